This is an optimization exercise on Yosys and OpenROAD, whose aim is small area and a short achievable clock period, not a production implementation.
In this exercise RTL edits were held to simulation tests only and were not proved equivalent to the original.
Runs are listed by start time; runs that overlapped did not see each other's results, and the first one shown may already differ from the original design.
Some runs may be left out. An edit can pass the tests and still lose a function that they never use.
Power figures rest on the tool's default switching activity, not on a simulated workload.

## design/flow/design.v

```verilog
package y86_pkg;
    typedef logic [63:0] word_t;
    typedef logic [3:0]  reg_id_t;
    localparam int NUM_REGS = 15;
    localparam reg_id_t RRSP  = 4'h4;   
    localparam reg_id_t RNONE = 4'hf;   
    localparam logic [3:0] IHALT   = 4'h0;
    localparam logic [3:0] INOP    = 4'h1;
    localparam logic [3:0] IRRMOVQ = 4'h2;
    localparam logic [3:0] IIRMOVQ = 4'h3;
    localparam logic [3:0] IRMMOVQ = 4'h4;
    localparam logic [3:0] IMRMOVQ = 4'h5;
    localparam logic [3:0] IOPQ    = 4'h6;
    localparam logic [3:0] IJXX    = 4'h7;
    localparam logic [3:0] ICALL   = 4'h8;
    localparam logic [3:0] IRET    = 4'h9;
    localparam logic [3:0] IPUSHQ  = 4'ha;
    localparam logic [3:0] IPOPQ   = 4'hb;
    localparam logic [2:0] SAOK = 3'd1;
    localparam logic [2:0] SADR = 3'd2;
    localparam logic [2:0] SINS = 3'd3;
    localparam logic [2:0] SHLT = 3'd4;
    typedef struct packed {
        logic [3:0] icode;
        reg_id_t    ra;
        reg_id_t    rb;
        word_t      valp;
        logic [2:0] stat;
    } d_stage_t;
    localparam d_stage_t BUBBLE_D = {INOP, RNONE, RNONE, 64'd0, SAOK};
endpackage
`timescale 1ns/1ps
module decode_reg (
    input  logic              clk_i,
    input  logic              rst_n_i,
    input  logic              stall_i,
    input  logic              bubble_i,
    input  y86_pkg::d_stage_t fetch_i,
    output y86_pkg::d_stage_t d_o
);
    y86_pkg::d_stage_t d_q;
    always_ff @(posedge clk_i) begin
        if (!rst_n_i) begin
            d_q <= y86_pkg::BUBBLE_D;
        end else if (bubble_i) begin
            d_q <= y86_pkg::BUBBLE_D;   
        end else if (!stall_i) begin
            d_q <= fetch_i;
        end
    end
    assign d_o = d_q;
endmodule
`timescale 1ns/1ps
module reg_select (
    input  y86_pkg::d_stage_t d_i,
    output y86_pkg::reg_id_t  src_a_o,
    output y86_pkg::reg_id_t  src_b_o,
    output y86_pkg::reg_id_t  dst_e_o,
    output y86_pkg::reg_id_t  dst_m_o
);
    always_comb begin
        src_a_o = y86_pkg::RNONE;
        src_b_o = y86_pkg::RNONE;
        dst_e_o = y86_pkg::RNONE;
        dst_m_o = y86_pkg::RNONE;
        case (d_i.icode)
            y86_pkg::IRRMOVQ: begin
                src_a_o = d_i.ra;
                dst_e_o = d_i.rb;
            end
            y86_pkg::IIRMOVQ: begin
                dst_e_o = d_i.rb;
            end
            y86_pkg::IRMMOVQ: begin
                src_a_o = d_i.ra;
                src_b_o = d_i.rb;   
            end
            y86_pkg::IMRMOVQ: begin
                src_b_o = d_i.rb;
                dst_m_o = d_i.ra;
            end
            y86_pkg::IOPQ: begin
                src_a_o = d_i.ra;
                src_b_o = d_i.rb;
                dst_e_o = d_i.rb;
            end
            y86_pkg::ICALL: begin
                src_b_o = y86_pkg::RRSP;
                dst_e_o = y86_pkg::RRSP;
            end
            y86_pkg::IPUSHQ: begin
                src_a_o = d_i.ra;
                src_b_o = y86_pkg::RRSP;
                dst_e_o = y86_pkg::RRSP;
            end
            y86_pkg::IPOPQ, y86_pkg::IRET: begin
                src_a_o = y86_pkg::RRSP;
                src_b_o = y86_pkg::RRSP;
                dst_e_o = y86_pkg::RRSP;
                if (d_i.icode == y86_pkg::IPOPQ) dst_m_o = d_i.ra;
            end
            default: ;   
        endcase
    end
endmodule
`timescale 1ns/1ps
module reg_file (
    input  logic              clk_i,
    input  logic              rst_n_i,
    input  y86_pkg::reg_id_t  src_a_i,
    input  y86_pkg::reg_id_t  src_b_i,
    output y86_pkg::word_t    rval_a_o,
    output y86_pkg::word_t    rval_b_o,
    input  y86_pkg::reg_id_t  w_dstm_i,
    input  y86_pkg::word_t    w_valm_i,
    input  y86_pkg::reg_id_t  w_dste_i,
    input  y86_pkg::word_t    w_vale_i
);
    y86_pkg::word_t regs [y86_pkg::NUM_REGS];
    always_ff @(posedge clk_i) begin
        if (!rst_n_i) begin
            for (int i = 0; i < y86_pkg::NUM_REGS; i++) begin
                regs[i] <= '0;
            end
        end else begin
            if (w_dste_i != y86_pkg::RNONE) begin
                regs[w_dste_i] <= w_vale_i;
            end
            if (w_dstm_i != y86_pkg::RNONE) begin
                regs[w_dstm_i] <= w_valm_i;
            end
        end
    end
    assign rval_a_o = regs[src_a_i];
    assign rval_b_o = regs[src_b_i];
endmodule
`timescale 1ns/1ps
module operand_forward (
    input  y86_pkg::d_stage_t d_i,
    input  y86_pkg::reg_id_t  src_a_i,
    input  y86_pkg::reg_id_t  src_b_i,
    input  y86_pkg::word_t    rval_a_i,
    input  y86_pkg::word_t    rval_b_i,
    input  y86_pkg::reg_id_t  e_dste_i,
    input  y86_pkg::word_t    e_vale_i,
    input  y86_pkg::reg_id_t  m_dstm_i,
    input  y86_pkg::word_t    m_valm_i,
    input  y86_pkg::reg_id_t  m_dste_i,
    input  y86_pkg::word_t    m_vale_i,
    input  y86_pkg::reg_id_t  w_dstm_i,
    input  y86_pkg::word_t    w_valm_i,
    input  y86_pkg::reg_id_t  w_dste_i,
    input  y86_pkg::word_t    w_vale_i,
    output y86_pkg::word_t    val_a_o,
    output y86_pkg::word_t    val_b_o
);
    always_comb begin
        if (d_i.icode == y86_pkg::ICALL || d_i.icode == y86_pkg::IJXX) begin
            val_a_o = d_i.valp;
        end else if (src_a_i == y86_pkg::RNONE) begin
            val_a_o = '0;   
        end else if (src_a_i == e_dste_i) begin
            val_a_o = e_vale_i;
        end else if (src_a_i == m_dstm_i) begin
            val_a_o = m_valm_i;
        end else if (src_a_i == m_dste_i) begin
            val_a_o = m_vale_i;
        end else if (src_a_i == w_dstm_i) begin
            val_a_o = w_valm_i;
        end else if (src_a_i == w_dste_i) begin
            val_a_o = w_vale_i;
        end else begin
            val_a_o = rval_a_i;
        end
    end
    always_comb begin
        if (src_b_i == y86_pkg::RNONE) begin
            val_b_o = '0;
        end else if (src_b_i == e_dste_i) begin
            val_b_o = e_vale_i;
        end else if (src_b_i == m_dstm_i) begin
            val_b_o = m_valm_i;
        end else if (src_b_i == m_dste_i) begin
            val_b_o = m_vale_i;
        end else if (src_b_i == w_dstm_i) begin
            val_b_o = w_valm_i;
        end else if (src_b_i == w_dste_i) begin
            val_b_o = w_vale_i;
        end else begin
            val_b_o = rval_b_i;
        end
    end
endmodule
`timescale 1ns/1ps
module y86_decode (
    input  logic          clk_i,
    input  logic          rst_n_i,
    input  logic          stall_i,
    input  logic          bubble_i,
    input  logic [3:0]    f_icode_i,
    input  logic [3:0]    f_ra_i,
    input  logic [3:0]    f_rb_i,
    input  logic [63:0]   f_valp_i,
    input  logic [2:0]    f_stat_i,
    input  logic [3:0]    e_dste_i,
    input  logic [63:0]   e_vale_i,
    input  logic [3:0]    m_dstm_i,
    input  logic [63:0]   m_valm_i,
    input  logic [3:0]    m_dste_i,
    input  logic [63:0]   m_vale_i,
    input  logic [3:0]    w_dstm_i,
    input  logic [63:0]   w_valm_i,
    input  logic [3:0]    w_dste_i,
    input  logic [63:0]   w_vale_i,
    output logic [63:0]   d_vala_o,
    output logic [63:0]   d_valb_o,
    output logic [3:0]    d_dste_o,
    output logic [3:0]    d_dstm_o,
    output logic [3:0]    d_srca_o,
    output logic [3:0]    d_srcb_o,
    output logic [2:0]    d_stat_o
);
    y86_pkg::d_stage_t fetch_d;
    y86_pkg::d_stage_t d_q;
    y86_pkg::word_t    rval_a;
    y86_pkg::word_t    rval_b;
    assign fetch_d = {f_icode_i, f_ra_i, f_rb_i, f_valp_i, f_stat_i};
    decode_reg u_decode_reg (
        .clk_i    (clk_i),
        .rst_n_i  (rst_n_i),
        .stall_i  (stall_i),
        .bubble_i (bubble_i),
        .fetch_i  (fetch_d),
        .d_o      (d_q)
    );
    reg_select u_reg_select (
        .d_i     (d_q),
        .src_a_o (d_srca_o),
        .src_b_o (d_srcb_o),
        .dst_e_o (d_dste_o),
        .dst_m_o (d_dstm_o)
    );
    reg_file u_reg_file (
        .clk_i    (clk_i),
        .rst_n_i  (rst_n_i),
        .src_a_i  (d_srca_o),
        .src_b_i  (d_srcb_o),
        .rval_a_o (rval_a),
        .rval_b_o (rval_b),
        .w_dstm_i (w_dstm_i),
        .w_valm_i (w_valm_i),
        .w_dste_i (w_dste_i),
        .w_vale_i (w_vale_i)
    );
    operand_forward u_operand_forward (
        .d_i      (d_q),
        .src_a_i  (d_srca_o),
        .src_b_i  (d_srcb_o),
        .rval_a_i (rval_a),
        .rval_b_i (rval_b),
        .e_dste_i (e_dste_i),
        .e_vale_i (e_vale_i),
        .m_dstm_i (m_dstm_i),
        .m_valm_i (m_valm_i),
        .m_dste_i (m_dste_i),
        .m_vale_i (m_vale_i),
        .w_dstm_i (w_dstm_i),
        .w_valm_i (w_valm_i),
        .w_dste_i (w_dste_i),
        .w_vale_i (w_vale_i),
        .val_a_o  (d_vala_o),
        .val_b_o  (d_valb_o)
    );
    assign d_stat_o = d_q.stat;   
endmodule
```

## design/flow/run.sh

```bash
#!/bin/bash
# synth_recipe.tcl (not shown) runs the flow's synth.tcl, then flattens the netlist and writes it again
# the make line also repeats each setting of config.mk as NAME=value (left out here)
make -C /OpenROAD-flow-scripts/flow DESIGN_CONFIG=/design/flow/config.mk WORK_HOME=/design/flow/orfs CLKGATE_MAP_FILE= SYNTH_SCRIPT=/design/flow/synth_recipe.tcl finish
```

## design/flow/config.mk

```make
export PLATFORM = sky130hd
export DESIGN_NAME = y86_decode
export DESIGN_NICKNAME = y86_decode
export VERILOG_FILES = /design/flow/design.v
export SDC_FILE = /design/flow/constraint.sdc
export NUM_CORES = 4
export LEC_CHECK = 0
export CAP_MARGIN = 20
export CORE_MARGIN = 2
export CORE_UTILIZATION = 40
export SETUP_SLACK_MARGIN = 0.2
export SLEW_MARGIN = 20
```

## design/flow/constraint.sdc

```tcl
create_clock -name core_clock -period 6.5 [get_ports {clk_i}]
set_input_delay 1.3000 -clock core_clock [delete_from_list [all_inputs] [get_ports {clk_i}]]
set_output_delay 1.3000 -clock core_clock [all_outputs]
set_load 0.01 [all_outputs]
```

==> out/qor.csv, run 1 <==
stage,metric,value,unit
critical_path,Crit path arrival time,5050,ps
critical_path,"Cell Chain, Critical Path","buf_4, nor2b_1, buf_4, o21ai_4, nand2_8, a21oi_1, nand2_4, and2_4, buf_4, o221ai_1, o31ai_1, buf_4, clkdlybuf4s50_1",
clock_tree,H-tree lvl count,4,
critical_path,type of destination of the critical path,output port,
routing,Post-DRT Antenna Nets,0,
critical_path,r2r endpoint,u_decode_reg.d_q[78],
routing,routed wirelength normalized by instance count,40.13,um
yosys,multiplexer share of the synthesized area,8.115,%
routing,Detail Route met3 WL,50.26,mm
clock_tree,clock transition at the registers of the reported paths,60,ps
place,total half-perimeter wirelength after legalization and detailed placement,201.6,mm
yosys,fraction of synthesis flops using an asynchronous set or reset pin,0,%
yosys,top area cells in the synthesized netlist,"sky130_fd_sc_hd__edfxtp_1 45%, sky130_fd_sc_hd__a22o_1 12%, sky130_fd_sc_hd__a221oi_1 6.8%",
floorplanning,die height,417.6,um
place,post-placement cell count,8456,
routing,routed length on met1,119.6,mm
worst_hold_path,hold depth,2,
worst_hold_path,Hold Path Sink,u_decode_reg.d_q[0],
critical_path,Register-to-Register Path Depth,3,
worst_hold_path,Worst Hold Class,flop to flop,
sta,unrepaired setup endpoints after global routing,yes,
floorplanning,CORE AREA,0.1697,mm^2
critical_path,max incr delay on CP,540,ps
routing,total wire length after detailed routing,350.9,mm
global_route,total routing resource utilization after global routing,38.55,%
floorplanning,initial cell density of the core,40.33,%
sta,Max transition margin,22.72,%
yosys,Mapped Cells,6319,
yosys,register bit total from synthesis,1103,
global_route,maximum number of pins on one net before global-route repair,144,
sta,number of slew-limit violations in the final report,0,
yosys,number of distinct standard cells referenced by the synthesized netlist,79,
clock_tree,total of hold buffers inserted after clock tree synthesis,0,
yosys,sequential-to-total area share from yosys stat,47.25,%
clock_tree,worst-case clock buffer depth,3,
routing,number of DRC markers after the initial detailed-route iteration,12300,
yosys,flip-flop cell with the highest count after synthesis,sky130_fd_sc_hd__edfxtp_1,
clock_tree,number of buffers created by CTS,134,
yosys,most used standard cell by instance count after synthesis,sky130_fd_sc_hd__edfxtp_1,
critical_path,most numerous cell on the critical path,sky130_fd_sc_hd__buf_4,
final_layout,relative area change from synthesis to final layout,19.54,%
clock_tree,clock tree from TritonCTS,built,
yosys,warning count from the yosys run,4,
sta,final setup vio count,0,
place,cell area after placement,0.07701,mm^2
floorplanning,area enclosed by the die boundary,0.1744,mm^2
pwr,peak ir drop on the vdd network,0.2773,mV
yosys,area share of xor/xnor cells in the synthesized design,0.3456,%
worst_hold_path,startpoint of the worst hold path,u_decode_reg.d_q[0],
sta,maximum operating frequency,157.5,MHz
critical_path,critical setup path kind,flop to output port,
yosys,commonest cells in the synthesized netlist,"1024 x sky130_fd_sc_hd__edfxtp_1, 962 x sky130_fd_sc_hd__a22o_1, 801 x sky130_fd_sc_hd__clkbuf_1, 532 x sky130_fd_sc_hd__a221oi_1, 427 x sky130_fd_sc_hd__nand2_1",
sta,min cycle time layout,6350,ps
floorplanning,number of ports placed on the die boundary,570,
global_route,number of antenna violations at the first check in global routing,30,
floorplanning,count of standard-cell rows,151,
sta,"Hold Violations, Final",0,
global_route,grt total ovfl,0,
yosys,combined area of all synthesized cells,0.06843,mm^2
routing,number of DRC violations after detailed routing,0,
yosys,area fraction of the dominant cell type after synthesis,44.94,%
yosys,compound-cell area share of the yosys netlist,28.71,%
routing,via count normalized by instance count,7.687,
routing,max layer used,met5,
routing,Detailed Routing Iterations Pass 1,9,
critical_path,Crit path required time,5200,ps
routing,vias after detailed routing,67220,
routing,routed wl met2,149.7,mm
sta,Fin Clk Skew,0,ps
global_route,global-route wire length before repair,483.3,mm
run_status,result of the run,no timing/DRC/antenna violations,
floorplanning,die outline width,417.6,um
yosys,Post-synth EDFFs,1024,
final_layout,number of nets at the end of the flow,6816,
yosys,average cell area after synthesis,10.83,um^2
yosys,cell type with the largest total area after synthesis,sky130_fd_sc_hd__edfxtp_1,
global_route,number of global-route vias before repair,64260,
sta,final worst path period share,97.70,%
yosys,"basic-gate share of the synthesized area counting and, or, nand and nor cells",9.563,%
critical_path,type of origin of the critical path,flop,
sta,transition at the pin with the smallest max-transition slack,1159,ps
final_layout,area of all placed cells without fillers,0.08180,mm^2
clock_tree,Sinks on Clock Net,1103,
critical_path,RR Startpoint,u_decode_reg.d_q[78],
flow_run,Max Cap Violations,0,
clock_tree,latest clock arrival within the worst-skew pair,810,ps
yosys,fraction of the mapped netlist area in adder cells,0,%
critical_path,CP max-delay cell,sky130_fd_sc_hd__clkdlybuf4s50_1,
pwr,Cell Pwr Density,233.6,mW/mm^2
final_layout,fraction of final layout cells sized beyond drive strength 1,12.89,%
pwr,leakage power,28.20,nW
sta,TNS Setup,0,ps
place,count of input and output buffers,569,
critical_path,highest fanout seen on the critical path,20,
yosys,dominant combinational cell family by area after synthesis,compound AO/OA/AOI/OAI gates,
final_layout,"Cell Count, Final, Fillers Out",8745,
critical_path,Register-to-Register Setup Slack,5610,ps
clock_tree,root buffer cell,sky130_fd_sc_hd__clkbuf_16,
place,gpl congestion,0.9199,
[per-layer routing]
layer  vias to the layer above  GRT usage [%]
met2                      6603          56.54
met4                        28          28.95
met3                      1666          12.28
met5                         -              0
li1                      25940              -
met1                     32980          47.37
[worst max path at each step]
stage                         startpoint                     to  slack [ps]  cells after the start
floorplan                    w_dstm_i[3]  u_reg_file.regs[1][0]         950                      3
global placement             w_dstm_i[1]           d_valb_o[11]         410                      8
detailed placement           w_dstm_i[1]            d_valb_o[8]         350                      8
CTS                 u_decode_reg.d_q[76]           d_valb_o[21]         200                     13
global route        u_decode_reg.d_q[78]           d_vala_o[11]         110                     15
finish              u_decode_reg.d_q[78]           d_vala_o[48]         150                     13
[area by class of cell]
type | count | area [um^2]
multi-input combinational | 4230 | 32810
timing repair buffer | 911 | 9507
tap | 2218 | 2775
clock inverter | 75 | 588.1
inverter | 13 | 90.09
fill | 15020 | 87860
antenna | 27 | 67.56
clock buffer | 168 | 3630
sequential | 1103 | 32340
[flip-flops by register name (all words and copies together), names as in the netlist]
name / flops
u_decode_reg.d_q: 79
u_reg_file.regs: 1024
[layout by cell type, fill, tap and decap left out, drive strengths merged, types with 127 or more instances in the layout]
master / Yosys / routed
nand2: 429 / 430
mux4: 127 / 127
nand3: 181 / 181
and3: 157 / 157
a22o: 962 / 962
nor3: 166 / 166
clkbuf: 801 / 168
a221oi: 532 / 532
mux2i: 197 / 197
buf: 236 / 340
a22oi: 211 / 211
edfxtp: 1024 / 1024
clkdlybuf4s50: 0 / 568
nor2: 220 / 220
[per-stage QoR]
step                total power [mW]  hold slack, ps  worst slack (ps)  util, %
floorplan                      10.17           445.9             945.1        -
global placement               11.56           462.8             410.4    45.36
detailed placement             11.61           468.8             345.5    45.39
CTS                            18.92           491.6             202.0    48.11
global route                   19.43           531.5             109.1    48.18
finish                         19.11           484.4             149.6    48.21
[power by group]
part | total [mW] | internal, mW | switching [mW] | leakage [nW]
combinational | 3.07 | 1.13 | 1.94 | 15.6
clock | 7.45 | 4.21 | 3.24 | 2.07
sequential | 8.59 | 8.31 | 0.280 | 10.6
total | 19.1 | 13.7 | 5.46 | 28.2
[kinds of logic (layout without fill, tap and decap cells)]
kind of cell / after synthesis / in the layout
compound gates: 2391 / 2391
xor+xnor: 27 / 27
buf+inv: 1050 / 1167
flops: 1103 / 1103
mux: 388 / 388
other cells: 1 / 91
simple gates: 1359 / 1360
[worst max-delay path: cells and delay by family (launching register included)]
family | cells | cell delay [ps]
AND/OR/NAND/NOR | 4 | 1220
AO/OA/AOI/OAI | 4 | 1070
buffers and inverters | 5 | 1580
flip-flops | 1 | 320
[repair_timing]
| item | 4_1_cts | 5_1_grt |
|---|---|---|
| setup buffers | 14 | 0 |
| gates resized for setup | 24 | 19 |
| setup endpoints to repair | 103 | 75 |
| pin swaps | 5 | 1 |
| cloned | 4 | 0 |
==> run 2: changes to the inputs <==
--- a/design/flow/design.v
+++ b/design/flow/design.v
@@ -37,16 +37,51 @@
     input  logic              bubble_i,
-    input  y86_pkg::d_stage_t fetch_i,
-    output y86_pkg::d_stage_t d_o
+    input  y86_pkg::reg_id_t  src_a_i,
+    input  y86_pkg::reg_id_t  src_b_i,
+    input  y86_pkg::reg_id_t  dst_e_i,
+    input  y86_pkg::reg_id_t  dst_m_i,
+    input  logic              use_p_i,
+    input  y86_pkg::word_t    valp_i,
+    input  logic [2:0]        stat_i,
+    output y86_pkg::reg_id_t  src_a_o,
+    output y86_pkg::reg_id_t  src_b_o,
+    output y86_pkg::reg_id_t  dst_e_o,
+    output y86_pkg::reg_id_t  dst_m_o,
+    output logic              use_p_o,
+    output logic [14:0]       rd_a_o,    
+    output logic [14:0]       rd_b_o,
+    output logic              none_a_o,  
+    output logic              none_b_o,
+    output y86_pkg::word_t    valp_o,
+    output logic [2:0]        stat_o
 );
-    y86_pkg::d_stage_t d_q;
     always_ff @(posedge clk_i) begin
-        if (!rst_n_i) begin
-            d_q <= y86_pkg::BUBBLE_D;
-        end else if (bubble_i) begin
-            d_q <= y86_pkg::BUBBLE_D;   
+        if (!rst_n_i || bubble_i) begin
+            src_a_o <= y86_pkg::RNONE;
+            src_b_o <= y86_pkg::RNONE;
+            dst_e_o <= y86_pkg::RNONE;
+            dst_m_o <= y86_pkg::RNONE;
+            use_p_o <= 1'b0;
+            rd_a_o  <= '0;
+            rd_b_o  <= '0;
+            none_a_o <= 1'b1;
+            none_b_o <= 1'b1;
+            stat_o  <= y86_pkg::SAOK;
         end else if (!stall_i) begin
-            d_q <= fetch_i;
+            src_a_o <= src_a_i;
+            src_b_o <= src_b_i;
+            dst_e_o <= dst_e_i;
+            dst_m_o <= dst_m_i;
+            use_p_o <= use_p_i;
+            none_a_o <= (src_a_i == y86_pkg::RNONE);
+            none_b_o <= (src_b_i == y86_pkg::RNONE);
+            for (int r = 0; r < y86_pkg::NUM_REGS; r++) begin
+                rd_a_o[r] <= (src_a_i == 4'(r));
+                rd_b_o[r] <= (src_b_i == 4'(r));
+            end
+            stat_o  <= stat_i;
         end
     end
-    assign d_o = d_q;
+    always_ff @(posedge clk_i) begin
+        if (!stall_i) valp_o <= valp_i;
+    end
 endmodule
@@ -54,3 +89,5 @@
 module reg_select (
-    input  y86_pkg::d_stage_t d_i,
+    input  logic [3:0]        icode_i,
+    input  y86_pkg::reg_id_t  ra_i,
+    input  y86_pkg::reg_id_t  rb_i,
     output y86_pkg::reg_id_t  src_a_o,
@@ -58,3 +95,4 @@
     output y86_pkg::reg_id_t  dst_e_o,
-    output y86_pkg::reg_id_t  dst_m_o
+    output y86_pkg::reg_id_t  dst_m_o,
+    output logic              use_p_o    
 );
@@ -65,22 +103,26 @@
         dst_m_o = y86_pkg::RNONE;
-        case (d_i.icode)
+        use_p_o = 1'b0;
+        case (icode_i)
             y86_pkg::IRRMOVQ: begin
-                src_a_o = d_i.ra;
-                dst_e_o = d_i.rb;
+                src_a_o = ra_i;
+                dst_e_o = rb_i;
             end
             y86_pkg::IIRMOVQ: begin
-                dst_e_o = d_i.rb;
+                dst_e_o = rb_i;
             end
             y86_pkg::IRMMOVQ: begin
-                src_a_o = d_i.ra;
-                src_b_o = d_i.rb;   
+                src_a_o = ra_i;
+                src_b_o = rb_i;   
             end
             y86_pkg::IMRMOVQ: begin
-                src_b_o = d_i.rb;
-                dst_m_o = d_i.ra;
+                src_b_o = rb_i;
+                dst_m_o = ra_i;
             end
             y86_pkg::IOPQ: begin
-                src_a_o = d_i.ra;
-                src_b_o = d_i.rb;
-                dst_e_o = d_i.rb;
+                src_a_o = ra_i;
+                src_b_o = rb_i;
+                dst_e_o = rb_i;
+            end
+            y86_pkg::IJXX: begin
+                use_p_o = 1'b1;
             end
@@ -89,5 +131,6 @@
                 dst_e_o = y86_pkg::RRSP;
+                use_p_o = 1'b1;
             end
             y86_pkg::IPUSHQ: begin
-                src_a_o = d_i.ra;
+                src_a_o = ra_i;
                 src_b_o = y86_pkg::RRSP;
@@ -99,3 +142,3 @@
                 dst_e_o = y86_pkg::RRSP;
-                if (d_i.icode == y86_pkg::IPOPQ) dst_m_o = d_i.ra;
+                if (icode_i == y86_pkg::IPOPQ) dst_m_o = ra_i;
             end
@@ -106,2 +149,87 @@
 `timescale 1ns/1ps
+module g_aoi222 (
+    input  logic a1, a2, b1, b2, c1, c2,
+    output logic y
+);
+    assign y = ~(a1 & a2 | b1 & b2 | c1 & c2);
+endmodule
+module g_aoi22 (
+    input  logic a1, a2, b1, b2,
+    output logic y
+);
+    assign y = ~(a1 & a2 | b1 & b2);
+endmodule
+module g_nand4 (
+    input  logic a, b, c, d,
+    output logic y
+);
+    assign y = ~(a & b & c & d);
+endmodule
+module g_nand3 (
+    input  logic a, b, c,
+    output logic y
+);
+    assign y = ~(a & b & c);
+endmodule
+module g_nand2 (
+    input  logic a, b,
+    output logic y
+);
+    assign y = ~(a & b);
+endmodule
+module g_nor2 (
+    input  logic a, b,
+    output logic y
+);
+    assign y = ~(a | b);
+endmodule
+module g_nor3 (
+    input  logic a, b, c,
+    output logic y
+);
+    assign y = ~(a | b | c);
+endmodule
+module g_xnor2 (
+    input  logic a, b,
+    output logic y
+);
+    assign y = ~(a ^ b);
+endmodule
+module g_inv (
+    input  logic a,
+    output logic y
+);
+    assign y = ~a;
+endmodule
+module g_and2 (
+    input  logic a, b,
+    output logic y
+);
+    assign y = a & b;
+endmodule
+module rf_wbit (
+    input  logic sel_m_i, sel_e_i, sel_h_i,
+    input  logic valm_i, vale_i, q_i,
+    output logic d_o
+);
+    assign d_o = sel_m_i & valm_i | sel_e_i & vale_i | sel_h_i & q_i;
+endmodule
+module rf_rbit (
+    input  logic [14:0] sel_i,
+    input  logic [14:0] d_i,
+    output logic        q_o
+);
+    logic [4:0] n;
+    logic       n34;
+    for (genvar g = 0; g < 5; g++) begin : g_grp
+        g_aoi222 u_aoi (
+            .a1 (sel_i[3*g]),   .a2 (d_i[3*g]),
+            .b1 (sel_i[3*g+1]), .b2 (d_i[3*g+1]),
+            .c1 (sel_i[3*g+2]), .c2 (d_i[3*g+2]),
+            .y  (n[g])
+        );
+    end
+    g_and2  u_and  (.a (n[3]), .b (n[4]), .y (n34));
+    g_nand4 u_nand (.a (n[0]), .b (n[1]), .c (n[2]), .d (n34), .y (q_o));
+endmodule
 module reg_file (
@@ -109,4 +237,4 @@
     input  logic              rst_n_i,
-    input  y86_pkg::reg_id_t  src_a_i,
-    input  y86_pkg::reg_id_t  src_b_i,
+    input  logic [14:0]       rd_a_i,    
+    input  logic [14:0]       rd_b_i,
     output y86_pkg::word_t    rval_a_o,
@@ -118,25 +246,110 @@
 );
-    y86_pkg::word_t regs [y86_pkg::NUM_REGS];
+    localparam int N = y86_pkg::NUM_REGS;
+    y86_pkg::word_t regs [N];
+    y86_pkg::word_t regs_d [N];
+    logic [N-1:0] sel_m, sel_e, sel_h;
+    always_comb begin
+        for (int r = 0; r < N; r++) begin
+            sel_m[r] = rst_n_i && (w_dstm_i == 4'(r));
+            sel_e[r] = rst_n_i && (w_dste_i == 4'(r)) && (w_dstm_i != 4'(r));
+            sel_h[r] = rst_n_i && (w_dste_i != 4'(r)) && (w_dstm_i != 4'(r));
+        end
+    end
+    for (genvar r = 0; r < N; r++) begin : g_reg
+        for (genvar b = 0; b < 64; b++) begin : g_bit
+            rf_wbit u_w (
+                .sel_m_i (sel_m[r]), .sel_e_i (sel_e[r]), .sel_h_i (sel_h[r]),
+                .valm_i  (w_valm_i[b]), .vale_i (w_vale_i[b]), .q_i (regs[r][b]),
+                .d_o     (regs_d[r][b])
+            );
+        end
+    end
     always_ff @(posedge clk_i) begin
-        if (!rst_n_i) begin
-            for (int i = 0; i < y86_pkg::NUM_REGS; i++) begin
-                regs[i] <= '0;
-            end
-        end else begin
-            if (w_dste_i != y86_pkg::RNONE) begin
-                regs[w_dste_i] <= w_vale_i;
-            end
-            if (w_dstm_i != y86_pkg::RNONE) begin
-                regs[w_dstm_i] <= w_valm_i;
-            end
+        for (int r = 0; r < N; r++) begin
+            regs[r] <= regs_d[r];
         end
     end
-    assign rval_a_o = regs[src_a_i];
-    assign rval_b_o = regs[src_b_i];
+    for (genvar b = 0; b < 64; b++) begin : g_rd
+        logic [N-1:0] col;
+        for (genvar r = 0; r < N; r++) begin : g_col
+            assign col[r] = regs[r][b];
+        end
+        rf_rbit u_ra (.sel_i (rd_a_i), .d_i (col), .q_o (rval_a_o[b]));
+        rf_rbit u_rb (.sel_i (rd_b_i), .d_i (col), .q_o (rval_b_o[b]));
+    end
 endmodule
 `timescale 1ns/1ps
+module fwd_hit_n (
+    input  y86_pkg::reg_id_t  src_i,
+    input  y86_pkg::reg_id_t  dst_i,
+    output logic              hit_n_o
+);
+    logic [3:0] x;
+    for (genvar j = 0; j < 4; j++) begin : g_x
+        g_xnor2 u_x (.a (src_i[j]), .b (dst_i[j]), .y (x[j]));
+    end
+    g_nand4 u_n (.a (x[0]), .b (x[1]), .c (x[2]), .d (x[3]), .y (hit_n_o));
+endmodule
+module fwd_sel (
+    input  y86_pkg::reg_id_t  src_i,
+    input  logic              none_i,    
+    input  y86_pkg::reg_id_t  e_dste_i,
+    input  y86_pkg::reg_id_t  m_dstm_i,
+    input  y86_pkg::reg_id_t  m_dste_i,
+    input  y86_pkg::reg_id_t  w_dstm_i,
+    input  y86_pkg::reg_id_t  w_dste_i,
+    output logic [5:0]        sel_o      
+);
+    logic [4:0] hn;       
+    logic [4:1] prior;   
+    logic       lo_n, hi_n;
+    fwd_hit_n u_h0 (.src_i (src_i), .dst_i (e_dste_i), .hit_n_o (hn[0]));
+    fwd_hit_n u_h1 (.src_i (src_i), .dst_i (m_dstm_i), .hit_n_o (hn[1]));
+    fwd_hit_n u_h2 (.src_i (src_i), .dst_i (m_dste_i), .hit_n_o (hn[2]));
+    fwd_hit_n u_h3 (.src_i (src_i), .dst_i (w_dstm_i), .hit_n_o (hn[3]));
+    fwd_hit_n u_h4 (.src_i (src_i), .dst_i (w_dste_i), .hit_n_o (hn[4]));
+    g_inv   u_b1 (.a (hn[0]), .y (prior[1]));
+    g_nand2 u_b2 (.a (hn[0]), .b (hn[1]), .y (prior[2]));
+    g_nand3 u_b3 (.a (hn[0]), .b (hn[1]), .c (hn[2]), .y (prior[3]));
+    g_nand4 u_b4 (.a (hn[0]), .b (hn[1]), .c (hn[2]), .d (hn[3]), .y (prior[4]));
+    g_nor2  u_s0 (.a (hn[0]), .b (none_i), .y (sel_o[0]));
+    g_nor3  u_s1 (.a (hn[1]), .b (none_i), .c (prior[1]), .y (sel_o[1]));
+    g_nor3  u_s2 (.a (hn[2]), .b (none_i), .c (prior[2]), .y (sel_o[2]));
+    g_nor3  u_s3 (.a (hn[3]), .b (none_i), .c (prior[3]), .y (sel_o[3]));
+    g_nor3  u_s4 (.a (hn[4]), .b (none_i), .c (prior[4]), .y (sel_o[4]));
+    g_nand3 u_lo (.a (hn[0]), .b (hn[1]), .c (hn[2]), .y (lo_n));
+    g_nand2 u_hi (.a (hn[3]), .b (hn[4]), .y (hi_n));
+    g_nor2  u_sr (.a (lo_n), .b (hi_n), .y (sel_o[5]));
+endmodule
+module fwd_bit (
+    input  logic [5:0] sel_i,    
+    input  logic       e_vale_i, m_valm_i, m_vale_i, w_valm_i, w_vale_i, rval_i,
+    output logic       val_o
+);
+    logic n0, n1, n2;
+    g_aoi22 u_0 (.a1 (sel_i[0]), .a2 (e_vale_i), .b1 (sel_i[1]), .b2 (m_valm_i), .y (n0));
+    g_aoi22 u_1 (.a1 (sel_i[2]), .a2 (m_vale_i), .b1 (sel_i[3]), .b2 (w_valm_i), .y (n1));
+    g_aoi22 u_2 (.a1 (sel_i[4]), .a2 (w_vale_i), .b1 (sel_i[5]), .b2 (rval_i),   .y (n2));
+    g_nand3 u_o (.a (n0), .b (n1), .c (n2), .y (val_o));
+endmodule
+module fwd_bit_p (
+    input  logic [5:0] sel_i,
+    input  logic       use_p_i, valp_i,
+    input  logic       e_vale_i, m_valm_i, m_vale_i, w_valm_i, w_vale_i, rval_i,
+    output logic       val_o
+);
+    logic n0, n1, n2, n3;
+    g_aoi22 u_0 (.a1 (sel_i[0]), .a2 (e_vale_i), .b1 (sel_i[1]), .b2 (m_valm_i), .y (n0));
+    g_aoi22 u_1 (.a1 (sel_i[2]), .a2 (m_vale_i), .b1 (sel_i[3]), .b2 (w_valm_i), .y (n1));
+    g_aoi22 u_2 (.a1 (sel_i[4]), .a2 (w_vale_i), .b1 (sel_i[5]), .b2 (rval_i),   .y (n2));
+    g_nand2 u_3 (.a (use_p_i), .b (valp_i), .y (n3));
+    g_nand4 u_o (.a (n0), .b (n1), .c (n2), .d (n3), .y (val_o));
+endmodule
 module operand_forward (
-    input  y86_pkg::d_stage_t d_i,
+    input  logic              use_p_i,
+    input  y86_pkg::word_t    valp_i,
     input  y86_pkg::reg_id_t  src_a_i,
     input  y86_pkg::reg_id_t  src_b_i,
+    input  logic              none_a_i,   
+    input  logic              none_b_i,
     input  y86_pkg::word_t    rval_a_i,
@@ -156,36 +369,29 @@
 );
-    always_comb begin
-        if (d_i.icode == y86_pkg::ICALL || d_i.icode == y86_pkg::IJXX) begin
-            val_a_o = d_i.valp;
-        end else if (src_a_i == y86_pkg::RNONE) begin
-            val_a_o = '0;   
-        end else if (src_a_i == e_dste_i) begin
-            val_a_o = e_vale_i;
-        end else if (src_a_i == m_dstm_i) begin
-            val_a_o = m_valm_i;
-        end else if (src_a_i == m_dste_i) begin
-            val_a_o = m_vale_i;
-        end else if (src_a_i == w_dstm_i) begin
-            val_a_o = w_valm_i;
-        end else if (src_a_i == w_dste_i) begin
-            val_a_o = w_vale_i;
-        end else begin
-            val_a_o = rval_a_i;
-        end
-    end
-    always_comb begin
-        if (src_b_i == y86_pkg::RNONE) begin
-            val_b_o = '0;
-        end else if (src_b_i == e_dste_i) begin
-            val_b_o = e_vale_i;
-        end else if (src_b_i == m_dstm_i) begin
-            val_b_o = m_valm_i;
-        end else if (src_b_i == m_dste_i) begin
-            val_b_o = m_vale_i;
-        end else if (src_b_i == w_dstm_i) begin
-            val_b_o = w_valm_i;
-        end else if (src_b_i == w_dste_i) begin
-            val_b_o = w_vale_i;
-        end else begin
-            val_b_o = rval_b_i;
+    localparam int NS = 2;
+    localparam int W  = 64 / NS;
+    for (genvar s = 0; s < NS; s++) begin : g_slice
+        logic [5:0] sel_a, sel_b;
+        fwd_sel u_sel_a (
+            .src_i (src_a_i), .none_i (none_a_i), .e_dste_i (e_dste_i), .m_dstm_i (m_dstm_i),
+            .m_dste_i (m_dste_i), .w_dstm_i (w_dstm_i), .w_dste_i (w_dste_i),
+            .sel_o (sel_a)
+        );
+        fwd_sel u_sel_b (
+            .src_i (src_b_i), .none_i (none_b_i), .e_dste_i (e_dste_i), .m_dstm_i (m_dstm_i),
+            .m_dste_i (m_dste_i), .w_dstm_i (w_dstm_i), .w_dste_i (w_dste_i),
+            .sel_o (sel_b)
+        );
+        for (genvar b = s*W; b < (s+1)*W; b++) begin : g_bit
+            fwd_bit_p u_a (
+                .sel_i (sel_a), .use_p_i (use_p_i), .valp_i (valp_i[b]),
+                .e_vale_i (e_vale_i[b]), .m_valm_i (m_valm_i[b]), .m_vale_i (m_vale_i[b]),
+                .w_valm_i (w_valm_i[b]), .w_vale_i (w_vale_i[b]), .rval_i (rval_a_i[b]),
+                .val_o (val_a_o[b])
+            );
+            fwd_bit u_b (
+                .sel_i (sel_b),
+                .e_vale_i (e_vale_i[b]), .m_valm_i (m_valm_i[b]), .m_vale_i (m_vale_i[b]),
+                .w_valm_i (w_valm_i[b]), .w_vale_i (w_vale_i[b]), .rval_i (rval_b_i[b]),
+                .val_o (val_b_o[b])
+            );
         end
@@ -222,7 +428,19 @@
 );
-    y86_pkg::d_stage_t fetch_d;
-    y86_pkg::d_stage_t d_q;
+    y86_pkg::reg_id_t  f_srca, f_srcb, f_dste, f_dstm;
+    logic              f_usep, d_usep;
+    logic [14:0]       d_rda, d_rdb;
+    logic              d_nonea, d_noneb;
+    y86_pkg::word_t    d_valp;
     y86_pkg::word_t    rval_a;
     y86_pkg::word_t    rval_b;
-    assign fetch_d = {f_icode_i, f_ra_i, f_rb_i, f_valp_i, f_stat_i};
+    reg_select u_reg_select (
+        .icode_i  (f_icode_i),
+        .ra_i     (f_ra_i),
+        .rb_i     (f_rb_i),
+        .src_a_o  (f_srca),
+        .src_b_o  (f_srcb),
+        .dst_e_o  (f_dste),
+        .dst_m_o  (f_dstm),
+        .use_p_o  (f_usep)
+    );
     decode_reg u_decode_reg (
@@ -232,11 +450,20 @@
         .bubble_i (bubble_i),
-        .fetch_i  (fetch_d),
-        .d_o      (d_q)
-    );
-    reg_select u_reg_select (
-        .d_i     (d_q),
-        .src_a_o (d_srca_o),
-        .src_b_o (d_srcb_o),
-        .dst_e_o (d_dste_o),
-        .dst_m_o (d_dstm_o)
+        .src_a_i  (f_srca),
+        .src_b_i  (f_srcb),
+        .dst_e_i  (f_dste),
+        .dst_m_i  (f_dstm),
+        .use_p_i  (f_usep),
+        .valp_i   (f_valp_i),
+        .stat_i   (f_stat_i),
+        .src_a_o  (d_srca_o),
+        .src_b_o  (d_srcb_o),
+        .dst_e_o  (d_dste_o),
+        .dst_m_o  (d_dstm_o),
+        .use_p_o  (d_usep),
+        .rd_a_o   (d_rda),
+        .rd_b_o   (d_rdb),
+        .none_a_o (d_nonea),
+        .none_b_o (d_noneb),
+        .valp_o   (d_valp),
+        .stat_o   (d_stat_o)
     );
@@ -245,4 +472,4 @@
         .rst_n_i  (rst_n_i),
-        .src_a_i  (d_srca_o),
-        .src_b_i  (d_srcb_o),
+        .rd_a_i   (d_rda),
+        .rd_b_i   (d_rdb),
         .rval_a_o (rval_a),
@@ -255,5 +482,8 @@
     operand_forward u_operand_forward (
-        .d_i      (d_q),
+        .use_p_i  (d_usep),
+        .valp_i   (d_valp),
         .src_a_i  (d_srca_o),
         .src_b_i  (d_srcb_o),
+        .none_a_i (d_nonea),
+        .none_b_i (d_noneb),
         .rval_a_i (rval_a),
@@ -273,3 +503,2 @@
     );
-    assign d_stat_o = d_q.stat;   
 endmodule
==> design/flow/flow/run.sh (new file) <==
#!/bin/bash
# Standard layout (standard.sh, unchanged synthesis) with smaller port buffers.
set -euo pipefail
export BUFFER_PORTS_ARGS="-buffer_cell sky130_fd_sc_hd__buf_2"
bash standard.sh finish > standard.log 2>&1
==> design/flow/standard.sh (new file) <==
#!/bin/bash
# synth_recipe.tcl (not shown) runs the flow's synth.tcl, then flattens the netlist and writes it again
# the make line also repeats each setting of config.mk as NAME=value (left out here)
make -C /OpenROAD-flow-scripts/flow DESIGN_CONFIG=/design/flow/config.mk WORK_HOME=/design/flow/orfs CLKGATE_MAP_FILE= SYNTH_SCRIPT=/design/flow/synth_recipe.tcl "${@:-finish}"
--- a/design/flow/config.mk
+++ b/design/flow/config.mk
@@ -8,5 +8,10 @@
 export CAP_MARGIN = 20
+export CELL_PAD_IN_SITES_DETAIL_PLACEMENT = 2
+export CELL_PAD_IN_SITES_GLOBAL_PLACEMENT = 3
 export CORE_MARGIN = 2
-export CORE_UTILIZATION = 40
-export SETUP_SLACK_MARGIN = 0.2
+export CORE_UTILIZATION = 30
+export PLACE_DENSITY = 0.45
+export SETUP_SLACK_MARGIN = 2.5
 export SLEW_MARGIN = 20
+export SYNTH_HIERARCHICAL = 1
+export SYNTH_MINIMUM_KEEP_SIZE = 0
removed: design/flow/run.sh
==> out/qor.csv, run 2 <==
stage,metric,value,unit,change
yosys,fraction of synthesis flops using an asynchronous set or reset pin,0,%,unchanged
yosys,Mapped Cells,4901,,-22%
critical_path,highest fanout seen on the critical path,11,,-45%
critical_path,type of origin of the critical path,input port,,
sta,unrepaired setup endpoints after global routing,yes,,
yosys,register bit total from synthesis,1076,,-2.4%
critical_path,critical setup path kind,input port to output port,,
final_layout,total area of multi-input combinational cells,0.02763,mm^2,-16%
sta,Max transition margin,9.723,%,-13 points
final_layout,most frequent cells in the layout,"1600 x sky130_fd_sc_hd__a222oi_1, 973 x sky130_fd_sc_hd__dfxtp_1, 968 x sky130_fd_sc_hd__inv_1",,
run_status,result of the run,no timing/DRC/antenna violations,,
yosys,commonest cells in the synthesized netlist,"1600 x sky130_fd_sc_hd__a222oi_1, 1012 x sky130_fd_sc_hd__dfxtp_1, 972 x sky130_fd_sc_hd__inv_1, 384 x sky130_fd_sc_hd__a22oi_2, 216 x sky130_fd_sc_hd__nand4_1",,
final_layout,Post-Route Utilization,41.16,%,-7.1 points
routing,routed wl met2,183.2,mm,+22%
place,count of input and output buffers,569,,unchanged
routing,total wire length after detailed routing,418.2,mm,+19%
routing,number of DRC violations after detailed routing,0,,unchanged
final_layout,area of all placed cells without fillers,0.07138,mm^2,-13%
worst_hold_path,hold depth,2,,unchanged
global_route,maximum number of pins on one net before global-route repair,63,,-56%
global_route,total routing resource utilization after global routing,44.14,%,+5.6 points
sta,final worst path period share,70.79,%,-27 points
routing,number of DRC markers after the initial detailed-route iteration,17400,,+42%
sta,"Hold Violations, Final",0,,unchanged
final_layout,Filler Cells Inserted,18080,,+20%
global_route,global-route wire length before repair,553.2,mm,+14%
floorplanning,number of ports placed on the die boundary,570,,unchanged
global_route,number of antenna violations at the first check in global routing,36,,+20%
sta,number of slew-limit violations in the final report,0,,unchanged
clock_tree,Sinks on Clock Net,1076,,-2.4%
final_layout,"Cell Count, Final, Fillers Out",8471,,-3.1%
sta,worst-case hold slack,476.3,ps,-8.097 ps
yosys,area fraction of the dominant cell type after synthesis,38.81,%,-6.1 points
critical_path,r2r endpoint,u_decode_reg.rd_a_o[8],,
clock_tree,clock transition at the registers of the reported paths,60,ps,about the same
critical_path,Crit path required time,5200,ps,about the same
floorplanning,area enclosed by the die boundary,0.1774,mm^2,+1.7%
yosys,most used standard cell by instance count after synthesis,sky130_fd_sc_hd__a222oi_1,,
yosys,combined area of all synthesized cells,0.05220,mm^2,-24%
yosys,cell type with the largest total area after synthesis,sky130_fd_sc_hd__dfxtp_1,,
yosys,number of distinct standard cells referenced by the synthesized netlist,55,,-30%
critical_path,Register-to-Register Path Depth,3,,unchanged
final_layout,area used by sequential logic in the layout,0.02232,mm^2,-31%
pwr,internal power of the cells,12.13,mW,-11%
clock_tree,H-tree lvl count,4,,unchanged
sta,final setup vio count,0,,unchanged
place,gpl congestion,0.8234,,-10%
clock_tree,clock tree from TritonCTS,built,,
final_layout,"most common cell after layout, fill and taps aside",sky130_fd_sc_hd__a222oi_1,,
final_layout,biggest registers after layout,"u_reg_file.regs (960), u_decode_reg.valp_o (64)",,
sta,Fin Clk Skew,0,ps,unchanged
floorplanning,CORE AREA,0.1734,mm^2,+2.2%
critical_path,Register-to-Register Setup Slack,4760,ps,-850 ps
routing,vias after detailed routing,64620,,-3.9%
sta,TNS Setup,0,ps,unchanged
worst_hold_path,startpoint of the worst hold path,u_decode_reg.stat_o[0],,
pwr,sequential cell fraction of total power,41.8,%,-3.2 points
pwr,switching power total,4.990,mW,-8.5%
routing,routed length on met1,150.0,mm,+25%
pwr,part of the total power dissipated in the clock network,46.3,%,+7.3 points
worst_hold_path,Hold Path Sink,u_decode_reg.stat_o[0],,
critical_path,type of destination of the critical path,output port,,
yosys,sequential-to-total area share from yosys stat,42.49,%,-4.8 points
final_layout,relative area change from synthesis to final layout,36.74,%,
flow_run,Max Cap Violations,0,,unchanged
routing,via count normalized by instance count,7.628,,-0.77%
final_layout,largest reg by FF count,u_reg_file.regs,,
pwr,leakage power,31.97,nW,+13%
yosys,flip-flop cell with the highest count after synthesis,sky130_fd_sc_hd__dfxtp_1,,
clock_tree,number of buffers created by CTS,137,,+2.2%
pwr,peak ir drop on the vdd network,0.2761,mV,-0.40%
floorplanning,die outline width,421.2,um,+0.85%
yosys,Post-synth EDFFs,64,,-94%
critical_path,Crit path arrival time,3300,ps,-1750 ps
yosys,top area cells in the synthesized netlist,"sky130_fd_sc_hd__dfxtp_1 39%, sky130_fd_sc_hd__a222oi_1 31%, sky130_fd_sc_hd__a22oi_2 9.2%",,
final_layout,fraction of final layout cells sized beyond drive strength 1,30.31,%,+17 points
clock_tree,worst-case clock buffer depth,3,,unchanged
clock_tree,total of hold buffers inserted after clock tree synthesis,0,,unchanged
place,cell area after placement,0.06058,mm^2,-21%
yosys,average cell area after synthesis,10.65,um^2,-1.6%
final_layout,number of nets at the end of the flow,6444,,-5.5%
global_route,number of global-route vias before repair,64270,,+0.012%
yosys,warning count from the yosys run,12,,+8
critical_path,RR Startpoint,u_decode_reg.rd_a_o[8],,
routing,routed wirelength normalized by instance count,49.37,um,+23%
pwr,Switching Fraction,29.14,%,+0.59 points
pwr,relative contribution of combinational cells to total power,12.0,%,-4.0 points
clock_tree,latest clock arrival within the worst-skew pair,780,ps,-30 ps
sta,transition at the pin with the smallest max-transition slack,1353,ps,+193.5 ps
place,total half-perimeter wirelength after legalization and detailed placement,202.2,mm,+0.26%
pwr,Cell Pwr Density,239.9,mW/mm^2,+2.7%
routing,Detail Route met3 WL,52.81,mm,+5.1%
place,post-placement cell count,7936,,-6.1%
clock_tree,root buffer cell,sky130_fd_sc_hd__clkbuf_16,,
routing,max layer used,met5,,
sta,maximum operating frequency,217.3,MHz,+38%
routing,Post-DRT Antenna Nets,0,,unchanged
routing,Detailed Routing Iterations Pass 1,14,,+5
sta,min cycle time layout,4601,ps,-1749 ps
floorplanning,die height,421.2,um,+0.85%
floorplanning,initial cell density of the core,30.10,%,-10 points
final_layout,number of flip-flops in the largest register,960,,-6.3%
worst_hold_path,Worst Hold Class,flop to flop,,
global_route,grt total ovfl,0,,unchanged
floorplanning,count of standard-cell rows,153,,+1.3%
## run 2: layer usage
metal | global-route usage [%] | up-vias
li1 | - | 24280
met1 | 53.05 | 33680
met2 | 67.44 | 5268
met3 | 13.18 | 1369
met4 | 30.76 | 20
met5 | 0 | -
## run 2: modules after synthesis, one instance, submodules excluded, excerpt
module      cell area (um^2)  cells inside  flip-flops and latches
g_nand4                6.256             1                       0
reg_select             264.0            42                       0
g_nand3                5.005             1                       0
g_aoi222               10.01             1                       0
g_xnor2                8.758             1                       0
g_and2                 6.256             1                       0
g_nand2                3.754             1                       0
decode_reg              3866           259                     116
reg_file               19960          1060                     960
g_aoi22                12.51             1                       0
## run 2: stage by stage
step / total power, mW / setup WS (ps)
floorplan: 7.881 / 1958
global placement: 8.928 / 1272
detailed placement: 8.975 / 1257
CTS: 17.00 / 2108
global route: 17.45 / 1989
finish: 17.12 / 1899
## run 2: how the worst max path moves through the flow
stage / to / depth (start not counted) / start / slack, ps
global placement: d_vala_o[37] / 9 / w_dstm_i[0] / 1270
CTS: d_vala_o[30] / 11 / e_dste_i[1] / 2110
detailed placement: d_vala_o[48] / 9 / w_dstm_i[0] / 1260
finish: d_valb_o[35] / 10 / w_dste_i[2] / 1900
floorplan: d_valb_o[0] / 6 / e_dste_i[3] / 1960
global route: d_vala_o[30] / 11 / e_dste_i[2] / 1990
## run 2: cells by family after synthesis
| logic type | count (synthesis) | synth area share, % |
|---|---|---|
| AO/OA/AOI/OAI | 2049 | 40.85 |
| AND/OR/NAND/NOR | 672 | 7.576 |
| flip-flops | 1076 | 42.49 |
| buffers and inverters | 1004 | 7.356 |
| XOR/XNOR | 80 | 1.342 |
| multiplexers | 20 | 0.3835 |
## run 2: layout make-up
cell class,count,area share [%]
Clock buffer,217,5.882
Sequential cell,1076,31.27
Multi-Input combinational cell,2822,38.70
Tap cell,2325,4.075
Timing Repair Buffer,1011,14.46
Clock inverter,31,0.4224
Antenna cell,16,0.05609
Inverter,973,5.127
## run 2: critical path, stage by stage
cell and delay [ps]:
sky130_fd_sc_hd__buf_6 140, sky130_fd_sc_hd__xnor2_1 290, sky130_fd_sc_hd__nand4_1 380, sky130_fd_sc_hd__nor3_4 340, sky130_fd_sc_hd__buf_12 190, sky130_fd_sc_hd__buf_12 150
sky130_fd_sc_hd__buf_16 150, sky130_fd_sc_hd__a22oi_2 90, sky130_fd_sc_hd__nand3_2 110, sky130_fd_sc_hd__buf_6 110
## run 2: power by group through the flow
| stage | sequential, mW | clock [mW] | combinational, mW |
|---|---|---|---|
| after CTS | 7.13 | 7.94 | 1.92 |
| after global placement | 7.29 | 0 | 1.64 |
| final | 7.15 | 7.92 | 2.05 |
| after floorplan | 7.24 | 0 | 0.645 |
| after global routing | 7.17 | 8.22 | 2.06 |
| after detailed placement | 7.30 | 0 | 1.67 |
## run 2: repair_timing
item,CTS,global route
pin swaps,150,91
endpoints found under the setup margin,141,187
cloned,41,6
setup buffers,204,18
gates resized for setup,393,55
==> run 3: changes to the inputs <==
--- a/design/flow/config.mk
+++ b/design/flow/config.mk
@@ -13,3 +13,3 @@
 export PLACE_DENSITY = 0.45
-export SETUP_SLACK_MARGIN = 2.5
+export SETUP_SLACK_MARGIN = 1.8
 export SLEW_MARGIN = 20
==> out/qor.csv, run 3 <==
stage,metric,value,unit,change
global_route,global-route wire length before repair,501.5,mm,-9.3%
clock_tree,Sinks on Clock Net,1076,,unchanged
run_status,result of the run,no timing/DRC/antenna violations,,
yosys,sequential-to-total area share from yosys stat,42.49,%,unchanged
final_layout,largest reg by FF count,u_reg_file.regs,,
clock_tree,total of hold buffers inserted after clock tree synthesis,0,,unchanged
clock_tree,clock transition at the registers of the reported paths,60,ps,about the same
clock_tree,worst-case clock buffer depth,3,,unchanged
clock_tree,latest clock arrival within the worst-skew pair,770,ps,about the same
routing,Post-DRT Antenna Nets,0,,unchanged
pwr,peak ir drop on the vdd network,0.2611,mV,-5.4%
critical_path,highest fanout seen on the critical path,37,,+26
yosys,number of distinct standard cells referenced by the synthesized netlist,55,,unchanged
routing,Detailed Routing Iterations Pass 1,17,,+3
final_layout,number of flip-flops in the largest register,960,,unchanged
clock_tree,clock tree from TritonCTS,built,,
routing,routed wirelength normalized by instance count,44.66,um,-9.5%
sta,final setup vio count,0,,unchanged
yosys,commonest cells in the synthesized netlist,"1600 x sky130_fd_sc_hd__a222oi_1, 1012 x sky130_fd_sc_hd__dfxtp_1, 972 x sky130_fd_sc_hd__inv_1, 384 x sky130_fd_sc_hd__a22oi_2, 216 x sky130_fd_sc_hd__nand4_1",,
final_layout,"most common cell after layout, fill and taps aside",sky130_fd_sc_hd__a222oi_1,,
sta,transition at the pin with the smallest max-transition slack,1207,ps,-145.9 ps
critical_path,Crit path arrival time,3490,ps,+190 ps
critical_path,Register-to-Register Setup Slack,4320,ps,-440 ps
yosys,combined area of all synthesized cells,0.05220,mm^2,unchanged
final_layout,relative area change from synthesis to final layout,25.38,%,
global_route,total routing resource utilization after global routing,39.14,%,-5.0 points
sta,maximum operating frequency,208.9,MHz,-3.9%
final_layout,Post-Route Utilization,37.74,%,-3.4 points
yosys,register bit total from synthesis,1076,,unchanged
sta,Max transition margin,19.55,%,+9.8 points
global_route,grt total ovfl,0,,unchanged
critical_path,critical setup path kind,flop to output port,,
final_layout,biggest registers after layout,"u_reg_file.regs (960), u_decode_reg.valp_o (64)",,
floorplanning,initial cell density of the core,30.10,%,unchanged
routing,number of DRC violations after detailed routing,0,,unchanged
critical_path,Crit path required time,5200,ps,about the same
yosys,cell type with the largest total area after synthesis,sky130_fd_sc_hd__dfxtp_1,,
clock_tree,number of buffers created by CTS,135,,-1.5%
critical_path,type of destination of the critical path,output port,,
final_layout,fraction of final layout cells sized beyond drive strength 1,25.69,%,-4.6 points
global_route,maximum number of pins on one net before global-route repair,65,,+3.2%
sta,min cycle time layout,4787,ps,+185.6 ps
routing,total wire length after detailed routing,367.9,mm,-12%
global_route,number of antenna violations at the first check in global routing,19,,-47%
place,gpl congestion,0.8023,,-2.6%
routing,vias after detailed routing,61010,,-5.6%
final_layout,number of nets at the end of the flow,6230,,-3.3%
floorplanning,area enclosed by the die boundary,0.1774,mm^2,unchanged
global_route,number of global-route vias before repair,61710,,-4.0%
place,count of input and output buffers,569,,unchanged
sta,number of slew-limit violations in the final report,0,,unchanged
flow_run,Max Cap Violations,0,,unchanged
routing,via count normalized by instance count,7.406,,-2.9%
worst_hold_path,Worst Hold Class,flop to flop,,
routing,number of DRC markers after the initial detailed-route iteration,15030,,-14%
clock_tree,H-tree lvl count,4,,unchanged
sta,TNS Setup,0,ps,unchanged
final_layout,most frequent cells in the layout,"1600 x sky130_fd_sc_hd__a222oi_1, 973 x sky130_fd_sc_hd__dfxtp_1, 971 x sky130_fd_sc_hd__inv_1",,
floorplanning,number of ports placed on the die boundary,570,,unchanged
critical_path,type of origin of the critical path,flop,,
yosys,Post-synth EDFFs,64,,unchanged
critical_path,Worst setup startpoint,u_decode_reg.rd_a_o[7],,
yosys,area fraction of the dominant cell type after synthesis,38.81,%,unchanged
sta,final worst path period share,73.64,%,+2.9 points
critical_path,r2r endpoint,u_decode_reg.rd_a_o[7],,
sta,unrepaired setup endpoints after global routing,yes,,
critical_path,RR Startpoint,u_decode_reg.rd_a_o[7],,
yosys,flip-flop cell with the highest count after synthesis,sky130_fd_sc_hd__dfxtp_1,,
yosys,average cell area after synthesis,10.65,um^2,unchanged
floorplanning,die height,421.2,um,unchanged
yosys,top area cells in the synthesized netlist,"sky130_fd_sc_hd__dfxtp_1 39%, sky130_fd_sc_hd__a222oi_1 31%, sky130_fd_sc_hd__a22oi_2 9.2%",,
yosys,Mapped Cells,4901,,unchanged
floorplanning,count of standard-cell rows,153,,unchanged
place,total half-perimeter wirelength after legalization and detailed placement,199.7,mm,-1.2%
floorplanning,CORE AREA,0.1734,mm^2,unchanged
sta,"Hold Violations, Final",0,,unchanged
yosys,warning count from the yosys run,12,,unchanged
floorplanning,die outline width,421.2,um,unchanged
critical_path,Setup crit end,d_vala_o[39],,
critical_path,Register-to-Register Path Depth,3,,unchanged
yosys,fraction of synthesis flops using an asynchronous set or reset pin,0,%,unchanged
sta,Fin Clk Skew,0,ps,unchanged
yosys,most used standard cell by instance count after synthesis,sky130_fd_sc_hd__a222oi_1,,
pwr,Cell Pwr Density,254.7,mW/mm^2,+6.2%
pwr,leakage power,29.10,nW,-9.0%
clock_tree,root buffer cell,sky130_fd_sc_hd__clkbuf_16,,
[run 3: cell families after synthesis]
group	synth area share, %
AOI/OAI and AO/OA	40.85
DFF	42.49
buffers and inverters	7.356
and+or+nand+nor	7.576
xor gates and xnor gates	1.342
muxes	0.3835
[run 3: how the worst min path moves through the flow]
| stage | end | slack (ps) | depth (start not counted) | from |
|---|---|---|---|---|
| after global routing | u_decode_reg.dst_e_o[1] | 500 | 2 | u_decode_reg.dst_e_o[1] |
| after detailed placement | u_decode_reg.dst_e_o[1] | 460 | 2 | u_decode_reg.dst_e_o[1] |
| after CTS | u_decode_reg.dst_e_o[1] | 480 | 2 | u_decode_reg.dst_e_o[1] |
| after floorplan | u_reg_file.regs[0][0] | 470 | 2 | u_reg_file.regs[0][0] |
| final | u_decode_reg.dst_e_o[1] | 470 | 2 | u_decode_reg.dst_e_o[1] |
| after global placement | u_decode_reg.stat_o[0] | 460 | 2 | u_decode_reg.stat_o[0] |
[run 3: power by group]
| group | switching (mW) | total [mW] | internal (mW) |
|---|---|---|---|
| combinational | 1.26 | 1.75 | 0.482 |
| clock | 3.22 | 7.76 | 4.54 |
| sequential | 0.244 | 7.17 | 6.92 |
| total | 4.73 | 16.7 | 11.9 |
[run 3: per-stage QoR]
step                setup WS, ps  power (mW)  cell area [um^2]  std cells  hold slack [ps]
floorplan                  593.3       7.876             52380       4901            468.4
global placement            1192       8.913             60250       7951            457.0
detailed placement          1142       8.958             60270       7952            460.5
CTS                         1804       16.66             65270       8218            476.5
global route                1777       17.10             65440       8233            496.0
finish                      1713       16.67             65460       8238            474.3
[run 3: layout make-up]
cell class	instances	area (um^2)
Fill cell	18680	108000
Multi-Input combinational cell	2821	26750
Sequential cell	1076	22310
Timing Repair Buffer	800	5391
Clock buffer	206	4148
Inverter	973	3655
Tap cell	2325	2909
Clock inverter	30	275.3
Antenna cell	7	17.52
[run 3: metal layers]
layer,routed length [um],track usage [%]
met1,138700,48.19
met3,37960,8.268
met4,21290,21.82
met2,169900,63.48
met5,32,0
[run 3: critical path: stages, from the launching register on]
cell and delay [ps]:
sky130_fd_sc_hd__dfxtp_4 1040, sky130_fd_sc_hd__buf_4 750, sky130_fd_sc_hd__a222oi_1 160, sky130_fd_sc_hd__nand4_1 350, sky130_fd_sc_hd__a22oi_2 90, sky130_fd_sc_hd__nand4_1 120, sky130_fd_sc_hd__buf_2 140
[run 3: timing repair]
action | CTS | global route
setup buffers | 30 | 11
gates resized for setup | 23 | 5
endpoints found under the setup margin | 128 | 102
pin swaps | 11 | 5
[run 3: per-module statistics from Yosys, one instance, submodules excluded, excerpt]
module      flip-flops and latches  cells
g_nor3                           0      1
g_nand3                          0      1
g_aoi222                         0      1
g_aoi22                          0      1
reg_select                       0     42
g_nand2                          0      1
rf_wbit                          0      2
g_nand4                          0      1
g_inv                            0      1
reg_file                       960   1060
g_and2                           0      1
decode_reg                     116    259
g_xnor2                          0      1
g_nor2                           0      1
==> run 4: changes to the inputs <==
==> design/flow/flow/run.sh (replaced) <==
#!/bin/bash
# Standard layout (standard.sh, unchanged synthesis) with smaller port
# buffers, a fanout limit for repair_design, and a clock tree of
# clkbuf_8 without dummy loads.
set -euo pipefail
export BUFFER_PORTS_ARGS="-buffer_cell sky130_fd_sc_hd__buf_2"
export PRE_RESIZE_TCL="$PWD/flow/fanout.tcl"
export PRE_GLOBAL_PLACE_TCL="$PWD/flow/fanout.tcl"
export CTS_ARGS="-sink_clustering_enable -repair_clock_nets -dont_use_dummy_load -buf_list {sky130_fd_sc_hd__clkbuf_8} -root_buf sky130_fd_sc_hd__clkbuf_16"
bash standard.sh finish > standard.log 2>&1
==> design/flow/flow/fanout.tcl (new file) <==
# Limit fanout so that repair_design builds buffer trees for the wide
# select nets (register-file read/write selects, forwarding selects).
set_max_fanout 20 [current_design]
--- a/design/flow/config.mk
+++ b/design/flow/config.mk
@@ -13,3 +13,3 @@
 export PLACE_DENSITY = 0.45
-export SETUP_SLACK_MARGIN = 1.8
+export SETUP_SLACK_MARGIN = 2.2
 export SLEW_MARGIN = 20
==> out/qor.csv, run 4 <==
stage,metric,value,unit,change
final_layout,Filler Cells Inserted,18400,,-1.5%
critical_path,RR Startpoint,u_decode_reg.use_p_o,,
final_layout,number of nets at the end of the flow,6747,,+8.3%
critical_path,type of origin of the critical path,input port,,
clock_tree,clock tree from TritonCTS,built,,
yosys,combined area of all synthesized cells,0.05220,mm^2,unchanged
floorplanning,number of ports placed on the die boundary,570,,unchanged
yosys,area fraction of the dominant cell type after synthesis,38.81,%,unchanged
critical_path,Register-to-Register Path Depth,3,,unchanged
global_route,global-route wire length before repair,507.0,mm,+1.1%
critical_path,Crit path required time,5200,ps,about the same
clock_tree,root buffer cell,sky130_fd_sc_hd__clkbuf_16,,
pwr,leakage power,32.13,nW,+10%
pwr,Cell Pwr Density,211.3,mW/mm^2,-17%
yosys,average cell area after synthesis,10.65,um^2,unchanged
final_layout,Post-Route Utilization,40.56,%,+2.8 points
final_layout,most frequent cells in the layout,"1600 x sky130_fd_sc_hd__a222oi_1, 980 x sky130_fd_sc_hd__dfxtp_1, 971 x sky130_fd_sc_hd__inv_1",,
yosys,cell type with the largest total area after synthesis,sky130_fd_sc_hd__dfxtp_1,,
pwr,peak ir drop on the vdd network,0.1768,mV,-32%
worst_hold_path,hold depth,2,,unchanged
global_route,number of antenna violations at the first check in global routing,11,,-8
run_status,result of the run,no timing/DRC/antenna violations,,
clock_tree,clock transition at the registers of the reported paths,50,ps,about the same
sta,Fin Clk Skew,0,ps,unchanged
clock_tree,Sinks on Clock Net,1076,,unchanged
worst_hold_path,Worst Hold Class,flop to flop,,
yosys,most used standard cell by instance count after synthesis,sky130_fd_sc_hd__a222oi_1,,
final_layout,biggest registers after layout,"u_reg_file.regs (960), u_decode_reg.valp_o (64)",,
floorplanning,initial cell density of the core,30.10,%,unchanged
yosys,flip-flop cell with the highest count after synthesis,sky130_fd_sc_hd__dfxtp_1,,
critical_path,r2r endpoint,u_decode_reg.use_p_o,,
yosys,register bit total from synthesis,1076,,unchanged
critical_path,type of destination of the critical path,output port,,
routing,number of DRC violations after detailed routing,0,,unchanged
sta,maximum operating frequency,205.2,MHz,-1.8%
routing,number of DRC markers after the initial detailed-route iteration,15390,,+2.4%
global_route,maximum number of pins on one net before global-route repair,21,,-68%
sta,Max transition margin,12.50,%,-7.0 points
flow_run,Max Cap Violations,0,,unchanged
yosys,commonest cells in the synthesized netlist,"1600 x sky130_fd_sc_hd__a222oi_1, 1012 x sky130_fd_sc_hd__dfxtp_1, 972 x sky130_fd_sc_hd__inv_1, 384 x sky130_fd_sc_hd__a22oi_2, 216 x sky130_fd_sc_hd__nand4_1",,
clock_tree,latest clock arrival within the worst-skew pair,780,ps,about the same
sta,unrepaired setup endpoints after global routing,yes,,
yosys,Post-synth EDFFs,64,,unchanged
critical_path,Register-to-Register Setup Slack,5120,ps,+800 ps
critical_path,highest fanout seen on the critical path,5,,-86%
yosys,Mapped Cells,4901,,unchanged
sta,final setup vio count,0,,unchanged
final_layout,total area of multi-input combinational cells,0.02716,mm^2,+1.5%
clock_tree,worst-case clock buffer depth,3,,unchanged
routing,via count normalized by instance count,7.328,,-1.1%
sta,min cycle time layout,4874,ps,+87.31 ps
yosys,fraction of synthesis flops using an asynchronous set or reset pin,0,%,unchanged
floorplanning,die outline width,421.2,um,unchanged
global_route,number of global-route vias before repair,63910,,+3.6%
sta,number of slew-limit violations in the final report,0,,unchanged
floorplanning,CORE AREA,0.1734,mm^2,unchanged
final_layout,area used by sequential logic in the layout,0.02229,mm^2,about the same
clock_tree,H-tree lvl count,4,,unchanged
sta,final worst path period share,74.98,%,+1.3 points
place,total half-perimeter wirelength after legalization and detailed placement,232.3,mm,+16%
sta,TNS Setup,0,ps,unchanged
routing,Post-DRT Antenna Nets,0,,unchanged
floorplanning,die height,421.2,um,unchanged
floorplanning,area enclosed by the die boundary,0.1774,mm^2,unchanged
sta,transition at the pin with the smallest max-transition slack,1307,ps,+99.96 ps
final_layout,number of flip-flops in the largest register,960,,unchanged
yosys,sequential-to-total area share from yosys stat,42.49,%,unchanged
routing,Detailed Routing Iterations Pass 1,14,,-3
clock_tree,number of buffers created by CTS,207,,+53%
place,count of input and output buffers,569,,unchanged
place,gpl congestion,0.8756,,+9.1%
floorplanning,count of standard-cell rows,153,,unchanged
routing,vias after detailed routing,63420,,+4.0%
routing,total wire length after detailed routing,378.2,mm,+2.8%
critical_path,Crit path arrival time,3570,ps,+80 ps
yosys,top area cells in the synthesized netlist,"sky130_fd_sc_hd__dfxtp_1 39%, sky130_fd_sc_hd__a222oi_1 31%, sky130_fd_sc_hd__a22oi_2 9.2%",,
final_layout,largest reg by FF count,u_reg_file.regs,,
final_layout,fraction of final layout cells sized beyond drive strength 1,32.77,%,+7.1 points
global_route,total routing resource utilization after global routing,39.25,%,+0.11 points
yosys,warning count from the yosys run,12,,unchanged
yosys,number of distinct standard cells referenced by the synthesized netlist,55,,unchanged
final_layout,"most common cell after layout, fill and taps aside",sky130_fd_sc_hd__a222oi_1,,
routing,routed wirelength normalized by instance count,43.70,um,-2.2%
critical_path,critical setup path kind,input port to output port,,
final_layout,relative area change from synthesis to final layout,34.76,%,
worst_hold_path,Hold Path Sink,u_decode_reg.dst_m_o[0],,
sta,"Hold Violations, Final",0,,unchanged
worst_hold_path,startpoint of the worst hold path,u_decode_reg.dst_m_o[0],,
global_route,grt total ovfl,0,,unchanged
[run 4: changes by cell type in the layout (fill, tap and decap cells not counted), sizes merged, moves of 4 or more]
| cell | delta |
|---|---|
| clkbuf | +21 |
| bufbuf | +7 |
| bufinv | -4 |
| clkinv | -24 |
| buf | +418 |
[run 4: power breakdown]
part | total (mW) | internal, mW | switching (mW)
clock network | 5.76 | 2.79 | 2.97
registers | 7.17 | 6.93 | 0.234
logic | 1.93 | 0.611 | 1.32
[run 4: layer usage]
metal	part of all wire, %	GRT usage [%]
met1	38	49.55
met2	45	62.52
met3	11	8.546
met4	6.2	20.70
met5	0.011	0
[run 4: area by class of cell]
cell class,instances,area share (%)
sequential,1076,31.68
multi-input combinational,2821,38.61
tap,2325,4.135
inverter,973,5.191
timing repair buffer,1245,16.29
antenna,8,0.02846
clock buffer,207,4.066
[run 4: how the worst max path moves through the flow]
stage / from / to / slack [ps] / cells past startpoint
floorplan: w_dste_i[1] / u_reg_file.regs[5][0] / 1170 / 5
global placement: w_dstm_i[1] / d_vala_o[5] / 1190 / 10
detailed placement: w_dstm_i[1] / d_vala_o[5] / 1170 / 10
CTS: u_decode_reg.rd_a_o[12] / d_vala_o[5] / 1690 / 8
global route: w_dstm_i[3] / d_vala_o[14] / 1750 / 12
finish: e_dste_i[0] / d_vala_o[5] / 1630 / 9
[run 4: Yosys stat by module, one instance, submodules excluded, a selection]
module | copies in the design | cells inside | cell area [um^2] | flops+latches
g_and2 | 128 | 1 | 6.256 | 0
g_aoi22 | 384 | 1 | 12.51 | 0
g_inv | 4 | 1 | 3.754 | 0
g_nand2 | 72 | 1 | 3.754 | 0
g_nand3 | 72 | 1 | 5.005 | 0
g_nand4 | 216 | 1 | 6.256 | 0
g_nor2 | 8 | 1 | 3.754 | 0
g_nor3 | 16 | 1 | 10.01 | 0
g_xnor2 | 80 | 1 | 8.758 | 0
reg_file | 1 | 1060 | 19960 | 960
reg_select | 1 | 42 | 264.0 | 0
rf_wbit | 960 | 2 | 13.76 | 0
[run 4: logic make-up after synthesis]
logic type | Yosys count | share of synthesized area [%]
xor gates and xnor gates | 80 | 1.342
and+or+nand+nor | 672 | 7.576
AOI/OAI and AO/OA | 2049 | 40.85
muxes | 20 | 0.3835
DFF | 1076 | 42.49
buffers and inverters | 1004 | 7.356
[run 4: per-stage QoR]
stage | hold WS (ps) | total power [mW] | instances | setup slack, ps | cell area (um^2)
5_1_grt | 493.1 | 15.29 | 8650 | 1748 | 70340
3_3_place_gp | 454.3 | 8.909 | 8153 | 1188 | 61440
6_report | 467.7 | 14.86 | 8655 | 1626 | 70350
4_1_cts | 473.8 | 14.76 | 8554 | 1686 | 68310
3_5_place_dp | 463.3 | 8.958 | 8154 | 1174 | 61470
2_1_floorplan | 468.4 | 7.878 | 4901 | 1174 | 52710
[run 4: what timing repair did]
| action | in CTS | in global routing |
|---|---|---|
| pin swaps | 199 | 179 |
| cloned | 24 | 25 |
| endpoints found under the hold margin | 0 | 0 |
| setup buffers | 169 | 68 |
| endpoints found under the setup margin | 128 | 128 |
| resized for setup | 463 | 179 |
| hold buffers | 0 | 0 |
[run 4: worst max-delay path, cell delays in order]
cell and delay [ps]:
sky130_fd_sc_hd__buf_12 110, sky130_fd_sc_hd__xnor2_4 170, sky130_fd_sc_hd__nand4_1 270, sky130_fd_sc_hd__nand4_1 310, sky130_fd_sc_hd__nor3_4 80, sky130_fd_sc_hd__buf_6 170, sky130_fd_sc_hd__a22oi_2 610, sky130_fd_sc_hd__nand4_1 300
sky130_fd_sc_hd__buf_2 230
==> run 5: changes to the inputs <==
==> design/flow/flow/run.sh (replaced) <==
#!/bin/bash
# Standard layout (standard.sh, unchanged synthesis) with smaller port
# buffers, a fanout limit for repair_design, and gate downsizing off the
# critical paths after global routing.
set -euo pipefail
export BUFFER_PORTS_ARGS="-buffer_cell sky130_fd_sc_hd__buf_2"
export PRE_RESIZE_TCL="$PWD/flow/fanout.tcl"
export PRE_GLOBAL_PLACE_TCL="$PWD/flow/fanout.tcl"
export RECOVER_POWER=100
bash standard.sh finish > standard.log 2>&1
--- a/design/flow/config.mk
+++ b/design/flow/config.mk
@@ -13,3 +13,3 @@
 export PLACE_DENSITY = 0.45
-export SETUP_SLACK_MARGIN = 2.2
+export SETUP_SLACK_MARGIN = 1.8
 export SLEW_MARGIN = 20
==> out/qor.csv, run 5 <==
stage,metric,value,unit,change
run_status,result of the run,failed layout checks,,
run_status,SO Viols,"capacitance limit, slew limit",,
final_layout,biggest registers after layout,"u_reg_file.regs (960), u_decode_reg.valp_o (64)",,
routing,via count normalized by instance count,7.221,,-1.5%
critical_path,highest fanout seen on the critical path,20,,+15
clock_tree,worst-case clock buffer depth,3,,unchanged
yosys,most used standard cell by instance count after synthesis,sky130_fd_sc_hd__a222oi_1,,
sta,transition at the pin with the smallest max-transition slack,2691,ps,+1384 ps
floorplanning,area enclosed by the die boundary,0.1774,mm^2,unchanged
clock_tree,clock tree from TritonCTS,built,,
final_layout,relative area change from synthesis to final layout,26.00,%,
place,worst-case setup slack after placement,1380,ps,+206.1 ps
critical_path,type of origin of the critical path,input port,,
sta,TNS Setup,0,ps,unchanged
routing,Post-DRT Antenna Nets,0,,unchanged
place,total half-perimeter wirelength after legalization and detailed placement,234.1,mm,+0.79%
yosys,Mapped Cells,4901,,unchanged
floorplanning,CORE AREA,0.1734,mm^2,unchanged
floorplanning,number of ports placed on the die boundary,570,,unchanged
floorplanning,die outline width,421.2,um,unchanged
yosys,cell type with the largest total area after synthesis,sky130_fd_sc_hd__dfxtp_1,,
yosys,warning count from the yosys run,12,,unchanged
critical_path,Crit path arrival time,6460,ps,+2890 ps
yosys,combined area of all synthesized cells,0.05220,mm^2,unchanged
place,gpl congestion,0.8611,,-1.7%
global_route,grt total ovfl,0,,unchanged
routing,Detailed Routing Iterations Pass 1,14,,unchanged
sta,final setup vio count,0,,unchanged
worst_hold_path,startpoint of the worst hold path,u_decode_reg.dst_m_o[2],,
sta,unrepaired setup endpoints after global routing,yes,,
sta,final worst path period share,88.33,%,+13 points
global_route,global-route wire length before repair,484.1,mm,-4.5%
routing,routed wirelength normalized by instance count,41.50,um,-5.0%
sta,maximum operating frequency,174.2,MHz,-15%
sta,"Hold Violations, Final",0,,unchanged
final_layout,number of nets at the end of the flow,6449,,-4.4%
critical_path,type of destination of the critical path,flop,,
worst_hold_path,Worst Hold Class,flop to flop,,
clock_tree,number of buffers created by CTS,136,,-34%
routing,number of DRC markers after the initial detailed-route iteration,14680,,-4.6%
floorplanning,initial cell density of the core,30.10,%,unchanged
floorplanning,count of standard-cell rows,153,,unchanged
sta,number of slew-limit violations in the final report,253,,+253
yosys,average cell area after synthesis,10.65,um^2,unchanged
yosys,fraction of synthesis flops using an asynchronous set or reset pin,0,%,unchanged
pwr,leakage power,29.49,nW,-8.2%
global_route,total routing resource utilization after global routing,37.35,%,-1.9 points
flow_run,Max Cap Violations,18,,+18
sta,min cycle time layout,5742,ps,+867.5 ps
yosys,register bit total from synthesis,1076,,unchanged
critical_path,Register-to-Register Setup Slack,4730,ps,-390 ps
global_route,maximum number of pins on one net before global-route repair,21,,unchanged
routing,number of DRC violations after detailed routing,0,,unchanged
critical_path,Worst setup startpoint,rst_n_i,,
clock_tree,Sinks on Clock Net,1076,,unchanged
final_layout,number of flip-flops in the largest register,960,,unchanged
sta,Fin Clk Skew,0,ps,unchanged
pwr,peak ir drop on the vdd network,0.2613,mV,+48%
clock_tree,root buffer cell,sky130_fd_sc_hd__clkbuf_16,,
global_route,number of antenna violations at the first check in global routing,12,,+1
final_layout,fraction of final layout cells sized beyond drive strength 1,24.66,%,-8.1 points
yosys,Post-synth EDFFs,64,,unchanged
yosys,commonest cells in the synthesized netlist,"1600 x sky130_fd_sc_hd__a222oi_1, 1012 x sky130_fd_sc_hd__dfxtp_1, 972 x sky130_fd_sc_hd__inv_1, 384 x sky130_fd_sc_hd__a22oi_2, 216 x sky130_fd_sc_hd__nand4_1",,
critical_path,RR Startpoint,u_decode_reg.rd_a_o[14],,
routing,total wire length after detailed routing,350.9,mm,-7.2%
place,count of input and output buffers,569,,unchanged
critical_path,r2r endpoint,u_decode_reg.rd_a_o[14],,
critical_path,Register-to-Register Path Depth,4,,+1
yosys,flip-flop cell with the highest count after synthesis,sky130_fd_sc_hd__dfxtp_1,,
final_layout,Filler Cells Inserted,18850,,+2.5%
final_layout,Post-Route Utilization,37.92,%,-2.6 points
final_layout,largest reg by FF count,u_reg_file.regs,,
pwr,Cell Pwr Density,253.4,mW/mm^2,+20%
yosys,number of distinct standard cells referenced by the synthesized netlist,55,,unchanged
yosys,sequential-to-total area share from yosys stat,42.49,%,unchanged
yosys,area fraction of the dominant cell type after synthesis,38.81,%,unchanged
clock_tree,latest clock arrival within the worst-skew pair,780,ps,about the same
sta,Worst Slack Setup Final,758.5,ps,-867.5 ps
worst_hold_path,hold depth,2,,unchanged
yosys,top area cells in the synthesized netlist,"sky130_fd_sc_hd__dfxtp_1 39%, sky130_fd_sc_hd__a222oi_1 31%, sky130_fd_sc_hd__a22oi_2 9.2%",,
sta,Max transition margin,-80.79,%,-93 points
critical_path,critical setup path kind,input port to flop,,
clock_tree,H-tree lvl count,4,,unchanged
final_layout,"most common cell after layout, fill and taps aside",sky130_fd_sc_hd__a222oi_1,,
floorplanning,die height,421.2,um,unchanged
final_layout,most frequent cells in the layout,"1600 x sky130_fd_sc_hd__a222oi_1, 989 x sky130_fd_sc_hd__dfxtp_1, 972 x sky130_fd_sc_hd__inv_1",,
clock_tree,clock transition at the registers of the reported paths,60,ps,about the same
critical_path,Crit path required time,7210,ps,+2010 ps
global_route,number of global-route vias before repair,61770,,-3.4%
routing,vias after detailed routing,61050,,-3.7%
worst_hold_path,Hold Path Sink,u_decode_reg.dst_m_o[2],,
## run 5: kinds of logic (layout without fill, tap and decap cells)
kind of cell	Yosys count	in the layout	synth area share [%]
compound gates	2049	2049	40.85
flops	1076	1076	42.49
buf+inv	1004	2230	7.356
simple gates	672	672	7.576
xor+xnor	80	80	1.342
mux	20	20	0.3835
other cells	0	3	0
## run 5: per-module statistics from Yosys, one instance, submodules excluded, a selection
| module | cell area, um^2 | cells |
|---|---|---|
| reg_file | 19960 | 1060 |
| rf_wbit | 13.76 | 2 |
| g_nor3 | 10.01 | 1 |
| g_aoi222 | 10.01 | 1 |
| g_nand4 | 6.256 | 1 |
| g_nor2 | 3.754 | 1 |
| g_nand2 | 3.754 | 1 |
## run 5: power by group
part           internal (mW)  switching, mW  total (mW)
registers               6.93          0.235        7.17
clock network           4.53           3.24        7.77
logic                  0.493           1.24        1.73
## run 5: per-layer routing
metal,part of all wire [%],wire [um],GRT usage [%]
met1,39,136000,47.22
met2,46,162000,61.05
met3,10,35140,7.204
met4,5.0,17710,17.65
met5,0.0066,23,0.3495
## run 5: cell type report
class                           instances  area, um^2  area share, %
Sequential cell                      1076       22240          33.81
Multi-Input combinational cell       2821       26160          39.78
Timing Repair Buffer                 1018        6375          9.692
Clock inverter                         33       340.3         0.5174
Inverter                              973        3652          5.553
Antenna cell                            3       7.507        0.01141
Clock buffer                          206        4086          6.213
Tap cell                             2325        2909          4.423
## run 5: worst max-delay path by stage
stage / end
global placement: d_vala_o[16]
finish: u_reg_file.regs[4][5]
global route: u_reg_file.regs[6][32]
floorplan: u_reg_file.regs[1][0]
detailed placement: d_vala_o[16]
CTS: d_vala_o[54]
## run 5: per-stage QoR
step	hold slack [ps]	total power [mW]	cells	area, um^2
floorplan	468.4	7.876	4901	52380
global placement	453.6	8.940	8161	61360
detailed placement	462.6	8.990	8169	61490
CTS	477.3	16.72	8437	66400
global route	513.8	17.09	8453	65770
finish	476.7	16.67	8455	65770
## run 5: timing repair
action | 4_1_cts | 5_1_grt
setup buffers | 29 | 14
resized for setup | 50 | 13
hold endpoints to repair | 0 | 0
hold buffers | 0 | 0
cloned | 0 | 0
pin swaps | 20 | 16
setup endpoints to repair | 128 | 52
## run 5: worst max-delay path: stages
cell and delay, ps:
sky130_fd_sc_hd__clkbuf_1 790, sky130_fd_sc_hd__clkbuf_1 680, sky130_fd_sc_hd__or3b_1 540, sky130_fd_sc_hd__nor3_1 1370
sky130_fd_sc_hd__clkbuf_1 1430, sky130_fd_sc_hd__a222oi_1 190, sky130_fd_sc_hd__inv_1 120
==> run 6: changes to the inputs <==
--- a/design/flow/design.v
+++ b/design/flow/design.v
@@ -49,6 +49,2 @@
     output logic              use_p_o,
-    output logic [14:0]       rd_a_o,    
-    output logic [14:0]       rd_b_o,
-    output logic              none_a_o,  
-    output logic              none_b_o,
     output y86_pkg::word_t    valp_o,
@@ -63,6 +59,2 @@
             use_p_o <= 1'b0;
-            rd_a_o  <= '0;
-            rd_b_o  <= '0;
-            none_a_o <= 1'b1;
-            none_b_o <= 1'b1;
             stat_o  <= y86_pkg::SAOK;
@@ -74,8 +66,2 @@
             use_p_o <= use_p_i;
-            none_a_o <= (src_a_i == y86_pkg::RNONE);
-            none_b_o <= (src_b_i == y86_pkg::RNONE);
-            for (int r = 0; r < y86_pkg::NUM_REGS; r++) begin
-                rd_a_o[r] <= (src_a_i == 4'(r));
-                rd_b_o[r] <= (src_b_i == 4'(r));
-            end
             stat_o  <= stat_i;
@@ -435,2 +421,10 @@
     y86_pkg::word_t    rval_b;
+    always_comb begin
+        for (int r = 0; r < y86_pkg::NUM_REGS; r++) begin
+            d_rda[r] = (d_srca_o == 4'(r));
+            d_rdb[r] = (d_srcb_o == 4'(r));
+        end
+    end
+    assign d_nonea = (d_srca_o == y86_pkg::RNONE);
+    assign d_noneb = (d_srcb_o == y86_pkg::RNONE);
     reg_select u_reg_select (
@@ -462,6 +456,2 @@
         .use_p_o  (d_usep),
-        .rd_a_o   (d_rda),
-        .rd_b_o   (d_rdb),
-        .none_a_o (d_nonea),
-        .none_b_o (d_noneb),
         .valp_o   (d_valp),
==> design/flow/flow/run.sh (replaced) <==
#!/bin/bash
# Standard layout (standard.sh, unchanged synthesis) with smaller port
# buffers, a fanout limit for repair_design.
set -euo pipefail
export BUFFER_PORTS_ARGS="-buffer_cell sky130_fd_sc_hd__buf_2"
export PRE_RESIZE_TCL="$PWD/flow/fanout.tcl"
export PRE_GLOBAL_PLACE_TCL="$PWD/flow/fanout.tcl"
bash standard.sh finish > standard.log 2>&1
--- a/design/flow/config.mk
+++ b/design/flow/config.mk
@@ -12,2 +12,4 @@
 export CORE_UTILIZATION = 30
+export CTS_CLUSTER_DIAMETER = 60
+export CTS_CLUSTER_SIZE = 20
 export PLACE_DENSITY = 0.45
==> out/qor.csv, run 6 <==
stage,metric,value,unit,change
floorplanning,area enclosed by the die boundary,0.1749,mm^2,-1.4%
place,count of input and output buffers,569,,unchanged
clock_tree,H-tree lvl count,4,,unchanged
clock_tree,clock tree from TritonCTS,built,,
floorplanning,count of standard-cell rows,152,,-0.65%
yosys,average cell area after synthesis,10.69,um^2,+0.40%
yosys,sequential-to-total area share from yosys stat,41.84,%,-0.65 points
clock_tree,clock transition at the registers of the reported paths,60,ps,about the same
final_layout,"most common cell after layout, fill and taps aside",sky130_fd_sc_hd__a222oi_1,,
routing,Post-DRT Antenna Nets,0,,unchanged
clock_tree,worst-case clock buffer depth,3,,unchanged
clock_tree,total of hold buffers inserted after clock tree synthesis,0,,unchanged
yosys,area share of xor/xnor cells in the synthesized design,1.361,%,+0.019 points
sta,min cycle time layout,4784,ps,-957.7 ps
critical_path,type of origin of the critical path,flop,,
sta,unrepaired setup endpoints after global routing,yes,,
final_layout,biggest registers after layout,"u_reg_file.regs (960), u_decode_reg.valp_o (64)",,
flow_run,Max Cap Violations,0,,-18
yosys,Post-synth EDFFs,64,,unchanged
critical_path,"Cell Chain, Critical Path","buf_4, and4bb_4, buf_8, buf_4, a222oi_1, nand4_1, a22oi_2, nand4_1, buf_2",,
final_layout,"Cell Count, Final, Fillers Out",8348,,-1.3%
final_layout,relative area change from synthesis to final layout,30.01,%,
global_route,number of antenna violations at the first check in global routing,11,,-1
final_layout,largest reg by FF count,u_reg_file.regs,,
routing,number of DRC markers after the initial detailed-route iteration,13710,,-6.6%
yosys,area fraction of the dominant cell type after synthesis,38.11,%,-0.70 points
yosys,"basic-gate share of the synthesized area counting and, or, nand and nor cells",7.864,%,+0.29 points
worst_hold_path,Worst Hold Class,flop to flop,,
yosys,commonest cells in the synthesized netlist,"1600 x sky130_fd_sc_hd__a222oi_1, 980 x sky130_fd_sc_hd__dfxtp_1, 968 x sky130_fd_sc_hd__inv_1, 384 x sky130_fd_sc_hd__a22oi_2, 216 x sky130_fd_sc_hd__nand4_1",,
pwr,leakage power,30.53,nW,+3.5%
sta,transition at the pin with the smallest max-transition slack,1302,ps,-1389 ps
final_layout,number of flip-flops in the largest register,960,,unchanged
yosys,dominant combinational cell family by area after synthesis,compound AO/OA/AOI/OAI gates,,
routing,vias after detailed routing,59880,,-1.9%
critical_path,CP max-delay cell,sky130_fd_sc_hd__a222oi_1,,
sta,final setup vio count,0,,unchanged
yosys,combined area of all synthesized cells,0.05148,mm^2,-1.4%
critical_path,highest fanout seen on the critical path,14,,-30%
yosys,multiplexer share of the synthesized area,0.3888,%,+0.0054 points
critical_path,top cell family by delay on the critical path,buffers and inverters,,
place,total half-perimeter wirelength after legalization and detailed placement,223.6,mm,-4.5%
final_layout,number of nets at the end of the flow,6420,,-0.45%
critical_path,max incr delay on CP,550,ps,-880 ps
run_status,result of the run,no timing/DRC/antenna violations,,
place,post-placement cell count,7957,,-2.6%
global_route,total routing resource utilization after global routing,36.54,%,-0.81 points
floorplanning,initial cell density of the core,30.11,%,about the same
yosys,register bit total from synthesis,1044,,-3.0%
clock_tree,number of buffers created by CTS,139,,+2.2%
critical_path,Crit path required time,5200,ps,-2010 ps
yosys,number of distinct standard cells referenced by the synthesized netlist,54,,-1.8%
routing,routed wirelength normalized by instance count,40.38,um,-2.7%
critical_path,critical setup path kind,flop to output port,,
yosys,fraction of the mapped netlist area in adder cells,0,%,unchanged
clock_tree,latest clock arrival within the worst-skew pair,760,ps,-20 ps
routing,via count normalized by instance count,7.173,,-0.67%
pwr,Total Power,16.83,mW,+0.97%
sta,maximum operating frequency,209.0,MHz,+20%
global_route,number of global-route vias before repair,60920,,-1.4%
floorplanning,CORE AREA,0.1710,mm^2,-1.4%
critical_path,WP buf/inv,4,,unchanged
routing,total wire length after detailed routing,337.1,mm,-3.9%
floorplanning,die outline width,418.3,um,-0.69%
yosys,flip-flop cell with the highest count after synthesis,sky130_fd_sc_hd__dfxtp_1,,
global_route,global-route wire length before repair,468.1,mm,-3.3%
floorplanning,number of ports placed on the die boundary,570,,unchanged
final_layout,Post-Route Utilization,39.15,%,+1.2 points
sta,TNS Setup,0,ps,unchanged
global_route,maximum number of pins on one net before global-route repair,21,,unchanged
yosys,most used standard cell by instance count after synthesis,sky130_fd_sc_hd__a222oi_1,,
yosys,top area cells in the synthesized netlist,"sky130_fd_sc_hd__dfxtp_1 38%, sky130_fd_sc_hd__a222oi_1 31%, sky130_fd_sc_hd__a22oi_2 9.3%",,
pwr,Cell Pwr Density,251.4,mW/mm^2,-0.78%
sta,Fin Clk Skew,0,ps,unchanged
global_route,grt total ovfl,0,,unchanged
clock_tree,root buffer cell,sky130_fd_sc_hd__clkbuf_16,,
place,gpl congestion,0.8644,,+0.38%
critical_path,type of destination of the critical path,output port,,
sta,number of slew-limit violations in the final report,0,,-100%
sta,Max transition margin,13.20,%,+94 points
yosys,Mapped Cells,4814,,-1.8%
yosys,cell type with the largest total area after synthesis,sky130_fd_sc_hd__dfxtp_1,,
floorplanning,die height,418.3,um,-0.69%
final_layout,most frequent cells in the layout,"1600 x sky130_fd_sc_hd__a222oi_1, 972 x sky130_fd_sc_hd__dfxtp_1, 968 x sky130_fd_sc_hd__inv_1",,
routing,number of DRC violations after detailed routing,0,,unchanged
sta,"Hold Violations, Final",0,,unchanged
final_layout,Filler Cells Inserted,18280,,-3.0%
yosys,fraction of synthesis flops using an asynchronous set or reset pin,0,%,unchanged
sta,final worst path period share,73.60,%,-15 points
clock_tree,Sinks on Clock Net,1044,,-3.0%
yosys,compound-cell area share of the yosys netlist,40.99,%,+0.14 points
pwr,peak ir drop on the vdd network,0.2443,mV,-6.5%
final_layout,fraction of final layout cells sized beyond drive strength 1,29.98,%,+5.3 points
routing,Detailed Routing Iterations Pass 1,13,,-1
critical_path,Crit path arrival time,3480,ps,-2980 ps
yosys,warning count from the yosys run,13,,+1
-- run 6: timing repair --
action / 4_1_cts / 5_1_grt
setup buffers: 90 / 39
resized for setup: 130 / 67
gates cloned: 2 / 1
pin swaps: 66 / 61
endpoints found under the setup margin: 128 / 102
-- run 6: cell type report --
type | count | area (um^2) | share of cell area (%)
Multi-Input combinational cell | 2770 | 26580 | 39.71
Sequential cell | 1044 | 21570 | 32.23
Timing Repair Buffer | 1072 | 7590 | 11.34
Clock buffer | 172 | 3965 | 5.924
Inverter | 970 | 3641 | 5.440
Tap cell | 2233 | 2794 | 4.174
Clock inverter | 80 | 778.2 | 1.163
Antenna cell | 7 | 17.52 | 0.02617
-- run 6: logic make-up after synthesis --
group | after synthesis
simple gates | 652
compound gates | 2017
mux | 20
buf+inv | 1001
xor+xnor | 80
flops | 1044
-- run 6: modules after synthesis (local to each module, per instance), excerpt --
module / area, um^2 / copies in the design
g_nand2: 3.754 / 72
g_nand4: 6.256 / 216
g_aoi222: 10.01 / 640
y86_decode: 452.9 / 1
g_nand3: 5.005 / 72
rf_wbit: 13.76 / 960
g_xnor2: 8.758 / 80
reg_file: 19960 / 1
reg_select: 264.0 / 1
g_and2: 6.256 / 128
g_nor2: 3.754 / 8
decode_reg: 2693 / 1
g_nor3: 10.01 / 16
g_inv: 3.754 / 4
-- run 6: power by group --
part | leakage (nW) | switching [mW] | total [mW] | internal (mW)
Combinational | 19.6 | 1.24 | 1.76 | 0.515
Clock | 2.32 | 3.44 | 8.12 | 4.68
Sequential | 8.59 | 0.214 | 6.95 | 6.73
Total | 30.5 | 4.90 | 16.8 | 11.9
-- run 6: per-stage QoR --
| step | setup slack (ps) | instance area, um^2 | hold WS [ps] |
|---|---|---|---|
| after global routing | 1729 | 66920 | 516.1 |
| after floorplan | 593.3 | 51750 | 468.4 |
| after CTS | 1774 | 66360 | 495.6 |
| after detailed placement | 1398 | 60310 | 474.7 |
| after global placement | 1184 | 60270 | 454.9 |
| final | 1716 | 66930 | 490.3 |
-- run 6: layer usage --
metal	track usage, %	routed length [um]	share of wire, %
met1	45.79	132300	39
met2	60.59	159600	47
met3	6.408	28980	8.6
met4	17.41	16150	4.8
met5	0	68	0.020
-- run 6: worst min-delay path, cell delays in order, from the launching register on --
cell and delay, ps:
sky130_fd_sc_hd__dfxtp_1 330, sky130_fd_sc_hd__mux2i_1 70, sky130_fd_sc_hd__nand2_1 60
-- run 6: final timing paths --
| check | from | to | slack [ps] | cells past startpoint |
|---|---|---|---|---|
| max | u_decode_reg.src_a_o[2] | d_vala_o[63] | 1720 | 9 |
| min | u_decode_reg.dst_m_o[1] | u_decode_reg.dst_m_o[1] | 490 | 2 |
| max reg2reg | u_decode_reg.src_a_o[3] | u_decode_reg.src_a_o[3] | 5400 | 4 |
| min reg2reg | u_decode_reg.dst_m_o[1] | u_decode_reg.dst_m_o[1] | 490 | 2 |
==> run 7: changes to the inputs <==
==> design/flow/flow/run.sh (replaced) <==
#!/bin/bash
# Standard layout (standard.sh, unchanged synthesis) with smaller port
# buffers, a fanout limit for repair_design, and a clock tree with larger
# sink clusters and no dummy loads.
set -euo pipefail
export BUFFER_PORTS_ARGS="-buffer_cell sky130_fd_sc_hd__buf_2"
export PRE_RESIZE_TCL="$PWD/flow/fanout.tcl"
export PRE_GLOBAL_PLACE_TCL="$PWD/flow/fanout.tcl"
export CTS_ARGS="-sink_clustering_enable -repair_clock_nets -dont_use_dummy_load -sink_clustering_size 25 -sink_clustering_max_diameter 100 -buf_list {sky130_fd_sc_hd__clkbuf_16}"
bash standard.sh finish > standard.log 2>&1
--- a/design/flow/config.mk
+++ b/design/flow/config.mk
@@ -12,4 +12,4 @@
 export CORE_UTILIZATION = 30
-export CTS_CLUSTER_DIAMETER = 60
-export CTS_CLUSTER_SIZE = 20
+export CTS_CLUSTER_DIAMETER = 100
+export CTS_CLUSTER_SIZE = 25
 export PLACE_DENSITY = 0.45
==> out/qor.csv, run 7 <==
stage,metric,value,unit,change
floorplanning,die height,418.3,um,unchanged
yosys,register bit total from synthesis,1044,,unchanged
critical_path,r2r endpoint,u_decode_reg.src_a_o[3],,
pwr,Cell Pwr Density,200.7,mW/mm^2,-20%
final_layout,most frequent cells in the layout,"1600 x sky130_fd_sc_hd__a222oi_1, 972 x sky130_fd_sc_hd__dfxtp_1, 968 x sky130_fd_sc_hd__inv_1",,
yosys,area fraction of the dominant cell type after synthesis,38.11,%,unchanged
floorplanning,die outline width,418.3,um,unchanged
pwr,peak ir drop on the vdd network,0.1571,mV,-36%
routing,routed wirelength normalized by instance count,41.05,um,+1.6%
critical_path,type of origin of the critical path,flop,,
clock_tree,H-tree lvl count,2,,-2
worst_hold_path,Worst Hold Class,flop to flop,,
global_route,global-route wire length before repair,461.6,mm,-1.4%
clock_tree,clock tree from TritonCTS,built,,
critical_path,RR Startpoint,u_decode_reg.src_a_o[3],,
worst_hold_path,startpoint of the worst hold path,u_decode_reg.dst_m_o[1],,
sta,number of slew-limit violations in the final report,0,,unchanged
critical_path,highest fanout seen on the critical path,13,,-1
yosys,flip-flop cell with the highest count after synthesis,sky130_fd_sc_hd__dfxtp_1,,
routing,number of DRC markers after the initial detailed-route iteration,13790,,+0.59%
final_layout,number of flip-flops in the largest register,960,,unchanged
clock_tree,total of hold buffers inserted after clock tree synthesis,0,,unchanged
floorplanning,count of standard-cell rows,152,,unchanged
clock_tree,latest clock arrival within the worst-skew pair,700,ps,-60 ps
yosys,sequential-to-total area share from yosys stat,41.84,%,unchanged
sta,TNS Setup,0,ps,unchanged
yosys,Mapped Cells,4814,,unchanged
routing,Detailed Routing Iterations Pass 1,12,,-1
sta,Max transition margin,17.60,%,+4.4 points
clock_tree,clock transition at the registers of the reported paths,110,ps,+50 ps
final_layout,relative area change from synthesis to final layout,22.18,%,
routing,total wire length after detailed routing,332.3,mm,-1.4%
critical_path,Crit path required time,5200,ps,about the same
pwr,Total Power,12.62,mW,-25%
yosys,cell type with the largest total area after synthesis,sky130_fd_sc_hd__dfxtp_1,,
place,total half-perimeter wirelength after legalization and detailed placement,223.6,mm,unchanged
global_route,number of global-route vias before repair,59570,,-2.2%
final_layout,biggest registers after layout,"u_reg_file.regs (960), u_decode_reg.valp_o (64)",,
routing,via count normalized by instance count,7.268,,+1.3%
global_route,grt total ovfl,0,,unchanged
yosys,number of distinct standard cells referenced by the synthesized netlist,54,,unchanged
yosys,combined area of all synthesized cells,0.05148,mm^2,unchanged
floorplanning,CORE AREA,0.1710,mm^2,unchanged
clock_tree,root buffer cell,sky130_fd_sc_hd__clkbuf_16,,
flow_run,Max Cap Violations,0,,unchanged
routing,vias after detailed routing,58840,,-1.7%
sta,transition at the pin with the smallest max-transition slack,1236,ps,-66.07 ps
yosys,average cell area after synthesis,10.69,um^2,unchanged
sta,min cycle time layout,4760,ps,-23.38 ps
global_route,total routing resource utilization after global routing,35.96,%,-0.58 points
final_layout,fraction of final layout cells sized beyond drive strength 1,26.98,%,-3.0 points
critical_path,Register-to-Register Path Depth,4,,unchanged
floorplanning,initial cell density of the core,30.11,%,unchanged
worst_hold_path,hold depth,2,,unchanged
sta,"Hold Violations, Final",0,,unchanged
routing,Post-DRT Antenna Nets,0,,unchanged
sta,final setup vio count,0,,unchanged
yosys,commonest cells in the synthesized netlist,"1600 x sky130_fd_sc_hd__a222oi_1, 980 x sky130_fd_sc_hd__dfxtp_1, 968 x sky130_fd_sc_hd__inv_1, 384 x sky130_fd_sc_hd__a22oi_2, 216 x sky130_fd_sc_hd__nand4_1",,
run_status,result of the run,no timing/DRC/antenna violations,,
floorplanning,area enclosed by the die boundary,0.1749,mm^2,unchanged
clock_tree,worst-case clock buffer depth,3,,unchanged
sta,final worst path period share,73.24,%,-0.36 points
final_layout,"most common cell after layout, fill and taps aside",sky130_fd_sc_hd__a222oi_1,,
global_route,number of antenna violations at the first check in global routing,10,,-1
yosys,warning count from the yosys run,13,,unchanged
sta,Fin Clk Skew,0,ps,unchanged
sta,maximum operating frequency,210.1,MHz,+0.49%
critical_path,Register-to-Register Setup Slack,5390,ps,about the same
pwr,leakage power,28.53,nW,-6.5%
clock_tree,number of buffers created by CTS,55,,-60%
sta,unrepaired setup endpoints after global routing,no,,
place,gpl congestion,0.8644,,unchanged
yosys,top area cells in the synthesized netlist,"sky130_fd_sc_hd__dfxtp_1 38%, sky130_fd_sc_hd__a222oi_1 31%, sky130_fd_sc_hd__a22oi_2 9.3%",,
floorplanning,number of ports placed on the die boundary,570,,unchanged
final_layout,Filler Cells Inserted,18560,,+1.5%
yosys,fraction of synthesis flops using an asynchronous set or reset pin,0,%,unchanged
final_layout,largest reg by FF count,u_reg_file.regs,,
critical_path,critical setup path kind,flop to output port,,
yosys,most used standard cell by instance count after synthesis,sky130_fd_sc_hd__a222oi_1,,
final_layout,number of nets at the end of the flow,6282,,-2.1%
critical_path,type of destination of the critical path,output port,,
place,count of input and output buffers,569,,unchanged
worst_hold_path,Hold Path Sink,u_decode_reg.dst_m_o[1],,
global_route,maximum number of pins on one net before global-route repair,26,,+24%
routing,number of DRC violations after detailed routing,0,,unchanged
yosys,Post-synth EDFFs,64,,unchanged
critical_path,Crit path arrival time,3460,ps,-20 ps
clock_tree,Sinks on Clock Net,1044,,unchanged
-- run 7: cell counts after synthesis --
Identical to the previous run, type by type.
-- run 7: logic make-up (layout without fill, tap and decap cells) --
group,count (synthesis),in the layout,synth area share (%)
xor+xnor,80,80,1.361
simple gates,652,653,7.864
mux,20,20,0.3888
compound gates,2017,2017,40.99
other cells,0,5,0
buf+inv,1001,2043,7.551
flops,1044,1044,41.84
-- run 7: timing repair --
item                                    in CTS  in global routing
gates cloned                                 2                  0
hold endpoints to repair                     0                  0
setup buffers                               58                 18
endpoints found under the setup margin     128                 94
resized for setup                           95                 49
pin swaps                                   51                 34
-- run 7: stage by stage --
step | area [um^2] | hold WS, ps | utilization (%) | instances | worst slack (ps)
2_1_floorplan | 51750 | 468.4 | - | 4814 | 593.3
3_3_place_gp | 60270 | 454.9 | 35.25 | 7956 | 1184
3_5_place_dp | 60310 | 474.7 | 35.27 | 7957 | 1398
4_1_cts | 62570 | 504.8 | 36.60 | 8072 | 1790
5_1_grt | 62900 | 525.9 | 36.79 | 8092 | 1766
6_report | 62900 | 501.9 | 36.79 | 8095 | 1740
-- run 7: per-module statistics from Yosys (local to each module, per instance), a selection --
| module | flops+latches | cells inside |
|---|---|---|
| decode_reg | 84 | 132 |
| g_and2 | 0 | 1 |
| g_aoi22 | 0 | 1 |
| g_aoi222 | 0 | 1 |
| g_inv | 0 | 1 |
| g_nand2 | 0 | 1 |
| g_nand3 | 0 | 1 |
| g_nand4 | 0 | 1 |
| g_nor2 | 0 | 1 |
| g_nor3 | 0 | 1 |
| g_xnor2 | 0 | 1 |
| reg_file | 960 | 1060 |
| reg_select | 0 | 42 |
| rf_wbit | 0 | 2 |
| y86_decode | 0 | 40 |
-- run 7: final cells by class --
class | instances | area [um^2] | area share (%)
timing repair buffer | 1018 | 6962 | 11.07
inverter | 970 | 3641 | 5.788
sequential | 1044 | 21570 | 34.29
antenna | 5 | 12.51 | 0.01989
clock buffer | 55 | 1376 | 2.188
multi-input combinational | 2770 | 26550 | 42.21
tap | 2233 | 2794 | 4.442
-- run 7: report_power, final --
group | switching [mW] | total, mW | internal (mW)
Clock | 2.43 | 3.94 | 1.51
Combinational | 1.24 | 1.74 | 0.507
Sequential | 0.213 | 6.94 | 6.73
Total | 3.88 | 12.6 | 8.74
-- run 7: how the worst max path moves through the flow --
| stage | start | endpoint | slack, ps | cells after the start |
|---|---|---|---|---|
| 2_1_floorplan | w_dstm_i[0] | u_reg_file.regs[1][0] | 590 | 5 |
| 3_3_place_gp | m_dstm_i[0] | d_vala_o[48] | 1180 | 9 |
| 3_5_place_dp | w_dstm_i[0] | d_vala_o[8] | 1400 | 10 |
| 4_1_cts | u_decode_reg.src_a_o[3] | d_vala_o[16] | 1790 | 10 |
| 5_1_grt | u_decode_reg.src_a_o[3] | d_vala_o[57] | 1770 | 11 |
| 6_report | u_decode_reg.src_a_o[3] | d_vala_o[43] | 1740 | 8 |
-- run 7: layer usage --
layer	vias to the layer above	GRT usage, %	share of wire [%]
li1	23630	-	-
met1	31050	46.14	40
met2	3503	60.17	48
met3	647	4.896	8.4
met4	6	15.43	4.4
met5	-	0	0.014
-- run 7: critical path, cell delays in order, from the launching register on --
cell,delay [ps]
sky130_fd_sc_hd__dfxtp_4,460
sky130_fd_sc_hd__buf_6,190
sky130_fd_sc_hd__and4bb_4,250
sky130_fd_sc_hd__buf_4,230
sky130_fd_sc_hd__a222oi_1,660
sky130_fd_sc_hd__nand4_1,430
sky130_fd_sc_hd__a22oi_2,240
sky130_fd_sc_hd__nand4_1,110
sky130_fd_sc_hd__buf_2,150
==> run 8: changes to the inputs <==
--- a/design/flow/flow/run.sh
+++ b/design/flow/flow/run.sh
@@ -8,3 +8,3 @@
 export PRE_GLOBAL_PLACE_TCL="$PWD/flow/fanout.tcl"
-export CTS_ARGS="-sink_clustering_enable -repair_clock_nets -dont_use_dummy_load -sink_clustering_size 25 -sink_clustering_max_diameter 100 -buf_list {sky130_fd_sc_hd__clkbuf_16}"
+export CTS_ARGS="-sink_clustering_enable -repair_clock_nets -dont_use_dummy_load -sink_clustering_size 20 -sink_clustering_max_diameter 100 -buf_list {sky130_fd_sc_hd__clkbuf_16}"
 bash standard.sh finish > standard.log 2>&1
--- a/design/flow/config.mk
+++ b/design/flow/config.mk
@@ -13,3 +13,3 @@
 export CTS_CLUSTER_DIAMETER = 100
-export CTS_CLUSTER_SIZE = 25
+export CTS_CLUSTER_SIZE = 20
 export PLACE_DENSITY = 0.45
==> out/qor.csv, run 8 <==
stage,metric,value,unit,change
clock_tree,worst-case clock buffer depth,3,,unchanged
global_route,total routing resource utilization after global routing,36.04,%,+0.080 points
clock_tree,latest clock arrival within the worst-skew pair,690,ps,about the same
yosys,register bit total from synthesis,1044,,unchanged
critical_path,CP max-delay cell,sky130_fd_sc_hd__a222oi_1,,
final_layout,number of flip-flops in the largest register,960,,unchanged
critical_path,Crit path required time,5200,ps,about the same
critical_path,"Cell Chain, Critical Path","buf_4, and4bb_4, buf_4, buf_4, a222oi_1, nand4_1, a22oi_2, nand4_1, buf_2",,
sta,Fin Clk Skew,0,ps,unchanged
routing,routed wl met2,158.1,mm,+0.17%
sta,final setup vio count,0,,unchanged
clock_tree,number of buffers created by CTS,61,,+11%
critical_path,most numerous cell on the critical path,sky130_fd_sc_hd__buf_4,,
sta,Worst Slack Setup Final,1767,ps,+27.00 ps
critical_path,type of destination of the critical path,output port,,
final_layout,"most common cell after layout, fill and taps aside",sky130_fd_sc_hd__a222oi_1,,
critical_path,Register-to-Register Setup Slack,5460,ps,+70 ps
sta,unrepaired setup endpoints after global routing,yes,,
critical_path,type of origin of the critical path,flop,,
sta,number of slew-limit violations in the final report,0,,unchanged
flow_run,Max Cap Violations,0,,unchanged
routing,number of DRC violations after detailed routing,0,,unchanged
yosys,fraction of synthesis flops using an asynchronous set or reset pin,0,%,unchanged
worst_hold_path,Hold Path Sink,u_decode_reg.dst_m_o[1],,
sta,min cycle time layout,4733,ps,-27.00 ps
pwr,peak ir drop on the vdd network,0.2897,mV,+84%
final_layout,relative area change from synthesis to final layout,22.75,%,
critical_path,Register-to-Register Path Depth,4,,unchanged
clock_tree,root buffer cell,sky130_fd_sc_hd__clkbuf_16,,
final_layout,number of nets at the end of the flow,6299,,+0.27%
floorplanning,area enclosed by the die boundary,0.1749,mm^2,unchanged
routing,Detailed Routing Iterations Pass 1,13,,+1
yosys,sequential-to-total area share from yosys stat,41.84,%,unchanged
critical_path,max incr delay on CP,500,ps,-160 ps
final_layout,Filler Cells Inserted,18540,,-0.12%
place,gpl congestion,0.8644,,unchanged
routing,number of DRC markers after the initial detailed-route iteration,13580,,-1.6%
yosys,area fraction of the dominant cell type after synthesis,38.11,%,unchanged
yosys,commonest cells in the synthesized netlist,"1600 x sky130_fd_sc_hd__a222oi_1, 980 x sky130_fd_sc_hd__dfxtp_1, 968 x sky130_fd_sc_hd__inv_1, 384 x sky130_fd_sc_hd__a22oi_2, 216 x sky130_fd_sc_hd__nand4_1",,
worst_hold_path,startpoint of the worst hold path,u_decode_reg.dst_m_o[1],,
floorplanning,initial cell density of the core,30.11,%,unchanged
routing,via count normalized by instance count,7.245,,-0.32%
place,worst-case setup slack after placement,1398,ps,unchanged
sta,transition at the pin with the smallest max-transition slack,1270,ps,+34.45 ps
final_layout,most frequent cells in the layout,"1600 x sky130_fd_sc_hd__a222oi_1, 972 x sky130_fd_sc_hd__dfxtp_1, 968 x sky130_fd_sc_hd__inv_1",,
yosys,Mapped Cells,4814,,unchanged
clock_tree,clock transition at the registers of the reported paths,90,ps,-20 ps
yosys,number of distinct standard cells referenced by the synthesized netlist,54,,unchanged
floorplanning,count of standard-cell rows,152,,unchanged
critical_path,r2r endpoint,u_decode_reg.src_a_o[3],,
sta,"Hold Violations, Final",0,,unchanged
yosys,flip-flop cell with the highest count after synthesis,sky130_fd_sc_hd__dfxtp_1,,
worst_hold_path,Worst Hold Class,flop to flop,,
sta,TNS Setup,0,ps,unchanged
global_route,global-route wire length before repair,462.5,mm,+0.19%
floorplanning,die height,418.3,um,unchanged
critical_path,WP buf/inv,4,,+1
pwr,leakage power,28.68,nW,+0.51%
routing,total wire length after detailed routing,332.5,mm,about the same
sta,Max transition margin,15.30,%,-2.3 points
yosys,average cell area after synthesis,10.69,um^2,unchanged
yosys,warning count from the yosys run,13,,unchanged
clock_tree,clock tree from TritonCTS,built,,
worst_hold_path,hold depth,2,,unchanged
critical_path,RR Startpoint,u_decode_reg.src_a_o[3],,
global_route,number of global-route vias before repair,59810,,+0.40%
yosys,Post-synth EDFFs,64,,unchanged
critical_path,top cell family by delay on the critical path,buffers and inverters,,
critical_path,highest fanout seen on the critical path,14,,+1
global_route,grt total ovfl,0,,unchanged
place,count of input and output buffers,569,,unchanged
routing,Post-DRT Antenna Nets,0,,unchanged
floorplanning,number of ports placed on the die boundary,570,,unchanged
clock_tree,total of hold buffers inserted after clock tree synthesis,0,,unchanged
global_route,maximum number of pins on one net before global-route repair,21,,-19%
critical_path,critical setup path kind,flop to output port,,
final_layout,fraction of final layout cells sized beyond drive strength 1,27.19,%,+0.21 points
run_status,result of the run,no timing/DRC/antenna violations,,
clock_tree,H-tree lvl count,2,,unchanged
global_route,number of antenna violations at the first check in global routing,8,,-2
floorplanning,CORE AREA,0.1710,mm^2,unchanged
floorplanning,die outline width,418.3,um,unchanged
final_layout,biggest registers after layout,"u_reg_file.regs (960), u_decode_reg.valp_o (64)",,
routing,routed wirelength normalized by instance count,41.00,um,-0.12%
critical_path,Worst setup startpoint,u_decode_reg.src_a_o[2],,
yosys,most used standard cell by instance count after synthesis,sky130_fd_sc_hd__a222oi_1,,
yosys,top area cells in the synthesized netlist,"sky130_fd_sc_hd__dfxtp_1 38%, sky130_fd_sc_hd__a222oi_1 31%, sky130_fd_sc_hd__a22oi_2 9.3%",,
sta,maximum operating frequency,211.3,MHz,+0.57%
routing,routed length on met1,131.5,mm,-0.33%
yosys,combined area of all synthesized cells,0.05148,mm^2,unchanged
routing,Detail Route met3 WL,28.33,mm,+2.0%
routing,vias after detailed routing,58770,,-0.12%
sta,final worst path period share,72.82,%,-0.42 points
final_layout,largest reg by FF count,u_reg_file.regs,,
yosys,cell type with the largest total area after synthesis,sky130_fd_sc_hd__dfxtp_1,,
pwr,Cell Pwr Density,202.6,mW/mm^2,+0.96%
clock_tree,Sinks on Clock Net,1044,,unchanged
place,total half-perimeter wirelength after legalization and detailed placement,223.6,mm,unchanged
routing,max layer used,met5,,
critical_path,Crit path arrival time,3430,ps,-30 ps
run 8: cell counts after synthesis:
No cell type changed its count.
run 8: kinds of logic after synthesis:
logic type,after synthesis,synth area share (%)
buffers and inverters,1001,7.551
AOI/OAI and AO/OA,2017,40.99
and+or+nand+nor,652,7.864
xor gates and xnor gates,80,1.361
DFF,1044,41.84
muxes,20,0.3888
run 8: area by class of cell:
type	count	area, um^2	area share, %
Inverter	970	3641	5.761
Tap cell	2233	2794	4.421
Clock buffer	61	1526	2.415
Sequential cell	1044	21570	34.13
Antenna cell	4	10.01	0.01584
Multi-Input combinational cell	2770	26550	42.01
Timing Repair Buffer	1029	7108	11.25
run 8: tightest hold or removal path: stages (launching register included):
cell                      delay, ps
sky130_fd_sc_hd__dfxtp_1        340
sky130_fd_sc_hd__mux2i_1         70
sky130_fd_sc_hd__nand2_1         60
run 8: worst max-delay path by stage:
stage / end / slack [ps] / depth (start not counted)
finish: d_vala_o[2] / 1770 / 9
global route: d_vala_o[16] / 1780 / 10
CTS: d_vala_o[16] / 1780 / 10
global placement: d_vala_o[48] / 1180 / 9
detailed placement: d_vala_o[8] / 1400 / 10
floorplan: u_reg_file.regs[1][0] / 590 / 5
run 8: metrics by stage:
step           std cells  util (%)  hold slack (ps)  total power, mW  cell area (um^2)
3_3_place_gp        7956     35.25            454.9            8.689             60270
5_1_grt             8109     36.96            516.5            13.21             63190
3_5_place_dp        7957     35.27            474.7            8.741             60310
6_report            8111     36.96            498.3            12.80             63200
2_1_floorplan       4814         -            468.4            7.683             51750
4_1_cts             8092     36.78            496.6            12.83             62880
run 8: power breakdown:
group	internal, mW	switching [mW]
Clock	1.66	2.46
Combinational	0.509	1.24
Sequential	6.73	0.213
Total	8.89	3.91
run 8: metal layers:
layer,GRT usage [%],up-vias
li1,-,23660
met3,4.811,642
met1,46.18,30930
met4,15.65,4
met5,0,-
met2,60.36,3530
run 8: modules after synthesis, one instance, submodules excluded, excerpt:
module / area [um^2] / flip-flops and latches / cells inside
rf_wbit: 13.76 / 0 / 2
g_aoi22: 12.51 / 0 / 1
y86_decode: 452.9 / 0 / 40
reg_file: 19960 / 960 / 1060
g_aoi222: 10.01 / 0 / 1
decode_reg: 2693 / 84 / 132
reg_select: 264.0 / 0 / 42
g_nor3: 10.01 / 0 / 1
run 8: repair_timing:
action / in CTS / in global routing
setup buffers: 72 / 15
resized for setup: 105 / 53
setup endpoints to repair: 128 / 100
pin swaps: 53 / 38
cloned: 2 / 0
==> run 9: changes to the inputs <==
--- a/design/flow/flow/run.sh
+++ b/design/flow/flow/run.sh
@@ -8,3 +8,3 @@
 export PRE_GLOBAL_PLACE_TCL="$PWD/flow/fanout.tcl"
-export CTS_ARGS="-sink_clustering_enable -repair_clock_nets -dont_use_dummy_load -sink_clustering_size 20 -sink_clustering_max_diameter 100 -buf_list {sky130_fd_sc_hd__clkbuf_16}"
+export CTS_ARGS="-sink_clustering_enable -repair_clock_nets -dont_use_dummy_load -sink_clustering_size 25 -sink_clustering_max_diameter 100 -buf_list {sky130_fd_sc_hd__clkbuf_16}"
 bash standard.sh finish > standard.log 2>&1
==> design/flow/flow/fanout.tcl (replaced) <==
# Limit fanout so that repair_design builds buffer trees for the wide
# select nets (register-file read/write selects, forwarding selects).
set_max_fanout 32 [current_design]
--- a/design/flow/config.mk
+++ b/design/flow/config.mk
@@ -13,3 +13,3 @@
 export CTS_CLUSTER_DIAMETER = 100
-export CTS_CLUSTER_SIZE = 20
+export CTS_CLUSTER_SIZE = 25
 export PLACE_DENSITY = 0.45
==> out/qor.csv, run 9 <==
stage,metric,value,unit,change
run_status,result of the run,no timing/DRC/antenna violations,,
final_layout,number of flip-flops in the largest register,960,,unchanged
final_layout,total area of multi-input combinational cells,0.02647,mm^2,-0.28%
floorplanning,die outline width,418.3,um,unchanged
floorplanning,initial cell density of the core,30.11,%,unchanged
place,total half-perimeter wirelength after legalization and detailed placement,210.3,mm,-6.0%
yosys,Mapped Cells,4814,,unchanged
sta,TNS Setup,0,ps,unchanged
final_layout,biggest registers after layout,"u_reg_file.regs (960), u_decode_reg.valp_o (64)",,
critical_path,critical setup path kind,flop to output port,,
pwr,Cell Pwr Density,200.6,mW/mm^2,-0.96%
sta,number of slew-limit violations in the final report,0,,unchanged
sta,Fin Clk Skew,0,ps,unchanged
clock_tree,H-tree lvl count,2,,unchanged
yosys,combined area of all synthesized cells,0.05148,mm^2,unchanged
yosys,sequential-to-total area share from yosys stat,41.84,%,unchanged
sta,transition at the pin with the smallest max-transition slack,1121,ps,-149.4 ps
clock_tree,worst-case clock buffer depth,3,,unchanged
global_route,global-route wire length before repair,465.8,mm,+0.70%
routing,routed wirelength normalized by instance count,42.33,um,+3.3%
clock_tree,clock tree from TritonCTS,built,,
routing,number of DRC markers after the initial detailed-route iteration,14350,,+5.7%
final_layout,relative area change from synthesis to final layout,22.46,%,
floorplanning,number of ports placed on the die boundary,570,,unchanged
flow_run,Max Cap Violations,0,,unchanged
floorplanning,CORE AREA,0.1710,mm^2,unchanged
clock_tree,root buffer cell,sky130_fd_sc_hd__clkbuf_16,,
sta,final worst path period share,73.64,%,+0.82 points
global_route,number of global-route vias before repair,59770,,-0.065%
sta,"Hold Violations, Final",0,,unchanged
critical_path,Crit path arrival time,3490,ps,+60 ps
place,count of input and output buffers,569,,unchanged
sta,Worst Slack Setup Final,1713,ps,-53.39 ps
yosys,flip-flop cell with the highest count after synthesis,sky130_fd_sc_hd__dfxtp_1,,
yosys,average cell area after synthesis,10.69,um^2,unchanged
yosys,cell type with the largest total area after synthesis,sky130_fd_sc_hd__dfxtp_1,,
final_layout,most frequent cells in the layout,"1600 x sky130_fd_sc_hd__a222oi_1, 972 x sky130_fd_sc_hd__dfxtp_1, 968 x sky130_fd_sc_hd__inv_1",,
clock_tree,clock transition at the registers of the reported paths,90,ps,about the same
critical_path,type of destination of the critical path,output port,,
routing,vias after detailed routing,59370,,+1.0%
floorplanning,die height,418.3,um,unchanged
pwr,peak ir drop on the vdd network,0.2014,mV,-30%
yosys,register bit total from synthesis,1044,,unchanged
place,gpl congestion,0.8309,,-3.9%
routing,Detailed Routing Iterations Pass 1,11,,-2
final_layout,largest reg by FF count,u_reg_file.regs,,
yosys,Post-synth EDFFs,64,,unchanged
critical_path,Worst setup startpoint,u_decode_reg.src_b_o[3],,
final_layout,Post-Route Utilization,36.87,%,-0.089 points
yosys,number of distinct standard cells referenced by the synthesized netlist,54,,unchanged
clock_tree,number of buffers created by CTS,56,,-8.2%
routing,via count normalized by instance count,7.353,,+1.5%
routing,number of DRC violations after detailed routing,0,,unchanged
place,cell area after placement,0.05990,mm^2,-0.68%
global_route,total routing resource utilization after global routing,36.43,%,+0.39 points
sta,min cycle time layout,4787,ps,+53.39 ps
global_route,number of antenna violations at the first check in global routing,7,,-1
critical_path,highest fanout seen on the critical path,16,,+2
final_layout,Filler Cells Inserted,18480,,-0.31%
yosys,area fraction of the dominant cell type after synthesis,38.11,%,unchanged
yosys,most used standard cell by instance count after synthesis,sky130_fd_sc_hd__a222oi_1,,
critical_path,Register-to-Register Setup Slack,5390,ps,-70 ps
sta,final setup vio count,0,,unchanged
final_layout,area of all placed cells without fillers,0.06305,mm^2,-0.24%
critical_path,Crit path required time,5200,ps,about the same
yosys,top area cells in the synthesized netlist,"sky130_fd_sc_hd__dfxtp_1 38%, sky130_fd_sc_hd__a222oi_1 31%, sky130_fd_sc_hd__a22oi_2 9.3%",,
global_route,grt total ovfl,0,,unchanged
place,worst-case setup slack after placement,1308,ps,-90.05 ps
final_layout,fraction of final layout cells sized beyond drive strength 1,26.28,%,-0.91 points
critical_path,type of origin of the critical path,flop,,
sta,worst-case hold slack,495.1,ps,-3.262 ps
global_route,maximum number of pins on one net before global-route repair,33,,+57%
clock_tree,Sinks on Clock Net,1044,,unchanged
yosys,commonest cells in the synthesized netlist,"1600 x sky130_fd_sc_hd__a222oi_1, 980 x sky130_fd_sc_hd__dfxtp_1, 968 x sky130_fd_sc_hd__inv_1, 384 x sky130_fd_sc_hd__a22oi_2, 216 x sky130_fd_sc_hd__nand4_1",,
final_layout,"most common cell after layout, fill and taps aside",sky130_fd_sc_hd__a222oi_1,,
final_layout,number of nets at the end of the flow,6262,,-0.59%
sta,unrepaired setup endpoints after global routing,yes,,
worst_hold_path,Worst Hold Class,flop to flop,,
critical_path,"Cell Chain, Critical Path","buf_6, nor4b_4, buf_8, buf_16, a222oi_1, nand4_1, a22oi_2, nand3_1, buf_2",,
pwr,leakage power,28.48,nW,-0.69%
floorplanning,area enclosed by the die boundary,0.1749,mm^2,unchanged
yosys,warning count from the yosys run,13,,unchanged
routing,total wire length after detailed routing,341.8,mm,+2.8%
clock_tree,total of hold buffers inserted after clock tree synthesis,0,,unchanged
sta,maximum operating frequency,208.9,MHz,-1.1%
clock_tree,latest clock arrival within the worst-skew pair,710,ps,+20 ps
critical_path,max incr delay on CP,580,ps,+80 ps
yosys,fraction of synthesis flops using an asynchronous set or reset pin,0,%,unchanged
critical_path,CP max-delay cell,sky130_fd_sc_hd__nand4_1,,
floorplanning,count of standard-cell rows,152,,unchanged
critical_path,RR Startpoint,u_decode_reg.use_p_o,,
final_layout,area used by sequential logic in the layout,0.02157,mm^2,unchanged
worst_hold_path,startpoint of the worst hold path,u_decode_reg.stat_o[0],,
sta,Max transition margin,24.85,%,+9.5 points
routing,Post-DRT Antenna Nets,0,,unchanged
==> run 9: cell counts after synthesis <==
No cell type changed its count.
==> run 9: critical path: cells and delay by family, from the launching register on <==
family,cells,cell delay [ps]
compound gates,2,750
simple gates,3,840
buf+inv,4,720
flops,1,420
==> run 9: where the power goes <==
group	switching, mW	total, mW	internal (mW)
Sequential	0.212	6.94	6.73
Combinational	1.24	1.75	0.506
Clock	2.43	3.96	1.53
Total	3.88	12.7	8.77
==> run 9: final timing paths <==
kind	cells past startpoint	to
setup / recovery	9	d_valb_o[8]
hold / removal	2	u_decode_reg.stat_o[0]
setup reg to reg	3	u_decode_reg.use_p_o
hold reg to reg	2	u_decode_reg.stat_o[0]
==> run 9: timing repair <==
item                       in CTS  in global routing
setup endpoints to repair     128                115
pin swaps                      34                 47
setup buffers                  57                 53
resized for setup              78                 61
cloned                          2                  9
==> run 9: area by class of cell <==
| cell class | instances | area share, % |
|---|---|---|
| inverters | 970 | 5.775 |
| diodes | 5 | 0.01985 |
| multi-input cells | 2772 | 41.99 |
| clock buffers | 56 | 2.223 |
| repair buffers | 995 | 11.34 |
| flip-flops and latches | 1044 | 34.21 |
| well taps | 2233 | 4.432 |
==> run 9: modules after synthesis (local to each module, per instance), excerpt <==
module | flip-flops and latches | cells | cell area, um^2
g_nor3 | 0 | 1 | 10.01
decode_reg | 84 | 132 | 2693
g_xnor2 | 0 | 1 | 8.758
g_nand2 | 0 | 1 | 3.754
y86_decode | 0 | 40 | 452.9
g_aoi22 | 0 | 1 | 12.51
g_nand3 | 0 | 1 | 5.005
reg_select | 0 | 42 | 264.0
g_nand4 | 0 | 1 | 6.256
g_aoi222 | 0 | 1 | 10.01
rf_wbit | 0 | 2 | 13.76
==> run 9: logic make-up (layout without fill, tap and decap cells) <==
family,after synthesis,in the layout,share of synthesized area [%]
AO/OA/AOI/OAI,2017,2017,40.99
flip-flops,1044,1044,41.84
buffers and inverters,1001,2021,7.551
AND/OR/NAND/NOR,652,655,7.864
XOR/XNOR,80,80,1.361
multiplexers,20,20,0.3888
other,0,5,0
==> run 9: per-layer routing <==
metal | wire, um | share of wire [%] | vias to the layer above | GRT usage (%)
met5 | 90 | 0.026 | - | 0
met4 | 16540 | 4.8 | 12 | 16.73
met3 | 32840 | 9.6 | 807 | 6.154
met2 | 158200 | 46 | 3834 | 59.56
met1 | 134200 | 39 | 31130 | 46.73
li1 | - | - | 23600 | -
==> run 9: stage by stage <==
step           power, mW  instances
4_1_cts            12.65       8008
6_report           12.65       8075
3_3_place_gp       8.685       7890
5_1_grt            13.02       8072
2_1_floorplan      7.683       4814
3_5_place_dp       8.732       7893

## afterwards: timing with drivers on the ports
The results above use ideal ports. As a check the final layouts listed here were re-extracted and re-timed, cells and wires unchanged. Step 1: set_driving_cell puts a clkbuf_16 on clk_i and a buf_2 on each other input, an assumption about the parent block. Step 2, shift: input delay + t, output delay - t, t = (earliest + latest rising clock arrival at the registers) / 2. This alone moves slack from input paths to output paths. a / b / c = ideal ports / drivers / drivers and shift; a / b = the first two.
run	t, ns	slack for setup (ns)	hold slack, ns	cell pins on the clock port's net
run 1	0.873	0.150 / 0.066 / 0.311	0.484 / 0.484 / 0.484	1
run 2	0.883	1.899 / 1.837 / 1.484	0.476 / 0.476 / 0.476	1
run 3	0.869	1.713 / 1.620 / 1.812	0.474 / 0.474 / 0.474	1
run 4	0.905	1.626 / 1.544 / 1.573	0.468 / 0.468 / 0.468	1
run 5	0.871	0.758 / 0.808 / -0.064	0.477 / 0.477 / 0.477	1
run 6	0.866	1.716 / 1.621 / 1.837	0.490 / 0.490 / 0.490	1
run 7	0.800	1.740 / 1.654 / 1.809	0.502 / 0.502 / 0.502	1
run 8	0.810	1.767 / 1.677 / 1.817	0.498 / 0.498 / 0.498	1
run 9	0.809	1.713 / 1.620 / 1.787	0.495 / 0.495 / 0.495	1
For run 5, which loses most, drivers alone change the setup slack by +0.050 ns; drivers and shift together by -0.822 ns.
